Source: an optimization exercise on an open RTL-to-GDS flow (aim: a short achievable clock period and few clock cycles per item). Production flows keep margins and buffers that such runs may drop.
Where RTL was checked, it was by simulation tests only, not by an equivalence proof against the original.
The runs stand in the order in which they began. Some may have run side by side, so a run need not build on the results above it, and the first need not be the original design.
Some runs may be left out. An edit can pass the tests and still lose a function that they never use.
No functional check of the RTL was part of runs 2 to 9.
In runs 7 to 9 the design's own scripts or RTL, not TritonCTS, make the clock network.
The clock port is modelled as an ideal driver, which makes a skipped or thinned clock tree look cheaper than it is; a real chip needs a root buffer or a tree.

[design/flow/run.sh]
#!/bin/bash
# synth_recipe.tcl (not shown) runs the flow's synth.tcl, then flattens the netlist and writes it again
# the make line also repeats each setting of config.mk as NAME=value (left out here)
make -C /OpenROAD-flow-scripts/flow DESIGN_CONFIG=/design/flow/config.mk WORK_HOME=/design/flow/orfs CLKGATE_MAP_FILE= SYNTH_SCRIPT=/design/flow/synth_recipe.tcl finish
[design/flow/config.mk]
export PLATFORM = sky130hd
export DESIGN_NAME = lru_page_replacement_unit
export DESIGN_NICKNAME = lru_page_replacement_unit
export VERILOG_FILES = /design/flow/design.v
export SDC_FILE = /design/flow/constraint.sdc
export NUM_CORES = 4
export LEC_CHECK = 0
export ABC_CLOCK_PERIOD_IN_PS = 2000
export CAP_MARGIN = 20
export CORE_MARGIN = 2
export CORE_UTILIZATION = 40
export SETUP_SLACK_MARGIN = 3.0
export SLEW_MARGIN = 20
[design/flow/constraint.sdc]
create_clock -name core_clock -period 5.0 [get_ports {clk}]
set_input_delay 1.0000 -clock core_clock [delete_from_list [all_inputs] [get_ports {clk}]]
set_output_delay 1.0000 -clock core_clock [all_outputs]
set_load 0.01 [all_outputs]
[design/flow/design.v]
package lrupr_pkg;
  localparam int FRAMES    = 8;
  localparam int PAGE_BITS = 16;
endpackage
module lru_page_replacement_unit (
  input  logic        clk,
  input  logic        rst_n,
  input  logic        cfg_valid,
  output logic        cfg_ready,
  input  logic [3:0]  cfg_data,
  input  logic        in_tvalid,
  output logic        in_tready,
  input  logic [15:0] in_tdata,    
  input  logic        in_tuser,    
  output logic        out_tvalid,
  input  logic        out_tready,
  output logic [55:0] out_tdata    
);
  localparam int F    = 8;
  localparam int RW   = 53;         
  localparam int FD   = 5;          
  localparam int CAP  = FD + 1;     
  logic [F-1:0] act_r;
  assign cfg_ready = 1'b1;
  always_ff @(posedge clk) begin
    if (!rst_n) begin
      act_r <= '1;
    end else if (cfg_valid) begin
      for (int k = 0; k < F; k++) begin
        act_r[k] <= (k == 0) || (cfg_data > 4'(k));
      end
    end
  end
  logic [15:0]  page_r [F];
  logic [F-1:0] valid_r;
  logic [2:0]   rank_r [F];
  logic        in_tready_r;
  logic        in_x;
  logic        p0_v;
  logic        p0_nr;
  logic [15:0] p0_pg;
  assign in_tready = in_tready_r;
  assign in_x      = in_tvalid && in_tready_r;
  always_ff @(posedge clk) begin
    p0_pg <= in_tdata;
    p0_nr <= in_tuser;
    if (!rst_n) p0_v <= 1'b0;
    else        p0_v <= in_x;
  end
  logic         p1_v;
  logic         p1_nr;
  logic [15:0]  p1_pg;
  logic [F-1:0] p1_cmp;
  logic         p1_eq;
  logic [F-1:0] p1_fwd;
  logic [F-1:0] seln;      
  always_ff @(posedge clk) begin
    p1_nr <= p0_nr;
    p1_pg <= p0_pg;
    for (int k = 0; k < F; k++) begin
      p1_cmp[k] <= (page_r[k] == p0_pg);
    end
    p1_eq <= (p1_pg == p0_pg);
    if (!rst_n) begin
      p1_v   <= 1'b0;
      p1_fwd <= '0;
    end else begin
      p1_v   <= p0_v;
      p1_fwd <= p1_v ? seln : '0;
    end
  end
  logic [F-1:0] m, hsel, e, esel, vsel, sel, inc_h, inc_v, inc;
  logic         hit, empty;
  logic [F-1:0] lt [F];    
  logic [2:0]   rank_p1 [F];
  always_comb begin
    for (int k = 0; k < F; k++) begin
      for (int j = 0; j < F; j++) begin
        lt[k][j] = (rank_r[k] < rank_r[j]);
      end
      rank_p1[k] = rank_r[k] + 3'd1;
    end
    for (int k = 0; k < F; k++) begin
      m[k] = act_r[k] && valid_r[k] && (p1_fwd[k] ? p1_eq : p1_cmp[k]);
      e[k] = act_r[k] && !valid_r[k];
    end
    hit   = |m;
    empty = |e;
    for (int k = 0; k < F; k++) begin
      hsel[k] = m[k];
      esel[k] = e[k];
      for (int j = 0; j < k; j++) begin
        if (m[j]) hsel[k] = 1'b0;
        if (e[j]) esel[k] = 1'b0;
      end
    end
    for (int k = 0; k < F; k++) begin
      vsel[k] = act_r[k];
      for (int j = 0; j < F; j++) begin
        if (j < k && act_r[j] && !lt[j][k]) vsel[k] = 1'b0;
        if (j > k && act_r[j] && lt[k][j])  vsel[k] = 1'b0;
      end
    end
    for (int k = 0; k < F; k++) begin
      inc_h[k] = 1'b0;
      inc_v[k] = 1'b0;
      for (int j = 0; j < F; j++) begin
        if (hsel[j] && lt[k][j]) inc_h[k] = 1'b1;
        if (vsel[j] && lt[k][j]) inc_v[k] = 1'b1;
      end
    end
    sel = hit ? hsel : (empty ? esel : vsel);
    for (int k = 0; k < F; k++) begin
      inc[k] = valid_r[k] && (hit ? inc_h[k] : (empty ? 1'b1 : inc_v[k]));
    end
    seln = p1_nr ? F'(1) : sel;
  end
  always_ff @(posedge clk) begin
    if (!rst_n) begin
      valid_r <= '0;
      for (int k = 0; k < F; k++) rank_r[k] <= '0;
    end else if (p1_v) begin
      if (p1_nr) begin
        valid_r <= F'(1);
        for (int k = 0; k < F; k++) rank_r[k] <= '0;
      end else begin
        valid_r <= valid_r | sel;
        for (int k = 0; k < F; k++) begin
          if (sel[k])      rank_r[k] <= '0;
          else if (inc[k]) rank_r[k] <= rank_p1[k];
        end
      end
    end
  end
  always_ff @(posedge clk) begin
    for (int k = 0; k < F; k++) begin
      if (p1_v && seln[k]) page_r[k] <= p1_pg;
    end
  end
  logic         p2_v;
  logic         p2_nr;
  logic         p2_hit;
  logic         p2_ev;
  logic [F-1:0] p2_slot;
  logic [15:0]  p2_evpg;
  logic [15:0]  evpg;
  always_comb begin
    evpg = '0;
    for (int k = 0; k < F; k++) begin
      if (vsel[k]) evpg = evpg | page_r[k];
    end
  end
  always_ff @(posedge clk) begin
    p2_nr   <= p1_nr;
    p2_hit  <= hit && !p1_nr;
    p2_ev   <= !hit && !empty && !p1_nr;
    p2_slot <= seln;
    p2_evpg <= evpg;
    if (!rst_n) p2_v <= 1'b0;
    else        p2_v <= p1_v;
  end
  logic [31:0]   fault_r;
  logic [31:0]   fault_nx;
  logic          p3_v;
  logic [RW-1:0] p3_d;
  logic [2:0]    slot_enc;
  always_comb begin
    if (p2_nr)                        fault_nx = 32'd1;
    else if (!p2_hit && !(&fault_r))  fault_nx = fault_r + 32'd1;
    else                              fault_nx = fault_r;
    slot_enc = '0;
    for (int k = 0; k < F; k++) begin
      if (p2_slot[k]) slot_enc = slot_enc | 3'(k);
    end
  end
  always_ff @(posedge clk) begin
    p3_d <= {fault_nx, (p2_ev ? p2_evpg : 16'd0), p2_ev, slot_enc, p2_hit};
    if (!rst_n) begin
      p3_v    <= 1'b0;
      fault_r <= '0;
    end else begin
      p3_v <= p2_v;
      if (p2_v) fault_r <= fault_nx;
    end
  end
  logic [RW-1:0] fifo [FD];
  logic [2:0]    f_rd, f_wr, f_cnt;
  logic          out_v;
  logic [RW-1:0] out_d;
  logic          load, f_empty, push, pop, out_x;
  logic [2:0]    cnt;
  assign f_empty = (f_cnt == 3'd0);
  assign load    = !out_v || out_tready;
  assign pop     = load && !f_empty;
  assign push    = p3_v && !(load && f_empty);
  assign out_x   = out_v && out_tready;
  always_ff @(posedge clk) begin
    if (load) begin
      out_d <= f_empty ? p3_d : fifo[f_rd];
    end
    if (push) begin
      fifo[f_wr] <= p3_d;
    end
    if (!rst_n) begin
      out_v       <= 1'b0;
      f_rd        <= '0;
      f_wr        <= '0;
      f_cnt       <= '0;
      cnt         <= '0;
      in_tready_r <= 1'b1;
    end else begin
      if (load) out_v <= !f_empty || p3_v;
      if (pop)  f_rd  <= (f_rd == 3'(FD - 1)) ? 3'd0 : f_rd + 3'd1;
      if (push) f_wr  <= (f_wr == 3'(FD - 1)) ? 3'd0 : f_wr + 3'd1;
      f_cnt <= f_cnt + 3'(push) - 3'(pop);
      unique case ({in_x, out_x})
        2'b10:   begin cnt <= cnt + 3'd1; in_tready_r <= (cnt + 3'd1 < 3'(CAP)); end
        2'b01:   begin cnt <= cnt - 3'd1; in_tready_r <= 1'b1; end
        default: begin in_tready_r <= (cnt < 3'(CAP)); end
      endcase
    end
  end
  assign out_tvalid = out_v;
  assign out_tdata  = {3'b000, out_d};
endmodule
==> run summary, run 1 <==
* Wirelength, routed at approximately 95,000 um
* Global route overflow at 0
* Number of detailed-route iterations in the first pass at 7
* Antenna Nets Post-Route at 0
* Die H at approximately 280 um
* Worst skew pair latency at around 620 ps
* Initial antenna violation count at 2
* Worst Tran Pin Value at ~950 ps
* R2r setup slk at between 1500 and 2000 ps
* IO Port Bufs at 80
* Max clock buf depth at 3
* Num CTS Buffers at about 70
* Total die area at ~76,000 um^2
* Sequential fraction of the synthesis area at 60.1%
* FP Rows at 99
* Final RePlAce weighted congestion at 0.964
* Clock H-tree levels at 3
* Top FF cell, synth: edfxtp_1
* Via count at ~21,000
* # DRC at 0
* GRT Overall Usage at 23.7%
* Worst R2R Start: rank_r[4][2]$_SDFFE_PN0P_
* Startpoint type of the worst setup path: register
* Post-route cell area at 39,700 um^2
* First-pass GRT wire length at around 140,000 um
* Synth warn at 5
* ANT cells at 0
* Post-DP Area at 32,500 um^2
* Fin nets at approximately 2,800
* Synth cell count leaders: edfxtp_1 (446), dfxtp_1 (222), nor2_1 (195)
* Leading area contributor after synthesis: edfxtp_1
* Max_cap viols at 0
* Min-delay worst type: reg2reg
* Post-synth EDFFs at roughly 450
* CP arrival at 3450 ps
* Drt initial violations at about 2,300
* Final worst-path cycle share at between 60% and 70%
* Share of cells above drive strength 1 at 34.5%
* Fmax at about 320 MHz
* CP Class: reg2reg
* RSZ-0062 raised after global routing: true
* Worst Setup EP: page_r[4][4]$_DFFE_PP_
* Worst reg2reg endpoint: page_r[4][4]$_DFFE_PP_
* Worst R2R Path Depth at 12
* CTS root buf: clkbuf_16
* Synthesized area at 29,700 um^2
* Run status: timing/DRC/antenna clean
* DR WL/cell at 25.5 um
* Clk_skew at 31.0 ps
* Die Width at 276 um
* Initial Util at between 40% and 50%
* Final core utilization at 54.2%
* CTS clk-pin slew, worst paths at 60 ps
* Async SR Flop Fraction at 0%
* Number of distinct library cells after synthesis at between 90 and 100
* Min cycle time layout at 3130 ps
* Via density at between 5 and 6
* Setup tns final at 0 ps
* Largest net degree at the start of global routing at just under 60
* Layout area overhead at 33.6%
* Yosys reg bits at approximately 670
* Most common cell in the netlist: edfxtp_1
* Clock tree from TritonCTS: built
* Avg Cell Area, Syn at around 13 um^2
* Final setup violation count at 0
* CP endpoint kind: register
* Top cells by area, synth: edfxtp_1 (45%), dfxtp_1 (15%), xnor2_1 (4.7%)
* Critical Path Fanout Max at 8
* Ports at 85
* Relative max-transition margin at 36.3%
* Core Region at between 70,000 and 80,000 um^2
* Hold violation count in the final report at 0
* Yosys top cell area share at roughly 45%
* Crit path from: rank_r[4][2]$_SDFFE_PN0P_
* Final slew viol count at 0
* CP Data Required Time at about 5300 ps
* Sink Count at 668
* Vias in the first global route at roughly 21,000
* HPWL after detailed placement at roughly 56,000 um
* Post-Syn Instances at ~2,300
==> layout make-up <==
class	instances	area, um^2
Tap cell	959	1200
Clock inverter	29	233
Timing Repair Buffer	381	3960
Clock buffer	102	2060
Sequential cell	668	18000
Inverter	56	283
Multi-Input combinational cell	1521	13900
Fill cell	6018	33500
==> worst min-delay path by stage <==
stage             startpoint             to  slack, ps  depth (start not counted)
2_1_floorplan  p0_nr$_DFF_P_  p1_nr$_DFF_P_        310                          0
3_3_place_gp   p0_nr$_DFF_P_  p1_nr$_DFF_P_        310                          0
3_5_place_dp   p0_nr$_DFF_P_  p1_nr$_DFF_P_        310                          0
4_1_cts        p0_nr$_DFF_P_  p1_nr$_DFF_P_        330                          0
5_1_grt        p0_nr$_DFF_P_  p1_nr$_DFF_P_        350                          0
6_report       p0_nr$_DFF_P_  p1_nr$_DFF_P_        330                          0
==> placed cells by master (no fill, tap or decap), types with 14 or more instances in the layout <==
cell type          n
edfxtp_1         446
buf_4            171
nor2_1           166
dfxtp_1          164
xnor2_1          154
nand2_1          107
a21oi_1          103
clkbuf_16         78
buf_6             70
ha_1              65
mux2i_1           60
nand4_1           56
nand3_1           56
mux4_2            53
buf_2             53
dfxtp_4           41
buf_12            41
ha_4              38
and2_1            37
a222oi_1          35
inv_1             31
o21ai_0           27
nand3b_1          26
a21oi_2           24
clkdlybuf4s50_1   23
nor2_4            20
a21oi_4           20
a22oi_1           20
and3_1            18
clkbuf_1          18
nor3_1            17
dfxtp_2           17
a21o_1            16
nand3_4           15
buf_16            15
and3_4            14
xor2_1            14
o21ai_1           14
nor4_1            14
clkinv_2          14
==> critical path: stages (launching register included) <==
cell      delay [ps]
dfxtp_4          390
ha_4             280
nand3b_1         140
a211o_4          380
a221o_2          390
nor4b_4          240
buf_6            160
a21oi_4           50
o31ai_2          180
buf_4            150
nor2b_4          170
buf_12           140
buf_16           140
==> state kept, by name, summed over array words and instances (netlist names), 7 cells and up, named ones only <==
signal / flops
p3_d: 53
rank_r: 24
p1_cmp: 8
p0_pg: 16
fault_r: 32
p2_slot: 7
valid_r: 8
out_d: 53
fifo: 265
p1_pg: 16
p1_fwd: 8
p2_evpg: 16
page_r: 128
act_r: 7
==> through the flow <==
step / hold WS [ps] / setup WS (ps) / cells
after floorplan: 310 / 1060 / 2347
after global placement: 314 / 1140 / 3310
after detailed placement: 314 / 1110 / 3310
after CTS: 334 / 1880 / 3649
after global routing: 352 / 1830 / 3716
final: 332 / 1870 / 3716
==> routing by layer <==
metal,track usage [%],part of all wire [%],vias to the layer above
met5,0,0,-
met4,8.70,4.2,0
met3,3.85,6.6,214
met2,40.1,48,868
met1,30.8,41,10700
li1,-,-,9640
==> cells by family (layout without fill, tap and decap cells) <==
group | Yosys count | in the layout | share of synthesized area (%)
other | 2 | 4 | 0.0253
buffers and inverters | 164 | 568 | 2.23
flip-flops | 668 | 668 | 60.1
adder cells (fa/ha/maj) | 104 | 104 | 4.41
AND/OR/NAND/NOR | 689 | 695 | 11.9
multiplexers | 123 | 123 | 6.44
XOR/XNOR | 179 | 179 | 5.28
AO/OA/AOI/OAI | 416 | 416 | 9.65
==> what timing repair did <==
| action | in CTS | in global routing |
|---|---|---|
| resized for setup | 637 | 129 |
| endpoints found under the hold margin | 0 | 0 |
| setup buffers | 189 | 62 |
| pin swaps | 165 | 141 |
| hold buffers | 0 | 0 |
| cloned | 19 | 5 |
| setup endpoints to repair | 681 | 441 |
Testbench counts, summed over its fixed seeds: cycles 24,040, items 24,000.
Power of run 1 is not shown: the default activity estimate is doubtful for this run.
==> run 2, diff against run 1 <==
==> design/flow/design.v (replaced) <==
package lrupr_pkg;
  localparam int FRAMES    = 8;
  localparam int PAGE_BITS = 16;
endpackage
module lru_page_replacement_unit (
  input  logic        clk,
  input  logic        rst_n,
  input  logic        cfg_valid,
  output logic        cfg_ready,
  input  logic [3:0]  cfg_data,
  input  logic        in_tvalid,
  output logic        in_tready,
  input  logic [15:0] in_tdata,    
  input  logic        in_tuser,    
  output logic        out_tvalid,
  input  logic        out_tready,
  output logic [55:0] out_tdata    
);
  localparam int F    = 8;
  localparam int EW   = 22;         
  localparam int FD   = 4;          
  localparam int CAP  = FD + 1;     
  logic [F-1:0] act_r;
  assign cfg_ready = 1'b1;
  always_ff @(posedge clk) begin
    if (!rst_n) begin
      act_r <= '1;
    end else if (cfg_valid) begin
      for (int k = 0; k < F; k++) begin
        act_r[k] <= (k == 0) || (cfg_data > 4'(k));
      end
    end
  end
  logic [15:0]  page_r [F];
  logic [F-1:0] valid_r;
  logic [2:0]   rank_r [F];
  logic [F-1:0] wsel_r;
  logic [15:0]  wpg_r;
  logic [15:0]  pg_eff [F];
  always_comb begin
    for (int k = 0; k < F; k++) begin
      pg_eff[k] = wsel_r[k] ? wpg_r : page_r[k];
    end
  end
  logic        in_tready_r;
  logic        in_x;
  logic        p0_v;
  logic        p0_nr;
  logic [15:0] p0_pg;
  assign in_tready = in_tready_r;
  assign in_x      = in_tvalid && in_tready_r;
  always_ff @(posedge clk) begin
    p0_pg <= in_tdata;
    p0_nr <= in_tuser;
    if (!rst_n) p0_v <= 1'b0;
    else        p0_v <= in_x;
  end
  logic         p1_v;
  logic         p1_nr;
  logic [15:0]  p1_pg;
  logic [F-1:0] m_r;       
  logic [F-1:0] pre;       
  logic         eq;        
  logic [F-1:0] seln;      
  logic [F-1:0] vnx;       
  always_comb begin
    for (int k = 0; k < F; k++) begin
      pre[k] = (pg_eff[k] == p0_pg);
    end
    eq = (p1_pg == p0_pg);
  end
  always_ff @(posedge clk) begin
    p1_nr <= p0_nr;
    p1_pg <= p0_pg;
    for (int k = 0; k < F; k++) begin
      m_r[k] <= act_r[k] && (seln[k] && p1_v ? eq : (vnx[k] && pre[k]));
    end
    if (!rst_n) p1_v <= 1'b0;
    else        p1_v <= p0_v;
  end
  logic [F-1:0] hsel, e, esel, vsel, sel, inc_h, inc_v, inc;
  logic         hit, empty;
  logic [F-1:0] lt [F];    
  logic [2:0]   rank_p1 [F];
  always_comb begin
    for (int k = 0; k < F; k++) begin
      for (int j = 0; j < F; j++) begin
        lt[k][j] = (rank_r[k] < rank_r[j]);
      end
      rank_p1[k] = rank_r[k] + 3'd1;
    end
    for (int k = 0; k < F; k++) begin
      e[k] = act_r[k] && !valid_r[k];
    end
    hit   = |m_r;
    empty = |e;
    for (int k = 0; k < F; k++) begin
      hsel[k] = m_r[k];
      esel[k] = e[k];
      for (int j = 0; j < k; j++) begin
        if (m_r[j]) hsel[k] = 1'b0;
        if (e[j])   esel[k] = 1'b0;
      end
    end
    for (int k = 0; k < F; k++) begin
      vsel[k] = act_r[k];
      for (int j = 0; j < F; j++) begin
        if (j < k && act_r[j] && !lt[j][k]) vsel[k] = 1'b0;
        if (j > k && act_r[j] && lt[k][j])  vsel[k] = 1'b0;
      end
    end
    for (int k = 0; k < F; k++) begin
      inc_h[k] = 1'b0;
      inc_v[k] = 1'b0;
      for (int j = 0; j < F; j++) begin
        if (hsel[j] && lt[k][j]) inc_h[k] = 1'b1;
        if (vsel[j] && lt[k][j]) inc_v[k] = 1'b1;
      end
    end
    sel = hit ? hsel : (empty ? esel : vsel);
    for (int k = 0; k < F; k++) begin
      inc[k] = valid_r[k] && (hit ? inc_h[k] : (empty || inc_v[k]));
    end
    seln = p1_nr ? F'(1) : sel;
    if (!p1_v)      vnx = valid_r;
    else if (p1_nr) vnx = F'(1);
    else            vnx = valid_r | sel;
  end
  always_ff @(posedge clk) begin
    if (!rst_n) begin
      valid_r <= '0;
      for (int k = 0; k < F; k++) rank_r[k] <= '0;
    end else begin
      valid_r <= vnx;
      if (p1_v) begin
        for (int k = 0; k < F; k++) begin
          if (p1_nr || sel[k]) rank_r[k] <= '0;
          else if (inc[k])     rank_r[k] <= rank_p1[k];
        end
      end
    end
  end
  always_ff @(posedge clk) begin
    wpg_r <= p1_pg;
    if (!rst_n) wsel_r <= '0;
    else        wsel_r <= p1_v ? seln : '0;
    for (int k = 0; k < F; k++) begin
      if (wsel_r[k]) page_r[k] <= wpg_r;
    end
  end
  logic         p2_v;
  logic         p2_nr;
  logic         p2_hit;
  logic         p2_ev;
  logic [F-1:0] p2_slot;
  logic [15:0]  p2_evpg;
  logic [15:0]  evpg;
  logic [2:0]   slot_enc;
  logic [EW-1:0] p2_d;
  always_comb begin
    evpg = '0;
    for (int k = 0; k < F; k++) begin
      if (vsel[k]) evpg = evpg | pg_eff[k];
    end
  end
  always_ff @(posedge clk) begin
    p2_nr   <= p1_nr;
    p2_hit  <= hit && !p1_nr;
    p2_ev   <= !hit && !empty && !p1_nr;
    p2_slot <= seln;
    p2_evpg <= evpg;
    if (!rst_n) p2_v <= 1'b0;
    else        p2_v <= p1_v;
  end
  always_comb begin
    slot_enc = '0;
    for (int k = 0; k < F; k++) begin
      if (p2_slot[k]) slot_enc = slot_enc | 3'(k);
    end
    p2_d = {p2_nr, (p2_ev ? p2_evpg : 16'd0), p2_ev, slot_enc, p2_hit};
  end
  logic [EW-1:0] fifo [FD];
  logic [1:0]    f_rd, f_wr;
  logic [2:0]    f_cnt;
  logic          out_v;
  logic [20:0]   out_d;
  logic [31:0]   out_fault;
  logic [31:0]   fault_nx;
  logic [EW-1:0] head;
  logic          load, f_empty, push, pop, out_x, head_v;
  logic [2:0]    cnt;
  assign f_empty = (f_cnt == 3'd0);
  assign load    = !out_v || out_tready;
  assign head    = f_empty ? p2_d : fifo[f_rd];
  assign head_v  = !f_empty || p2_v;
  assign pop     = load && !f_empty;
  assign push    = p2_v && !(load && f_empty);
  assign out_x   = out_v && out_tready;
  always_comb begin
    if (head[EW-1])                     fault_nx = 32'd1;
    else if (!head[0] && !(&out_fault)) fault_nx = out_fault + 32'd1;
    else                                fault_nx = out_fault;
  end
  always_ff @(posedge clk) begin
    if (load) begin
      out_d <= head[20:0];
    end
    if (push) begin
      fifo[f_wr] <= p2_d;
    end
    if (!rst_n) begin
      out_v       <= 1'b0;
      out_fault   <= '0;
      f_rd        <= '0;
      f_wr        <= '0;
      f_cnt       <= '0;
      cnt         <= '0;
      in_tready_r <= 1'b1;
    end else begin
      if (load) out_v <= head_v;
      if (load && head_v) out_fault <= fault_nx;
      if (pop)  f_rd  <= f_rd + 2'd1;
      if (push) f_wr  <= f_wr + 2'd1;
      f_cnt <= f_cnt + 3'(push) - 3'(pop);
      unique case ({in_x, out_x})
        2'b10:   begin cnt <= cnt + 3'd1; in_tready_r <= (cnt + 3'd1 < 3'(CAP)); end
        2'b01:   begin cnt <= cnt - 3'd1; in_tready_r <= 1'b1; end
        default: begin in_tready_r <= (cnt < 3'(CAP)); end
      endcase
    end
  end
  assign out_tvalid = out_v;
  assign out_tdata  = {3'b000, out_fault, out_d};
endmodule
==> run summary, run 2 <==
* Critical-path cell list: clkinv_8, ha_4, nor2b_4, or4_4, o2111a_1, nand4_1, buf_6, nor3_2, a221o_1, o31a_1, and4_1, o31a_1 (was ha_4, nand3b_1, a211o_4, a221o_2, nor4b_4, buf_6, a21oi_4, o31ai_2, buf_4, nor2b_4, buf_12, buf_16)
* Final core utilization at 55.4% (was 54.2%)
* Biggest regs: page_r x128, fifo x88, out_fault x32 (was fifo x265, page_r x128)
* CP Data Required Time at 5480 ps (was 5310 ps)
* Setup tns final at 0 ps (unchanged)
* Share of cells above drive strength 1 at 37.7% (was 34.5%)
* CTS clk-pin slew, worst paths at 70 ps (was 60 ps)
* Drt initial violations at 1,378 (was 2,312)
* DR WL/cell at 24.1 um (was 25.5 um)
* Antenna Nets Post-Route at 0 (unchanged)
* Clock tree from TritonCTS: built (unchanged)
* Startpoint type of the worst setup path: register (unchanged)
* Initial antenna violation count at 2 (unchanged)
* Initial Util at 40.3% (was 40.5%)
* Clock H-tree levels at 2 (was 3)
* CP max stage delay at 410 ps (was 390 ps)
* Final slew viol count at 0 (unchanged)
* Largest net degree at the start of global routing at 32 (was 59)
* Layout area overhead at 37.2% (was 33.6%)
* Crit path from: rank_r[1][1]$_SDFFE_PN0P_ (was rank_r[4][2]$_SDFFE_PN0P_)
* Max FFs per register at 128 (was 265)
* Clk_skew at 23.2 ps (was 31.0 ps)
* Global route overflow at 0 (unchanged)
* # DRC at 0 (unchanged)
* Number of distinct library cells after synthesis at 90 (was 99)
* IO Port Bufs at 80 (unchanged)
* Commonest cells after routing, fill and taps aside: dfxtp_1 (230), buf_4 (160), nand2_1 (142) (was edfxtp_1 (446), buf_4 (171), nor2_1 (166))
* Synth warn at 6 (was 5)
* Final RePlAce weighted congestion at 1.01 (was 0.964)
* Hold violation count in the final report at 0 (unchanged)
* Most flop-heavy register: page_r (was fifo)
* HPWL after detailed placement at 48,600 um (was 56,400 um)
* Top cells by area, synth: dfxtp_1 (30%), edfxtp_1 (16%), ha_1 (6.3%) (was edfxtp_1 (45%), dfxtp_1 (15%), xnor2_1 (4.7%))
* Run status: timing/DRC/antenna clean (unchanged)
* Avg Cell Area, Syn at 10.3 um^2 (was 12.7 um^2)
* Sink Count at 417 (was 668)
* Async SR Flop Fraction at 0% (unchanged)
* RSZ-0062 raised after global routing: true (unchanged)
* Wirelength, routed at 72,500 um (was 94,700 um)
* Worst R2R Start: rank_r[1][1]$_SDFFE_PN0P_ (was rank_r[4][2]$_SDFFE_PN0P_)
* Die Width at 231 um (was 276 um)
* Crit-path slowest cell: or4_4 (was dfxtp_4)
* Via count at 17,300 (was 21,500)
* Number of detailed-route iterations in the first pass at 5 (was 7)
* Core Region at 51,100 um^2 (was 73,200 um^2)
* Post-synth EDFFs at 109 (was 446)
* GRT Overall Usage at 26.7% (was 23.7%)
* Critical Path Fanout Max at 6 (was 8)
* CTS root buf: clkbuf_16 (unchanged)
* Min-delay worst type: reg2reg (unchanged)
* Relative max-transition margin at 30.0% (was 36.3%)
* CP arrival at 3430 ps (was 3450 ps)
* Num CTS Buffers at 44 (was 72)
* Fin nets at 2,417 (was 2,830)
* Post-route cell area at 28,300 um^2 (was 39,700 um^2)
* Via density at 5.75 (was 5.78)
* ANT cells at 0 (unchanged)
* Final setup violation count at 0 (unchanged)
* WHS at 329 ps (was 332 ps)
* Min-delay src: p0_nr$_DFF_P_ (unchanged)
* Yosys reg bits at 417 (was 668)
* CP Class: reg2reg (unchanged)
* Worst skew pair latency at 600 ps (was 620 ps)
* CP endpoint kind: register (unchanged)
* Vias in the first global route at 17,100 (was 21,400)
* First-pass GRT wire length at 108,000 um (was 137,000 um)
* Cts hold-fix bufs at 0 (unchanged)
* Min cycle time layout at 2950 ps (was 3130 ps)
* Final worst-path cycle share at 59.1% (was 62.7%)
* Most common cell in the netlist: dfxtp_1 (was edfxtp_1)
* Synthesized area at 20,600 um^2 (was 29,700 um^2)
* Ports at 85 (unchanged)
* Total die area at 53,400 um^2 (was 76,400 um^2)
* Top FF cell, synth: dfxtp_1 (was edfxtp_1)
* FP Rows at 83 (was 99)
* Commonest non-fill, non-tap cell in the layout: dfxtp_1 (was edfxtp_1)
* Post-DP Area at 23,300 um^2 (was 32,500 um^2)
* Yosys top cell area share at 29.9% (was 45.1%)
* Fmax at 339 MHz (was 319 MHz)
* Max clock buf depth at 3 (unchanged)
* Max_cap viols at 0 (unchanged)
* Post-Syn Instances at 2,009 (was 2,345)
* Most numerous cell on the critical path: o31a_1
* Sequential fraction of the synthesis area at 45.8% (was 60.1%)
* Worst Tran Pin Value at 1040 ps (was 953 ps)
* Die H at 231 um (was 276 um)
* Leading area contributor after synthesis: dfxtp_1 (was edfxtp_1)
* Synth cell count leaders: dfxtp_1 (308), nand2_1 (159), inv_1 (117) (was edfxtp_1 (446), dfxtp_1 (222), nor2_1 (195))
run 2: cell types whose count changed after synthesis, moves of 16 or more:
cell / change
inv_1: +63
mux4_2: -31
a21oi_1: -70
nor2_1: -88
xnor2_1: -71
clkbuf_1: -16
xor2_1: +64
edfxtp_1: -337
mux2_2: +60
a221o_1: +19
a222oi_1: -35
dfxtp_1: +86
o22ai_1: +16
nand2_1: +38
run 2: path summary, 6_finish.rpt:
path                               endpoint  slack (ps)  cells after the start
hold / removal                p1_nr$_DFF_P_         330                      0
setup / recovery  rank_r[4][2]$_SDFFE_PN0P_        2050                     12
hold reg to reg               p1_nr$_DFF_P_         330                      0
setup reg to reg  rank_r[4][2]$_SDFFE_PN0P_        2050                     12
run 2: logic make-up after synthesis:
group / count (synthesis) / share of synthesized area (%)
compound gates: 334 / 11.5
fa+ha+maj: 104 / 6.35
xor+xnor: 172 / 7.31
simple gates: 613 / 15.6
flops: 417 / 45.8
other cells: 2 / 0.0364
mux: 158 / 9.43
buf+inv: 209 / 4.02
run 2: cell type report:
class | instances | area, um^2
fill | 4327 | 22800
sequential | 417 | 9660
multi-input combinational | 1389 | 12600
clock inverter | 29 | 440
tap | 680 | 851
inverter | 118 | 533
timing repair inverter | 1 | 8.76
timing repair buffer | 316 | 2990
clock buffer | 53 | 1160
run 2: critical path: cells and delay by family (launching register included):
| kind | cells | cell delay, ps |
|---|---|---|
| flops | 1 | 390 |
| compound gates | 4 | 1020 |
| buf+inv | 2 | 260 |
| simple gates | 5 | 930 |
| fa+ha+maj | 1 | 220 |
run 2: what timing repair did:
action | CTS | global route
resized for setup | 605 | 85
setup buffers | 183 | 25
pin swaps | 97 | 62
setup endpoints to repair | 255 | 162
gates cloned | 8 | 0
endpoints found under the hold margin | 0 | 0
run 2: per-stage QoR:
step                worst slack, ps  std cells
global placement               1290       2705
floorplan                      2210       2011
detailed placement             1090       2705
global route                   1970       3003
finish                         2050       3003
CTS                            2110       2978
run 2: routing by layer:
metal	routed length, um	global-route usage [%]
met2	32900	43.0
met5	0	0
met3	4950	3.79
met4	2890	9.74
met1	31800	36.7
Power of run 2 is not shown: the default activity estimate is doubtful for this run.
==> run 3, diff against run 2 <==
--- a/design/flow/design.v
+++ b/design/flow/design.v
@@ -78,48 +78,32 @@
     if (!rst_n) p1_v <= 1'b0;
     else        p1_v <= p0_v;
   end
-  logic [F-1:0] hsel, e, esel, vsel, sel, inc_h, inc_v, inc;
+  logic [F-1:0] hsel, e, esel, vsel, sel, before_m;
   logic         hit, empty;
-  logic [F-1:0] lt [F];    
-  logic [2:0]   rank_p1 [F];
-  always_comb begin
-    for (int k = 0; k < F; k++) begin
-      for (int j = 0; j < F; j++) begin
-        lt[k][j] = (rank_r[k] < rank_r[j]);
-      end
-      rank_p1[k] = rank_r[k] + 3'd1;
-    end
+  logic [F-1:0] newer_r [F];
+  always_comb begin
     for (int k = 0; k < F; k++) begin
       e[k] = act_r[k] && !valid_r[k];
     end
     hit   = |m_r;
     empty = |e;
     for (int k = 0; k < F; k++) begin
-      hsel[k] = m_r[k];
-      esel[k] = e[k];
+      before_m[k] = 1'b0;
+      esel[k]     = e[k];
       for (int j = 0; j < k; j++) begin
-        if (m_r[j]) hsel[k] = 1'b0;
-        if (e[j])   esel[k] = 1'b0;
-      end
+        if (m_r[j]) before_m[k] = 1'b1;
+        if (e[j])   esel[k]     = 1'b0;
+      end
+      hsel[k] = m_r[k] && !before_m[k];
     end
     for (int k = 0; k < F; k++) begin
       vsel[k] = act_r[k];
       for (int j = 0; j < F; j++) begin
-        if (j < k && act_r[j] && !lt[j][k]) vsel[k] = 1'b0;
-        if (j > k && act_r[j] && lt[k][j])  vsel[k] = 1'b0;
-      end
-    end
-    for (int k = 0; k < F; k++) begin
-      inc_h[k] = 1'b0;
-      inc_v[k] = 1'b0;
-      for (int j = 0; j < F; j++) begin
-        if (hsel[j] && lt[k][j]) inc_h[k] = 1'b1;
-        if (vsel[j] && lt[k][j]) inc_v[k] = 1'b1;
-      end
-    end
-    sel = hit ? hsel : (empty ? esel : vsel);
-    for (int k = 0; k < F; k++) begin
-      inc[k] = valid_r[k] && (hit ? inc_h[k] : (empty || inc_v[k]));
+        if (j != k && act_r[j] && !newer_r[j][k]) vsel[k] = 1'b0;
+      end
+    end
+    for (int k = 0; k < F; k++) begin
+      sel[k] = hsel[k] || (!hit && (empty ? esel[k] : vsel[k]));
     end
     seln = p1_nr ? F'(1) : sel;
     if (!p1_v)      vnx = valid_r;
@@ -127,15 +111,12 @@
     else            vnx = valid_r | sel;
   end
   always_ff @(posedge clk) begin
-    if (!rst_n) begin
-      valid_r <= '0;
-      for (int k = 0; k < F; k++) rank_r[k] <= '0;
-    end else begin
-      valid_r <= vnx;
-      if (p1_v) begin
-        for (int k = 0; k < F; k++) begin
-          if (p1_nr || sel[k]) rank_r[k] <= '0;
-          else if (inc[k])     rank_r[k] <= rank_p1[k];
+    if (!rst_n) valid_r <= '0;
+    else        valid_r <= vnx;
+    if (p1_v) begin
+      for (int k = 0; k < F; k++) begin
+        for (int j = 0; j < F; j++) begin
+          if (j != k) newer_r[k][j] <= seln[k] || (!seln[j] && newer_r[k][j]);
         end
       end
     end
--- a/design/flow/config.mk
+++ b/design/flow/config.mk
@@ -5,9 +5,9 @@
 export SDC_FILE = /design/flow/constraint.sdc
 export NUM_CORES = 4
 export LEC_CHECK = 0
-export ABC_CLOCK_PERIOD_IN_PS = 2000
+export ABC_CLOCK_PERIOD_IN_PS = 1500
 export CAP_MARGIN = 20
 export CORE_MARGIN = 2
 export CORE_UTILIZATION = 40
-export SETUP_SLACK_MARGIN = 3.0
+export SETUP_SLACK_MARGIN = 3.3
 export SLEW_MARGIN = 20
==> run summary, run 3 <==
* DR WL/cell at 22.7 um (was 24.1 um)
* IO Port Bufs at 80 (unchanged)
* CP endpoint kind: register (unchanged)
* RSZ-0062 raised after global routing: true (unchanged)
* Drt initial violations at 1,433 (was 1,378)
* Sink Count at 449 (was 417)
* Worst Tran Pin Value at 721 ps (was 1040 ps)
* Final setup violation count at 0 (unchanged)
* Biggest regs: page_r x128, fifo x88, newer_r x56 (was page_r x128, fifo x88, out_fault x32)
* CP arrival at 2810 ps (was 3430 ps)
* Largest net degree at the start of global routing at 45 (was 32)
* Die Width at 222 um (was 231 um)
* # DRC at 0 (unchanged)
* CP Class: reg2reg (unchanged)
* CTS root buf: clkbuf_16 (unchanged)
* Top cells by area, synth: dfxtp_1 (30%), edfxtp_1 (26%), mux2i_1 (6.7%) (was dfxtp_1 (30%), edfxtp_1 (16%), ha_1 (6.3%))
* Run status: timing/DRC/antenna clean (unchanged)
* CP max stage delay at 530 ps (was 410 ps)
* Ports at 85 (unchanged)
* Final slew viol count at 0 (unchanged)
* Synth warn at 4 (was 6)
* Via density at 5.56 (was 5.75)
* Startpoint type of the worst setup path: register (unchanged)
* Number of detailed-route iterations in the first pass at 22 (was 5)
* Async SR Flop Fraction at 0% (unchanged)
* Cts hold-fix bufs at 0 (unchanged)
* Most flop-heavy register: page_r (unchanged)
* Final worst-path cycle share at 46.1% (was 59.1%)
* Post-Syn Instances at 1,694 (was 2,009)
* Worst R2R Path Depth at 8 (was 12)
* GRT Overall Usage at 23.4% (was 26.7%)
* WHS Endpoint: p1_nr$_DFF_P_ (unchanged)
* Vias in the first global route at 14,700 (was 17,100)
* Worst skew pair latency at 590 ps (was 600 ps)
* Sequential fraction of the synthesis area at 56.2% (was 45.8%)
* Share of cells above drive strength 1 at 44.1% (was 37.7%)
* R2r setup slk at 2700 ps (was 2050 ps)
* Largest delay share family, worst path: simple AND/OR/NAND/NOR gates (was compound AO/OA/AOI/OAI gates)
* FP Rows at 79 (was 83)
* Min-delay src: p0_nr$_DFF_P_ (unchanged)
* Global route overflow at 0 (unchanged)
* Die H at 222 um (was 231 um)
* Commonest cells after routing, fill and taps aside: dfxtp_1 (211), edfxtp_1 (165), buf_4 (152) (was dfxtp_1 (230), buf_4 (160), nand2_1 (142))
* Min-delay worst type: reg2reg (unchanged)
* Avg Cell Area, Syn at 11.2 um^2 (was 10.3 um^2)
* Synth cell count leaders: dfxtp_1 (284), edfxtp_1 (165), inv_1 (164) (was dfxtp_1 (308), nand2_1 (159), inv_1 (117))
* Core Region at 46,700 um^2 (was 51,100 um^2)
* ANT cells at 0 (unchanged)
* Relative max-transition margin at 51.9% (was 30.0%)
* Fin nets at 2,071 (was 2,417)
* Max_cap viols at 0 (unchanged)
* Bufs and invs on worst path at 2 (unchanged)
* Total die area at 49,100 um^2 (was 53,400 um^2)
* Via count at 14,900 (was 17,300)
* Fmax at 434 MHz (was 339 MHz)
* Hold depth at 0 (unchanged)
* Yosys top cell area share at 30.0% (was 29.9%)
* CTS clk-pin slew, worst paths at 60 ps (was 70 ps)
* Post-synth EDFFs at 165 (was 109)
* Final RePlAce weighted congestion at 0.858 (was 1.01)
* Number of distinct library cells after synthesis at 70 (was 90)
* Hold violation count in the final report at 0 (unchanged)
* Crit-path slowest cell: mux4_2 (was or4_4)
* Num CTS Buffers at 49 (was 44)
* Worst reg2reg endpoint: out_fault[22]$_SDFFE_PN0P_ (was rank_r[4][2]$_SDFFE_PN0P_)
* HPWL after detailed placement at 32,200 um (was 48,600 um)
* Synthesized area at 18,900 um^2 (was 20,600 um^2)
* Layout area overhead at 47.0% (was 37.2%)
* Initial Util at 40.6% (was 40.3%)
* First-pass GRT wire length at 88,300 um (was 108,000 um)
* Top FF cell, synth: dfxtp_1 (unchanged)
* Max clock buf depth at 3 (unchanged)
* Critical-path cell list: buf_12, mux4_2, nor3_4, a31o_4, a21oi_4, buf_6, or4_4, a21oi_2 (was clkinv_8, ha_4, nor2b_4, or4_4, o2111a_1, nand4_1, buf_6, nor3_2, a221o_1, o31a_1, and4_1, o31a_1)
* Wirelength, routed at 60,800 um (was 72,500 um)
* Leading area contributor after synthesis: dfxtp_1 (unchanged)
* Clock tree from TritonCTS: built (unchanged)
* Clock H-tree levels at 2 (unchanged)
* Antenna Nets Post-Route at 0 (unchanged)
* CP Data Required Time at 5510 ps (was 5480 ps)
* Commonest non-fill, non-tap cell in the layout: dfxtp_1 (unchanged)
* Clk_skew at 15.0 ps (was 23.2 ps)
* Yosys reg bits at 449 (was 417)
* Initial antenna violation count at 1 (was 2)
* Setup tns final at 0 ps (unchanged)
* Min cycle time layout at 2300 ps (was 2950 ps)
* Max FFs per register at 128 (unchanged)
* Critical Path Fanout Max at 6 (unchanged)
* Most common cell in the netlist: dfxtp_1 (unchanged)
[run 3: worst max path at each step]
stage                from                          to  depth (start not counted)
2_1_floorplan  out_tready         f_cnt[2]$_SDFF_PN0_                         12
3_3_place_gp   out_tready         f_cnt[2]$_SDFF_PN0_                         13
3_5_place_dp   out_tready         f_cnt[2]$_SDFF_PN0_                         13
4_1_cts          register  out_fault[23]$_SDFFE_PN0P_                          8
5_1_grt          register  out_fault[23]$_SDFFE_PN0P_                          8
6_report         register  out_fault[22]$_SDFFE_PN0P_                          8
[run 3: what timing repair did]
action,4_1_cts,5_1_grt
setup buffers,192,67
pin swaps,134,83
endpoints found under the setup margin,360,282
gates cloned,28,2
gates resized for setup,686,279
[run 3: area by class of cell]
class	instances	area (um^2)
clock buffers	71	1470
fillers	3517	18800
repair buffers	367	3960
repair inverters	3	26.3
clock inverters	20	210
flip-flops and latches	449	10800
inverters	166	687
well taps	607	759
multi-input cells	997	9890
[run 3: routing by layer]
metal / vias to the layer above / routed length, um / GRT usage (%)
li1: 6652 / - / -
met1: 7408 / 24000 / 29.4
met2: 679 / 29700 / 39.7
met3: 173 / 4200 / 3.96
met4: 0 / 2900 / 10.4
met5: - / 0 / 0
[run 3: cells by family (layout without fill, tap and decap cells)]
logic type | Yosys count | in the layout | share of synthesized area, %
AO/OA/AOI/OAI | 229 | 233 | 8.02
XOR/XNOR | 156 | 156 | 7.22
adder cells (fa/ha/maj) | 12 | 12 | 0.833
other | 2 | 4 | 0.0397
flip-flops | 449 | 449 | 56.2
buffers and inverters | 269 | 627 | 5.63
multiplexers | 159 | 159 | 9.93
AND/OR/NAND/NOR | 418 | 433 | 12.1
[run 3: metrics by stage]
| stage | utilization [%] | hold slack, ps | instance area [um^2] | setup slack [ps] | instances |
|---|---|---|---|---|---|
| final | 59.6 | 326 | 27800 | 2700 | 2680 |
| after global placement | 44.0 | 317 | 20500 | 971 | 2300 |
| after global routing | 59.6 | 332 | 27800 | 2650 | 2680 |
| after detailed placement | 44.0 | 316 | 20500 | 907 | 2300 |
| after CTS | 55.7 | 329 | 26000 | 2700 | 2611 |
| after floorplan | - | 310 | 19500 | 1790 | 1696 |
Power of run 3 is not shown: the default activity estimate is doubtful for this run.
==> run 4, diff against run 3 <==
==> design/flow/design.v (replaced) <==
package lrupr_pkg;
  localparam int FRAMES    = 8;
  localparam int PAGE_BITS = 16;
endpackage
module lru_page_replacement_unit (
  input  logic        clk,
  input  logic        rst_n,
  input  logic        cfg_valid,
  output logic        cfg_ready,
  input  logic [3:0]  cfg_data,
  input  logic        in_tvalid,
  output logic        in_tready,
  input  logic [15:0] in_tdata,    
  input  logic        in_tuser,    
  output logic        out_tvalid,
  input  logic        out_tready,
  output logic [55:0] out_tdata    
);
  localparam int F    = 8;
  localparam int EW   = 22;         
  localparam int FD   = 4;          
  localparam int CAP  = FD + 1;     
  logic [F-1:0] act_r;
  assign cfg_ready = 1'b1;
  always_ff @(posedge clk) begin
    if (!rst_n) begin
      act_r <= '1;
    end else if (cfg_valid) begin
      for (int k = 0; k < F; k++) begin
        act_r[k] <= (k == 0) || (cfg_data > 4'(k));
      end
    end
  end
  logic [15:0]  page_r [F];
  logic [F-1:0] valid_r;
  logic [F-1:0] newer_r [F];
  logic [F-1:0] wsel_r;
  logic [15:0]  wpg_r;
  logic        in_tready_o;    
  logic        in_nrdy;        
  logic        in_x;
  logic        p0_v;
  logic        p0_nr;
  logic [15:0] p0_pg;
  assign in_tready = in_tready_o;
  assign in_x      = in_tvalid && !in_nrdy;
  always_ff @(posedge clk) begin
    p0_pg <= in_tdata;
    p0_nr <= in_tuser;
    if (!rst_n) p0_v <= 1'b0;
    else        p0_v <= in_x;
  end
  logic         p1_v;
  logic         p1_nr;
  logic [15:0]  p1_pg;
  logic [F-1:0] m_r;       
  logic [F-1:0] pre;       
  logic         eq;        
  logic         eqw;       
  logic [F-1:0] selg;      
  logic [F-1:0] vnx;       
  always_comb begin
    eq  = (p1_pg == p0_pg);
    eqw = (wpg_r == p0_pg);
    for (int k = 0; k < F; k++) begin
      pre[k] = wsel_r[k] ? eqw : (page_r[k] == p0_pg);
    end
  end
  always_ff @(posedge clk) begin
    p1_nr <= p0_nr;
    p1_pg <= p0_pg;
    for (int k = 0; k < F; k++) begin
      m_r[k] <= act_r[k] && (selg[k] ? eq : (vnx[k] && pre[k]));
    end
    if (!rst_n) p1_v <= 1'b0;
    else        p1_v <= p0_v;
  end
  logic [F-1:0] hsel, e, esel, vsel, sel, before_m;
  logic         hit, empty;
  always_comb begin
    for (int k = 0; k < F; k++) begin
      e[k] = act_r[k] && !valid_r[k];
    end
    hit   = |m_r;
    empty = |e;
    for (int k = 0; k < F; k++) begin
      before_m[k] = 1'b0;
      esel[k]     = e[k];
      for (int j = 0; j < k; j++) begin
        if (m_r[j]) before_m[k] = 1'b1;
        if (e[j])   esel[k]     = 1'b0;
      end
      hsel[k] = m_r[k] && !before_m[k];
    end
    for (int k = 0; k < F; k++) begin
      vsel[k] = act_r[k];
      for (int j = 0; j < F; j++) begin
        if (j != k && act_r[j] && !newer_r[j][k]) vsel[k] = 1'b0;
      end
    end
    for (int k = 0; k < F; k++) begin
      sel[k] = hsel[k] || (!hit && (empty ? esel[k] : vsel[k]));
    end
    if (!p1_v)      selg = '0;
    else if (p1_nr) selg = F'(1);
    else            selg = sel;
    if (p1_v && p1_nr) vnx = F'(1);
    else               vnx = valid_r | selg;
  end
  always_ff @(posedge clk) begin
    if (!rst_n) valid_r <= '0;
    else        valid_r <= vnx;
    for (int k = 0; k < F; k++) begin
      for (int j = 0; j < F; j++) begin
        if (j != k) newer_r[k][j] <= selg[k] || (!selg[j] && newer_r[k][j]);
      end
    end
  end
  always_ff @(posedge clk) begin
    wpg_r <= p1_pg;
    if (!rst_n) wsel_r <= '0;
    else        wsel_r <= selg;
    for (int k = 0; k < F; k++) begin
      if (wsel_r[k]) page_r[k] <= wpg_r;
    end
  end
  logic         p2_v;
  logic         p2_nr;
  logic         p2_hit;
  logic         p2_ev;
  logic [F-1:0] p2_slot;
  logic [15:0]  p2_evpg;
  logic [15:0]  evpg;
  logic [2:0]   slot_enc;
  logic [EW-1:0] p2_d;
  always_comb begin
    evpg = '0;
    for (int k = 0; k < F; k++) begin
      if (vsel[k]) evpg = evpg | (wsel_r[k] ? wpg_r : page_r[k]);
    end
  end
  always_ff @(posedge clk) begin
    p2_nr   <= p1_nr;
    p2_hit  <= hit && !p1_nr;
    p2_ev   <= !hit && !empty && !p1_nr;
    p2_slot <= p1_nr ? F'(1) : sel;
    p2_evpg <= evpg;
    if (!rst_n) p2_v <= 1'b0;
    else        p2_v <= p1_v;
  end
  always_comb begin
    slot_enc = '0;
    for (int k = 0; k < F; k++) begin
      if (p2_slot[k]) slot_enc = slot_enc | 3'(k);
    end
    p2_d = {p2_nr, (p2_ev ? p2_evpg : 16'd0), p2_ev, slot_enc, p2_hit};
  end
  logic [EW-1:0] fifo [FD];
  logic [FD-1:0] occ;
  logic [FD-1:0] wpos;
  logic          out_v_o;      
  logic          out_nv;       
  logic [20:0]   out_d;
  logic [31:0]   fault_o;      
  logic [31:0]   fault_c;      
  logic [31:0]   fault_nx;
  logic [EW-1:0] head;
  logic          head_v;
  logic          load, pop, upd, out_x;
  logic [2:0]    cnt;
  logic [2:0]    cnt_inc, cnt_dec;
  logic          rdy_inc;
  assign load   = out_nv || out_tready;
  assign pop    = load && occ[0];
  assign head   = occ[0] ? fifo[0] : p2_d;
  assign head_v = occ[0] || p2_v;
  assign upd    = load && head_v;
  assign out_x  = !out_nv && out_tready;
  always_comb begin
    for (int i = 0; i < FD; i++) begin
      wpos[i] = !occ[i] && ((i == 0) || occ[i-1]);
    end
    if (head[EW-1])                   fault_nx = 32'd1;
    else if (!head[0] && !(&fault_c)) fault_nx = fault_c + 32'd1;
    else                              fault_nx = fault_c;
    cnt_inc = cnt + 3'd1;
    cnt_dec = cnt - 3'd1;
    rdy_inc = (cnt_inc < 3'(CAP));
  end
  always_ff @(posedge clk) begin
    for (int i = 0; i < FD; i++) begin
      if (pop) begin
        fifo[i] <= (i + 1 < FD && occ[(i + 1) % FD]) ? fifo[(i + 1) % FD] : p2_d;
      end else if (wpos[i]) begin
        fifo[i] <= p2_d;
      end
    end
    if (load) out_d <= head[20:0];
    if (!rst_n) begin
      occ         <= '0;
      out_v_o     <= 1'b0;
      out_nv      <= 1'b1;
      fault_c     <= '0;
      fault_o     <= '0;
      cnt         <= '0;
      in_tready_o <= 1'b1;
      in_nrdy     <= 1'b0;
    end else begin
      for (int i = 0; i < FD; i++) begin
        if (pop) occ[i] <= ((i + 1 < FD) && occ[(i + 1) % FD]) || (p2_v && occ[i]);
        else     occ[i] <= occ[i] || (p2_v && !load && wpos[i]);
      end
      out_v_o <= !load || head_v;
      out_nv  <= load && !head_v;
      if (upd) fault_c <= fault_nx;
      fault_o <= upd ? fault_nx : (load ? 32'd0 : fault_c);
      if (in_x && !out_x) begin
        cnt         <= cnt_inc;
        in_tready_o <= rdy_inc;
        in_nrdy     <= !rdy_inc;
      end else if (!in_x && out_x) begin
        cnt         <= cnt_dec;
        in_tready_o <= 1'b1;
        in_nrdy     <= 1'b0;
      end
    end
  end
  assign out_tvalid = out_v_o;
  assign out_tdata  = {3'b000, fault_o, out_d};
endmodule
==> run summary, run 4 <==
* # DRC at 0 (unchanged)
* Initial Util at 40.6% (about the same)
* Clk_skew at 25.9 ps (was 15.0 ps)
* Clock H-tree levels at 2 (unchanged)
* Most common cell in the netlist: dfxtp_1 (unchanged)
* Via density at 5.70 (was 5.56)
* DR WL/cell at 22.3 um (was 22.7 um)
* Worst R2R Path Depth at 8 (unchanged)
* CP endpoint kind: register (unchanged)
* Run status: timing/DRC/antenna clean (unchanged)
* ANT cells at 0 (unchanged)
* CP max stage delay at 740 ps (was 530 ps)
* CP Data Required Time at 5480 ps (was 5510 ps)
* CP Class: reg2reg (unchanged)
* Worst Tran Pin Value at 923 ps (was 721 ps)
* Share of cells above drive strength 1 at 45.0% (was 44.1%)
* Biggest regs: page_r x128, fifo x88, newer_r x56 (unchanged)
* Bufs and invs on worst path at 3 (was 2)
* First-pass GRT wire length at 98,100 um (was 88,300 um)
* Yosys reg bits at 478 (was 449)
* Sequential fraction of the synthesis area at 52.5% (was 56.2%)
* HPWL after detailed placement at 36,500 um (was 32,200 um)
* Startpoint type of the worst setup path: register (unchanged)
* Worst skew pair latency at 610 ps (was 590 ps)
* Relative max-transition margin at 38.1% (was 51.9%)
* Die H at 227 um (was 222 um)
* IO Port Bufs at 80 (unchanged)
* CP Depth at 8 (unchanged)
* FP Rows at 81 (was 79)
* Number of distinct library cells after synthesis at 82 (was 70)
* Post-Syn Instances at 1,960 (was 1,694)
* Dpl cells at 2,605 (was 2,300)
* Final RePlAce weighted congestion at 0.865 (was 0.858)
* CP arrival at 2770 ps (was 2810 ps)
* Core Region at 49,100 um^2 (was 46,700 um^2)
* Vias in the first global route at 16,600 (was 14,700)
* Async SR Flop Fraction at 0% (unchanged)
* Fmax at 436 MHz (was 434 MHz)
* Critical Path Fanout Max at 7 (was 6)
* Global route overflow at 0 (unchanged)
* Antenna Nets Post-Route at 0 (unchanged)
* Fillers at 3,918 (was 3,517)
* Ports at 85 (unchanged)
* Critical-path cell list: or4_4, nor2_4, buf_6, buf_4, o31ai_2, nor2_4, buf_12, a21o_1 (was buf_12, mux4_2, nor3_4, a31o_4, a21oi_4, buf_6, or4_4, a21oi_2)
* Most flop-heavy register: page_r (unchanged)
* Drt initial violations at 1,513 (was 1,433)
* Top cells by area, synth: dfxtp_1 (39%), edfxtp_1 (13%), mux2_2 (7.6%) (was dfxtp_1 (30%), edfxtp_1 (26%), mux2i_1 (6.7%))
* Largest delay share family, worst path: compound AO/OA/AOI/OAI gates (was simple AND/OR/NAND/NOR gates)
* GRT Overall Usage at 24.8% (was 23.4%)
* Max clock buf depth at 3 (unchanged)
* Sink Count at 478 (was 449)
* Number of detailed-route iterations in the first pass at 5 (was 22)
* Wirelength, routed at 67,300 um (was 60,800 um)
* Final worst-path cycle share at 45.8% (was 46.1%)
* CTS clk-pin slew, worst paths at 60 ps (about the same)
* Fin nets at 2,341 (was 2,071)
* Final slew viol count at 0 (unchanged)
* Synthesized area at 19,900 um^2 (was 18,900 um^2)
* Hold violation count in the final report at 0 (unchanged)
* Via count at 17,200 (was 14,900)
* Commonest cells after routing, fill and taps aside: dfxtp_1 (308), buf_4 (184), nand2_1 (177) (was dfxtp_1 (211), edfxtp_1 (165), buf_4 (152))
* CTS root buf: clkbuf_16 (unchanged)
* Hold depth at 0 (unchanged)
* Post-synth EDFFs at 87 (was 165)
* Non-filler instance count after layout at 3,013 (was 2,680)
* Cts hold-fix bufs at 0 (unchanged)
* WHS at 333 ps (was 326 ps)
* Min cycle time layout at 2290 ps (was 2300 ps)
* Setup tns final at 0 ps (unchanged)
* Layout area overhead at 44.0% (was 47.0%)
* Synth warn at 5 (was 4)
* Min-delay worst type: reg2reg (unchanged)
* Top FF cell, synth: dfxtp_1 (unchanged)
* Post-DP Area at 21,800 um^2 (was 20,500 um^2)
* Initial antenna violation count at 2 (was 1)
* Die Width at 227 um (was 222 um)
* RSZ-0062 raised after global routing: true (unchanged)
* Synth cell count leaders: dfxtp_1 (391), nand2_1 (223), xnor2_1 (142) (was dfxtp_1 (284), edfxtp_1 (165), inv_1 (164))
* Total die area at 51,500 um^2 (was 49,100 um^2)
* Commonest non-fill, non-tap cell in the layout: dfxtp_1 (unchanged)
* Leading area contributor after synthesis: dfxtp_1 (unchanged)
* Max_cap viols at 0 (unchanged)
* Final setup violation count at 0 (unchanged)
* Avg Cell Area, Syn at 10.2 um^2 (was 11.2 um^2)
* Crit-path slowest cell: o31ai_2 (was mux4_2)
* Most numerous cell on the critical path: nor2_4
* Largest net degree at the start of global routing at 72 (was 45)
* Post-route cell area at 28,700 um^2 (was 27,800 um^2)
* Num CTS Buffers at 51 (was 49)
* Yosys top cell area share at 39.3% (was 30.0%)
* Max FFs per register at 128 (unchanged)
* Clock tree from TritonCTS: built (unchanged)
[run 4: routing by layer]
metal | wire, um | up-vias | GRT usage (%) | share of wire, %
met5 | 9 | - | 0 | 0.013
met4 | 2740 | 2 | 9.89 | 4.1
met3 | 4590 | 203 | 3.54 | 6.8
met2 | 32600 | 726 | 41.8 | 48
met1 | 27300 | 8498 | 32.1 | 41
li1 | - | 7749 | - | -
[run 4: worst paths after layout]
check	startpoint	end	slack, ps
max	m_r[6]$_DFF_P_	newer_r[0][7]$_DFF_P_	2710
min	p0_nr$_DFF_P_	p1_nr$_DFF_P_	330
max reg2reg	m_r[6]$_DFF_P_	newer_r[0][7]$_DFF_P_	2710
min reg2reg	p0_nr$_DFF_P_	p1_nr$_DFF_P_	330
[run 4: cells by family after synthesis]
family,count (synthesis),share of synthesized area [%]
and+or+nand+nor,568,14.7
other,2,0.0377
adders and majority gates,4,0.252
DFF,478,52.5
muxes,143,8.04
xor gates and xnor gates,163,7.17
AOI/OAI and AO/OA,418,13.6
buffers and inverters,184,3.71
[run 4: through the flow]
| stage | worst slack [ps] | util, % |
|---|---|---|
| 6_report | 2710 | 58.4 |
| 5_1_grt | 2680 | 58.4 |
| 4_1_cts | 2730 | 55.6 |
| 3_5_place_dp | 969 | 44.3 |
| 3_3_place_gp | 1120 | 44.3 |
| 2_1_floorplan | 2860 | - |
[run 4: what timing repair did]
item | in CTS | in global routing
gates cloned | 20 | 7
setup buffers | 239 | 51
gates resized for setup | 672 | 203
endpoints found under the setup margin | 400 | 331
pin swaps | 180 | 139
endpoints found under the hold margin | 0 | 0
[run 4: cell type report]
class / count / area [um^2] / share of cell area [%]
clock buffer: 69 / 1470 / 5.11
multi-input combinational: 1320 / 11200 / 39.0
timing repair inverter: 1 / 8.76 / 0.0306
timing repair buffer: 399 / 4010 / 14.0
inverter: 60 / 253 / 0.882
sequential: 478 / 10700 / 37.2
clock inverter: 22 / 265 / 0.926
tap: 664 / 831 / 2.90
[run 4: worst register-to-register path, cell delays in order, from the launching register on]
cell	delay, ps
dfxtp_1	460
or4_4	190
nor2_4	40
buf_6	120
buf_4	140
o31ai_2	740
nor2_4	150
buf_12	190
a21o_1	150
Power of run 4 is not shown: the default activity estimate is doubtful for this run.
==> run 5, diff against run 4 <==
--- a/design/flow/config.mk
+++ b/design/flow/config.mk
@@ -9,5 +9,7 @@
 export CAP_MARGIN = 20
 export CORE_MARGIN = 2
 export CORE_UTILIZATION = 40
+export CTS_CLUSTER_DIAMETER = 60
+export CTS_CLUSTER_SIZE = 30
 export SETUP_SLACK_MARGIN = 3.3
 export SLEW_MARGIN = 20
==> run summary, run 5 <==
* CP endpoint kind: register (unchanged)
* CP Class: reg2reg (unchanged)
* Number of distinct library cells after synthesis at 82 (unchanged)
* Worst Tran Pin Value at 1000 ps (was 923 ps)
* CP arrival at 2840 ps (was 2770 ps)
* Worst reg2reg endpoint: m_r[1]$_DFF_P_ (was newer_r[0][7]$_DFF_P_)
* Post-synth EDFFs at 87 (unchanged)
* Global route overflow at 0 (unchanged)
* Max FFs per register at 128 (unchanged)
* Biggest regs: page_r x128, fifo x88, newer_r x56 (unchanged)
* Hold violation count in the final report at 0 (unchanged)
* Clk_skew at 33.1 ps (was 25.9 ps)
* Fmax at 428 MHz (was 436 MHz)
* Final setup violation count at 0 (unchanged)
* Async SR Flop Fraction at 0% (unchanged)
* Initial antenna violation count at 3 (was 2)
* Share of cells above drive strength 1 at 44.7% (was 45.0%)
* CP Data Required Time at 5500 ps (was 5480 ps)
* Antenna Nets Post-Route at 0 (unchanged)
* Final worst-path cycle share at 46.7% (was 45.8%)
* Min-delay worst type: reg2reg (unchanged)
* R2r setup slk at 2670 ps (was 2710 ps)
* Avg Cell Area, Syn at 10.2 um^2 (unchanged)
* Wirelength, routed at 65,800 um (was 67,300 um)
* Core Region at 49,100 um^2 (unchanged)
* CP max stage delay at 530 ps (was 740 ps)
* First-pass GRT wire length at 96,300 um (was 98,100 um)
* Num CTS Buffers at 39 (was 51)
* Crit path from: act_r[3]$_SDFFE_PN1P_ (was m_r[6]$_DFF_P_)
* Cts hold-fix bufs at 0 (unchanged)
* Critical-path cell list: and2b_2, or4_4, buf_12, nor4_4, o211ai_1, buf_6, or2_0, a21boi_1 (was or4_4, nor2_4, buf_6, buf_4, o31ai_2, nor2_4, buf_12, a21o_1)
* Die Width at 227 um (unchanged)
* RSZ-0062 raised after global routing: true (unchanged)
* Setup tns final at 0 ps (unchanged)
* Worst Setup EP: m_r[1]$_DFF_P_ (was newer_r[0][7]$_DFF_P_)
* GRT Overall Usage at 24.5% (was 24.8%)
* Number of detailed-route iterations in the first pass at 6 (was 5)
* Sink Count at 478 (unchanged)
* WHS at 341 ps (was 333 ps)
* Critical Path Fanout Max at 6 (was 7)
* Final slew viol count at 0 (unchanged)
* Commonest cells after routing, fill and taps aside: dfxtp_1 (306), buf_4 (179), nand2_1 (160) (was dfxtp_1 (308), buf_4 (184), nand2_1 (177))
* Fillers at 4,026 (was 3,918)
* IO Port Bufs at 80 (unchanged)
* Largest net degree at the start of global routing at 39 (was 72)
* Total die area at 51,500 um^2 (unchanged)
* Yosys reg bits at 478 (unchanged)
* Most common cell in the netlist: dfxtp_1 (unchanged)
* Min cycle time layout at 2330 ps (was 2290 ps)
* Sequential fraction of the synthesis area at 52.5% (unchanged)
* Vias in the first global route at 16,400 (was 16,600)
* Max_cap viols at 0 (unchanged)
* Worst R2R Start: act_r[3]$_SDFFE_PN1P_ (was m_r[6]$_DFF_P_)
* Crit-path slowest cell: or4_4 (was o31ai_2)
* Leading area contributor after synthesis: dfxtp_1 (unchanged)
* Die H at 227 um (unchanged)
* Ports at 85 (unchanged)
* Via density at 5.69 (was 5.70)
* CTS root buf: clkbuf_16 (unchanged)
* HPWL after detailed placement at 36,500 um (unchanged)
* Clock tree from TritonCTS: built (unchanged)
* Fin nets at 2,305 (was 2,341)
* FP Rows at 81 (unchanged)
* ANT cells at 0 (unchanged)
* Initial Util at 40.6% (unchanged)
* Clock H-tree levels at 2 (unchanged)
* Layout area overhead at 40.5% (was 44.0%)
* Synth cell count leaders: dfxtp_1 (391), nand2_1 (223), xnor2_1 (142) (unchanged)
* Top cells by area, synth: dfxtp_1 (39%), edfxtp_1 (13%), mux2_2 (7.6%) (unchanged)
* Synth warn at 5 (unchanged)
* Drt initial violations at 1,518 (was 1,513)
* Worst R2R Path Depth at 8 (unchanged)
* DR WL/cell at 22.2 um (was 22.3 um)
* Commonest non-fill, non-tap cell in the layout: dfxtp_1 (unchanged)
* Post-Syn Instances at 1,960 (unchanged)
* # DRC at 0 (unchanged)
* Final RePlAce weighted congestion at 0.865 (unchanged)
* Via count at 16,900 (was 17,200)
* Yosys top cell area share at 39.3% (unchanged)
* Most flop-heavy register: page_r (unchanged)
* Synthesized area at 19,900 um^2 (unchanged)
* CTS clk-pin slew, worst paths at 80 ps (was 60 ps)
* Run status: timing/DRC/antenna clean (unchanged)
* Top FF cell, synth: dfxtp_1 (unchanged)
* Relative max-transition margin at 32.6% (was 38.1%)
* Startpoint type of the worst setup path: register (unchanged)
* Worst skew pair latency at 600 ps (was 610 ps)
* Max clock buf depth at 3 (unchanged)
## run 5: cell counts after synthesis
Identical to the previous run, type by type.
## run 5: logic make-up (layout without fill, tap and decap cells)
kind of cell | after synthesis | count (layout) | share of synthesized area, %
AND/OR/NAND/NOR | 568 | 582 | 14.7
multiplexers | 143 | 143 | 8.04
buffers and inverters | 184 | 510 | 3.71
other | 2 | 4 | 0.0377
adder cells (fa/ha/maj) | 4 | 4 | 0.252
AO/OA/AOI/OAI | 418 | 422 | 13.6
flip-flops | 478 | 478 | 52.5
XOR/XNOR | 163 | 163 | 7.17
## run 5: what timing repair did
item | 4_1_cts | 5_1_grt
setup buffers | 213 | 54
resized for setup | 667 | 203
pin swaps | 175 | 127
cloned | 23 | 3
endpoints found under the setup margin | 399 | 325
## run 5: critical path, delay by kind of cell, from the launching register on
| family | cells | cell delay, ps |
|---|---|---|
| flip-flops | 1 | 380 |
| AO/OA/AOI/OAI | 2 | 360 |
| buffers and inverters | 2 | 340 |
| AND/OR/NAND/NOR | 4 | 1170 |
## run 5: per-layer routing
| layer | share of wire [%] | global-route usage (%) |
|---|---|---|
| met1 | 42 | 31.6 |
| met2 | 48 | 41.3 |
| met3 | 6.2 | 3.69 |
| met4 | 3.7 | 9.51 |
| met5 | 0.035 | 0 |
## run 5: worst min-delay path by stage
stage	start	end	slack, ps	cells after the start
5_1_grt	p0_nr$_DFF_P_	p1_nr$_DFF_P_	340	0
6_report	p0_nr$_DFF_P_	p1_nr$_DFF_P_	340	0
3_5_place_dp	p0_nr$_DFF_P_	p1_nr$_DFF_P_	330	0
2_1_floorplan	p0_nr$_DFF_P_	p1_nr$_DFF_P_	310	0
4_1_cts	p0_nr$_DFF_P_	p1_nr$_DFF_P_	340	0
3_3_place_gp	p0_nr$_DFF_P_	p1_nr$_DFF_P_	320	0
## run 5: metrics by stage
stage,area (um^2),cells,utilization (%),setup slack [ps]
final,28000,2970,57.0,2670
after floorplan,20800,1962,-,2860
after CTS,26600,2913,54.3,2740
after global placement,21800,2605,44.3,1120
after detailed placement,21800,2605,44.3,969
after global routing,28000,2970,57.0,2610
## run 5: final cells by class
type                            count  area [um^2]  share of cell area (%)
Inverter                           60          246                   0.882
Sequential cell                   478        10700                    38.1
Clock buffer                       42         1020                    3.64
Timing Repair Buffer              377         3710                    13.3
Tap cell                          664          831                    2.97
Clock inverter                     30          323                    1.15
Timing Repair inverter              1         11.3                  0.0403
Multi-Input combinational cell   1318        11200                    39.9
Power of run 5 is not shown: the default activity estimate is doubtful for this run.
==> run 6, diff against run 5 <==
--- a/design/flow/design.v
+++ b/design/flow/design.v
@@ -33,7 +33,8 @@
   end
   logic [15:0]  page_r [F];
   logic [F-1:0] valid_r;
-  logic [F-1:0] newer_r [F];
+  logic [F-1:0] newer_r [F];    
+  logic [F-1:0] nw [F];         
   logic [F-1:0] wsel_r;
   logic [15:0]  wpg_r;
   logic        in_tready_o;    
@@ -93,9 +94,16 @@
       hsel[k] = m_r[k] && !before_m[k];
     end
     for (int k = 0; k < F; k++) begin
+      for (int j = 0; j < F; j++) begin
+        if (k < j)      nw[k][j] = newer_r[k][j];
+        else if (k > j) nw[k][j] = !newer_r[j][k];
+        else            nw[k][j] = 1'b0;
+      end
+    end
+    for (int k = 0; k < F; k++) begin
       vsel[k] = act_r[k];
       for (int j = 0; j < F; j++) begin
-        if (j != k && act_r[j] && !newer_r[j][k]) vsel[k] = 1'b0;
+        if (j != k && act_r[j] && !nw[j][k]) vsel[k] = 1'b0;
       end
     end
     for (int k = 0; k < F; k++) begin
@@ -112,7 +120,7 @@
     else        valid_r <= vnx;
     for (int k = 0; k < F; k++) begin
       for (int j = 0; j < F; j++) begin
-        if (j != k) newer_r[k][j] <= selg[k] || (!selg[j] && newer_r[k][j]);
+        if (k < j) newer_r[k][j] <= selg[k] || (!selg[j] && newer_r[k][j]);
       end
     end
   end
@@ -160,7 +168,8 @@
   logic [FD-1:0] wpos;
   logic          out_v_o;      
   logic          out_nv;       
-  logic [20:0]   out_d;
+  logic [20:0]   out_d;        
+  logic [20:0]   out_d_c;      
   logic [31:0]   fault_o;      
   logic [31:0]   fault_c;      
   logic [31:0]   fault_nx;
@@ -195,7 +204,8 @@
         fifo[i] <= p2_d;
       end
     end
-    if (load) out_d <= head[20:0];
+    if (load) out_d_c <= head[20:0];
+    out_d <= load ? head[20:0] : out_d_c;
     if (!rst_n) begin
       occ         <= '0;
       out_v_o     <= 1'b0;
--- a/design/flow/config.mk
+++ b/design/flow/config.mk
@@ -9,7 +9,6 @@
 export CAP_MARGIN = 20
 export CORE_MARGIN = 2
 export CORE_UTILIZATION = 40
-export CTS_CLUSTER_DIAMETER = 60
-export CTS_CLUSTER_SIZE = 30
+export GPL_TIMING_DRIVEN = 1
 export SETUP_SLACK_MARGIN = 3.3
 export SLEW_MARGIN = 20
==> run summary, run 6 <==
* Die H at 222 um (was 227 um)
* Biggest regs: page_r x128, fifo x88 (was page_r x128, fifo x88, newer_r x56)
* Top FF cell, synth: dfxtp_1 (unchanged)
* CP arrival at 2790 ps (was 2840 ps)
* Largest net degree at the start of global routing at 44 (was 39)
* Slack of the critical path at 2680 ps (was 2670 ps)
* Share of cells above drive strength 1 at 39.9% (was 44.7%)
* Commonest cells after routing, fill and taps aside: dfxtp_1 (266), nand2_1 (193), xnor2_1 (151) (was dfxtp_1 (306), buf_4 (179), nand2_1 (160))
* Sink Count at 450 (was 478)
* Synthesized area at 19,000 um^2 (was 19,900 um^2)
* Yosys top cell area share at 38.3% (was 39.3%)
* Layout area overhead at 38.1% (was 40.5%)
* WL met3 at 3430 um (was 4060 um)
* Num CTS Buffers at 48 (was 39)
* Min cycle time layout at 2320 ps (was 2330 ps)
* Leading area contributor after synthesis: dfxtp_1 (unchanged)
* CP endpoint kind: register (unchanged)
* Antenna Nets Post-Route at 0 (unchanged)
* HPWL after detailed placement at 33,500 um (was 36,500 um)
* Clock H-tree levels at 2 (unchanged)
* IO Port Bufs at 80 (unchanged)
* Compound-Gate Fraction of Synth Area at 13.8% (was 13.6%)
* Most flop-heavy register: page_r (unchanged)
* Most common cell in the netlist: dfxtp_1 (unchanged)
* Run status: timing/DRC/antenna clean (unchanged)
* Final slew viol count at 0 (unchanged)
* Fmax at 431 MHz (was 428 MHz)
* Max clock buf depth at 3 (unchanged)
* Setup tns final at 0 ps (unchanged)
* Final RePlAce weighted congestion at 0.854 (was 0.865)
* CP Class: reg2reg (unchanged)
* Synth cell count leaders: dfxtp_1 (363), nand2_1 (233), xnor2_1 (153) (was dfxtp_1 (391), nand2_1 (223), xnor2_1 (142))
* Sequential fraction of the synthesis area at 52.1% (was 52.5%)
* Ports at 85 (unchanged)
* Max FFs per register at 128 (unchanged)
* DR WL/cell at 21.0 um (was 22.2 um)
* Avg Cell Area, Syn at 10.1 um^2 (was 10.2 um^2)
* Initial Util at 40.7% (was 40.6%)
* Adder-cell area share of the yosys netlist at 0.264% (was 0.252%)
* Vias in the first global route at 15,200 (was 16,400)
* Place WS at 1210 ps (was 969 ps)
* Worst Tran Pin Value at 845 ps (was 1000 ps)
* Wirelength, routed at 58,300 um (was 65,800 um)
* Global route overflow at 0 (unchanged)
* Hold violation count in the final report at 0 (unchanged)
* Async SR Flop Fraction at 0% (unchanged)
* Largest family of logic cells by synthesized area: compound AO/OA/AOI/OAI gates (was simple AND/OR/NAND/NOR gates)
* Via count at 15,800 (was 16,900)
* Synth warn at 6 (was 5)
* CTS clk-pin slew, worst paths at 60 ps (was 80 ps)
* Fin nets at 2,154 (was 2,305)
* Post-Syn Instances at 1,877 (was 1,960)
* # DRC at 0 (unchanged)
* FP Rows at 79 (was 81)
* CTS root buf: clkbuf_16 (unchanged)
* Worst skew pair latency at 590 ps (was 600 ps)
* Post-route cell area at 26,200 um^2 (was 28,000 um^2)
* First-pass GRT wire length at 86,900 um (was 96,300 um)
* Clk_skew at 20.4 ps (was 33.1 ps)
* Core Region at 46,700 um^2 (was 49,100 um^2)
* Yosys reg bits at 450 (was 478)
* Top cells by area, synth: dfxtp_1 (38%), edfxtp_1 (14%), xnor2_1 (7.1%) (was dfxtp_1 (39%), edfxtp_1 (13%), mux2_2 (7.6%))
* Max_cap viols at 0 (unchanged)
* GRT Overall Usage at 22.2% (was 24.5%)
* Relative max-transition margin at 43.6% (was 32.6%)
* Commonest non-fill, non-tap cell in the layout: dfxtp_1 (unchanged)
* Fillers at 3,835 (was 4,026)
* Final setup violation count at 0 (unchanged)
* Drt initial violations at 1,319 (was 1,518)
* Number of distinct library cells after synthesis at 76 (was 82)
* Die Width at 222 um (was 227 um)
* Multiplexer share of the synthesized area at 8.56% (was 8.04%)
* Initial antenna violation count at 0 (was 3)
* Simple-gate area share of the yosys netlist at 13.1% (was 14.7%)
* Detail Route met2 WL at 28,200 um (was 31,900 um)
* Post-synth EDFFs at 87 (unchanged)
* WHS at 327 ps (was 341 ps)
* Total die area at 49,200 um^2 (was 51,500 um^2)
* ANT cells at 0 (unchanged)
* Critical Path Fanout Max at 4 (was 6)
* Final worst-path cycle share at 46.4% (was 46.7%)
* Highest metal used: met4 (was met5)
* DRT met1 WL at 24,300 um (was 27,400 um)
* Min-delay worst type: reg2reg (unchanged)
* Clock tree from TritonCTS: built (unchanged)
* Xor and xnor area share after synthesis at 7.57% (was 7.17%)
* Number of detailed-route iterations in the first pass at 18 (was 6)
* Post-DP Area at 20,700 um^2 (was 21,800 um^2)
* CP Data Required Time at 5470 ps (was 5500 ps)
* Via density at 5.71 (was 5.69)
* RSZ-0062 raised after global routing: true (unchanged)
* Startpoint type of the worst setup path: register (unchanged)
run 6: path summary, 6_finish.rpt:
check | startpoint | to | slack, ps | cells past startpoint
worst max register to register | act_r[5]$_SDFFE_PN1P_ | newer_r[0][1]$_DFF_P_ | 2680 | 6
worst min-delay path | p0_nr$_DFF_P_ | p1_nr$_DFF_P_ | 330 | 0
worst min register to register | p0_nr$_DFF_P_ | p1_nr$_DFF_P_ | 330 | 0
worst max-delay path | act_r[5]$_SDFFE_PN1P_ | newer_r[0][1]$_DFF_P_ | 2680 | 6
run 6: logic make-up after synthesis:
| group | after synthesis |
|---|---|
| simple gates | 505 |
| mux | 149 |
| fa+ha+maj | 4 |
| xor+xnor | 164 |
| buf+inv | 212 |
| flops | 450 |
| other cells | 2 |
| compound gates | 391 |
run 6: repair_timing:
item / CTS / global route
setup endpoints to repair: 367 / 309
cloned: 9 / 5
pin swaps: 143 / 105
setup buffers: 174 / 48
gates resized for setup: 591 / 172
hold buffers: 0 / 0
run 6: final cells by class:
class | count | area [um^2] | share of cell area, %
repair buffers | 317 | 3090 | 11.8
inverters | 78 | 317 | 1.21
flip-flops and latches | 450 | 10100 | 38.6
clock inverters | 21 | 303 | 1.16
repair inverters | 2 | 17.5 | 0.0668
well taps | 607 | 759 | 2.90
multi-input cells | 1227 | 10200 | 39.0
clock buffers | 68 | 1400 | 5.33
run 6: metal layers:
| layer | up-vias | track usage (%) |
|---|---|---|
| met4 | 0 | 8.11 |
| met2 | 617 | 36.7 |
| li1 | 7253 | - |
| met5 | - | 0 |
| met1 | 7743 | 29.0 |
| met3 | 190 | 3.94 |
run 6: per-stage QoR:
step | std cells | util [%]
4_1_cts | 2717 | 53.5
3_5_place_dp | 2445 | 44.3
3_3_place_gp | 2445 | 44.3
2_1_floorplan | 1879 | -
5_1_grt | 2770 | 56.2
6_report | 2770 | 56.2
run 6: critical path, cell delays in order, from the launching register on:
cell      delay [ps]
dfxtp_4          370
nor2b_4          140
or4_4            590
or3_4            420
a311oi_4         390
inv_2            130
a21o_1           180
Power of run 6 is not shown: the default activity estimate is doubtful for this run.
==> run 7, diff against run 6 <==
--- a/design/flow/design.v
+++ b/design/flow/design.v
@@ -34,7 +34,6 @@
   logic [15:0]  page_r [F];
   logic [F-1:0] valid_r;
   logic [F-1:0] newer_r [F];    
-  logic [F-1:0] nw [F];         
   logic [F-1:0] wsel_r;
   logic [15:0]  wpg_r;
   logic        in_tready_o;    
@@ -71,56 +70,96 @@
     p1_nr <= p0_nr;
     p1_pg <= p0_pg;
     for (int k = 0; k < F; k++) begin
-      m_r[k] <= act_r[k] && (selg[k] ? eq : (vnx[k] && pre[k]));
+      m_r[k] <= act_r[k] && p0_v && !p0_nr && (selg[k] ? eq : (vnx[k] && pre[k]));
     end
     if (!rst_n) p1_v <= 1'b0;
     else        p1_v <= p0_v;
   end
-  logic [F-1:0] hsel, e, esel, vsel, sel, before_m;
-  logic         hit, empty;
-  always_comb begin
-    for (int k = 0; k < F; k++) begin
-      e[k] = act_r[k] && !valid_r[k];
-    end
+  logic [F-1:0] e_r;
+  logic [F-1:0] esel_r;    
+  logic         empty_r;   
+  logic [F-1:0] e_full, esel_full, e2, esel2, e_nr, esel_nr;
+  logic         fill;
+  logic [F-1:0] old_r [F];
+  logic [F-1:0] vsel, ms, msg, m_bef, m_aft;
+  logic         hit, empty, nrv;
+  logic [F-1:0] nw_n [F];  
+  always_comb begin
     hit   = |m_r;
-    empty = |e;
-    for (int k = 0; k < F; k++) begin
-      before_m[k] = 1'b0;
-      esel[k]     = e[k];
+    empty = empty_r;
+    nrv   = p1_v && p1_nr;
+    for (int k = 0; k < F; k++) begin
+      m_bef[k] = 1'b0;
+      m_aft[k] = 1'b0;
+      for (int j = 0; j < F; j++) begin
+        if (j < k && m_r[j]) m_bef[k] = 1'b1;
+        if (j > k && m_r[j]) m_aft[k] = 1'b1;
+      end
+    end
+    for (int k = 0; k < F; k++) begin
+      vsel[k] = act_r[k];
+      for (int j = 0; j < F; j++) begin
+        if (j != k && !old_r[j][k]) vsel[k] = 1'b0;
+      end
+    end
+    for (int k = 0; k < F; k++) begin
+      ms[k]  = empty ? esel_r[k] : vsel[k];
+      msg[k] = ms[k] && p1_v && !p1_nr;
+      selg[k] = !m_bef[k] && (m_r[k] || (!m_aft[k] && msg[k]));
+    end
+    selg[0] = selg[0] || nrv;
+    if (nrv) vnx = F'(1);
+    else     vnx = valid_r | selg;
+    for (int k = 0; k < F; k++) begin
+      for (int j = 0; j < F; j++) begin
+        if (k < j)      nw_n[k][j] = selg[k] || (!selg[j] && newer_r[k][j]);
+        else if (k > j) nw_n[k][j] = !selg[j] && (selg[k] || !newer_r[j][k]);
+        else            nw_n[k][j] = 1'b0;
+      end
+    end
+  end
+  always_comb begin
+    e_full = act_r & ~valid_r;
+    e2     = e_r & ~esel_r;
+    e_nr   = act_r & ~F'(1);
+    for (int k = 0; k < F; k++) begin
+      esel_full[k] = e_full[k];
+      esel2[k]     = e2[k];
+      esel_nr[k]   = e_nr[k];
       for (int j = 0; j < k; j++) begin
-        if (m_r[j]) before_m[k] = 1'b1;
-        if (e[j])   esel[k]     = 1'b0;
-      end
-      hsel[k] = m_r[k] && !before_m[k];
-    end
-    for (int k = 0; k < F; k++) begin
-      for (int j = 0; j < F; j++) begin
-        if (k < j)      nw[k][j] = newer_r[k][j];
-        else if (k > j) nw[k][j] = !newer_r[j][k];
-        else            nw[k][j] = 1'b0;
-      end
-    end
-    for (int k = 0; k < F; k++) begin
-      vsel[k] = act_r[k];
-      for (int j = 0; j < F; j++) begin
-        if (j != k && act_r[j] && !nw[j][k]) vsel[k] = 1'b0;
-      end
-    end
-    for (int k = 0; k < F; k++) begin
-      sel[k] = hsel[k] || (!hit && (empty ? esel[k] : vsel[k]));
-    end
-    if (!p1_v)      selg = '0;
-    else if (p1_nr) selg = F'(1);
-    else            selg = sel;
-    if (p1_v && p1_nr) vnx = F'(1);
-    else               vnx = valid_r | selg;
-  end
-  always_ff @(posedge clk) begin
-    if (!rst_n) valid_r <= '0;
-    else        valid_r <= vnx;
-    for (int k = 0; k < F; k++) begin
-      for (int j = 0; j < F; j++) begin
-        if (k < j) newer_r[k][j] <= selg[k] || (!selg[j] && newer_r[k][j]);
+        if (e_full[j]) esel_full[k] = 1'b0;
+        if (e2[j])     esel2[k]     = 1'b0;
+        if (e_nr[j])   esel_nr[k]   = 1'b0;
+      end
+    end
+    fill = !hit && empty_r;
+  end
+  always_ff @(posedge clk) begin
+    if (!rst_n) begin
+      valid_r <= '0;
+      e_r     <= '1;
+      esel_r  <= F'(1);
+      empty_r <= 1'b1;
+    end else begin
+      valid_r <= vnx;
+      if (!p1_v) begin
+        e_r     <= e_full;
+        esel_r  <= esel_full;
+        empty_r <= |e_full;
+      end else if (p1_nr) begin
+        e_r     <= e_nr;
+        esel_r  <= esel_nr;
+        empty_r <= |e_nr;
+      end else if (fill) begin
+        e_r     <= e2;
+        esel_r  <= esel2;
+        empty_r <= |e2;
+      end
+    end
+    for (int k = 0; k < F; k++) begin
+      for (int j = 0; j < F; j++) begin
+        if (k < j)  newer_r[k][j] <= nw_n[k][j];
+        if (j != k) old_r[j][k]   <= !act_r[j] || nw_n[j][k];
       end
     end
   end
@@ -149,9 +188,9 @@
   end
   always_ff @(posedge clk) begin
     p2_nr   <= p1_nr;
-    p2_hit  <= hit && !p1_nr;
+    p2_hit  <= hit;
     p2_ev   <= !hit && !empty && !p1_nr;
-    p2_slot <= p1_nr ? F'(1) : sel;
+    p2_slot <= selg;
     p2_evpg <= evpg;
     if (!rst_n) p2_v <= 1'b0;
     else        p2_v <= p1_v;
@@ -172,6 +211,11 @@
   logic [20:0]   out_d_c;      
   logic [31:0]   fault_o;      
   logic [31:0]   fault_c;      
+  logic [7:0]    flo;          
+  logic [23:0]   fhi;          
+  logic [23:0]   fhip;         
+  logic          lo_all1, finc;
+  logic [31:0]   fault_inc;
   logic [31:0]   fault_nx;
   logic [EW-1:0] head;
   logic          head_v;
@@ -189,9 +233,13 @@
     for (int i = 0; i < FD; i++) begin
       wpos[i] = !occ[i] && ((i == 0) || occ[i-1]);
     end
-    if (head[EW-1])                   fault_nx = 32'd1;
-    else if (!head[0] && !(&fault_c)) fault_nx = fault_c + 32'd1;
-    else                              fault_nx = fault_c;
+    fault_c   = {fhi, flo};
+    lo_all1   = &flo;
+    finc      = !head[0] && !(lo_all1 && (&fhi));
+    fault_inc = {(lo_all1 ? fhip : fhi), flo + 8'd1};
+    if (head[EW-1]) fault_nx = 32'd1;
+    else if (finc)  fault_nx = fault_inc;
+    else            fault_nx = fault_c;
     cnt_inc = cnt + 3'd1;
     cnt_dec = cnt - 3'd1;
     rdy_inc = (cnt_inc < 3'(CAP));
@@ -205,12 +253,14 @@
       end
     end
     if (load) out_d_c <= head[20:0];
-    out_d <= load ? head[20:0] : out_d_c;
+    out_d <= load ? (head_v ? head[20:0] : 21'd0) : out_d_c;
     if (!rst_n) begin
       occ         <= '0;
       out_v_o     <= 1'b0;
       out_nv      <= 1'b1;
-      fault_c     <= '0;
+      flo         <= '0;
+      fhi         <= '0;
+      fhip        <= 24'd1;
       fault_o     <= '0;
       cnt         <= '0;
       in_tready_o <= 1'b1;
@@ -222,7 +272,12 @@
       end
       out_v_o <= !load || head_v;
       out_nv  <= load && !head_v;
-      if (upd) fault_c <= fault_nx;
+      if (upd) begin
+        flo  <= fault_nx[7:0];
+        fhi  <= fault_nx[31:8];
+        if (head[EW-1])          fhip <= 24'd1;
+        else if (finc && lo_all1) fhip <= fhip + 24'd1;
+      end
       fault_o <= upd ? fault_nx : (load ? 32'd0 : fault_c);
       if (in_x && !out_x) begin
         cnt         <= cnt_inc;
==> design/flow/flow/run.sh (new file) <==
#!/bin/bash
# The standard layout, with the clock tree built by flow/mcts_hook.tcl before
# the cts step (two buffer levels: root buffers fed by the clk port, then leaf
# buffers next to the flip-flops). All of make's output goes to standard.log;
# each ORFS step also keeps its own log under orfs/logs.
set -euo pipefail
export PRE_CTS_TCL="$PWD/flow/mcts_hook.tcl"
bash standard.sh > standard.log 2>&1
==> design/flow/flow/mcts.tcl (new file) <==
proc mcts_kmeans {xs ys K} {
  set n [llength $xs]
  set idx [lsort -command [list apply {{xs a b} {expr {[lindex $xs $a] < [lindex $xs $b] ? -1 : 1}}} $xs] [lsearch -all $xs *]]
  set cx {}; set cy {}
  for {set k 0} {$k < $K} {incr k} {
    set i [lindex $idx [expr {int(($k + 0.5) * $n / $K)}]]
    lappend cx [lindex $xs $i]; lappend cy [lindex $ys $i]
  }
  set asg [lrepeat $n 0]
  for {set it 0} {$it < 40} {incr it} {
    set cnt [lrepeat $K 0]
    for {set i 0} {$i < $n} {incr i} {
      set best 0; set bd 1e30
      set x [lindex $xs $i]; set y [lindex $ys $i]
      for {set k 0} {$k < $K} {incr k} {
        set dx [expr {$x - [lindex $cx $k]}]; set dy [expr {$y - [lindex $cy $k]}]
        set d [expr {$dx * $dx + $dy * $dy}]
        if {$d < $bd} { set bd $d; set best $k }
      }
      lset asg $i $best
      lset cnt $best [expr {[lindex $cnt $best] + 1}]
    }
    set sx [lrepeat $K 0.0]; set sy [lrepeat $K 0.0]
    for {set i 0} {$i < $n} {incr i} {
      set k [lindex $asg $i]
      lset sx $k [expr {[lindex $sx $k] + [lindex $xs $i]}]
      lset sy $k [expr {[lindex $sy $k] + [lindex $ys $i]}]
    }
    for {set k 0} {$k < $K} {incr k} {
      if {[lindex $cnt $k] > 0} {
        lset cx $k [expr {[lindex $sx $k] / [lindex $cnt $k]}]
        lset cy $k [expr {[lindex $sy $k] / [lindex $cnt $k]}]
      }
    }
  }
  return [list $asg $cx $cy $cnt]
}

proc mcts_build {R K root_master leaf_master} {
  set block [ord::get_db_block]
  set db [ord::get_db]
  set clknet [$block findNet clk]
  set sinks [$clknet getITerms]
  set n [llength $sinks]
  set xs {}; set ys {}
  foreach it $sinks {
    set bb [[$it getInst] getBBox]
    lappend xs [expr {([$bb xMin] + [$bb xMax]) / 2.0}]
    lappend ys [expr {([$bb yMin] + [$bb yMax]) / 2.0}]
  }
  lassign [mcts_kmeans $xs $ys $K] asg cx cy cnt
  puts "MCTS sinks $n leaves $K sizes $cnt"
  lassign [mcts_kmeans $cx $cy $R] rasg rx ry rcnt
  puts "MCTS roots $R sizes $rcnt"
  set rm [$db findMaster $root_master]
  set lm [$db findMaster $leaf_master]
  set rnets {}
  for {set r 0} {$r < $R} {incr r} {
    set b [odb::dbInst_create $block $rm "mcts_root_$r"]
    $b setLocation [expr {int([lindex $rx $r])}] [expr {int([lindex $ry $r])}]
    $b setPlacementStatus PLACED
    set net [odb::dbNet_create $block "mcts_root_net_$r"]
    $net setSigType CLOCK
    lappend rnets $net
  }
  set lnets {}
  for {set k 0} {$k < $K} {incr k} {
    set b [odb::dbInst_create $block $lm "mcts_leaf_$k"]
    $b setLocation [expr {int([lindex $cx $k])}] [expr {int([lindex $cy $k])}]
    $b setPlacementStatus PLACED
    set net [odb::dbNet_create $block "mcts_leaf_net_$k"]
    $net setSigType CLOCK
    [$b findITerm A] connect [lindex $rnets [lindex $rasg $k]]
    [$b findITerm X] connect $net
    lappend lnets $net
  }
  for {set i 0} {$i < $n} {incr i} {
    set it [lindex $sinks $i]
    $it disconnect
    $it connect [lindex $lnets [lindex $asg $i]]
  }
  for {set r 0} {$r < $R} {incr r} {
    set b [$block findInst "mcts_root_$r"]
    [$b findITerm A] connect $clknet
    [$b findITerm X] connect [lindex $rnets $r]
  }
}
==> design/flow/flow/mcts_hook.tcl (new file) <==
# PRE_CTS_TCL hook: build the clock tree by hand (see mcts.tcl) in place of
# clock_tree_synthesis; the rest of the cts step (legalisation, timing and
# hold repair) runs as usual on this tree.
source [file join [file dirname [info script]] mcts.tcl]
mcts_build 4 24 sky130_fd_sc_hd__clkbuf_16 sky130_fd_sc_hd__clkbuf_16
set_propagated_clock [all_clocks]
proc clock_tree_synthesis {args} {
  puts "clock_tree_synthesis skipped: the clock tree was built by mcts_hook.tcl"
}
==> design/flow/standard.sh (new file) <==
#!/bin/bash
# synth_recipe.tcl (not shown) runs the flow's synth.tcl, then flattens the netlist and writes it again
# the make line also repeats each setting of config.mk as NAME=value (left out here)
make -C /OpenROAD-flow-scripts/flow DESIGN_CONFIG=/design/flow/config.mk WORK_HOME=/design/flow/orfs CLKGATE_MAP_FILE= SYNTH_SCRIPT=/design/flow/synth_recipe.tcl "${@:-finish}"
--- a/design/flow/config.mk
+++ b/design/flow/config.mk
@@ -9,6 +9,5 @@
 export CAP_MARGIN = 20
 export CORE_MARGIN = 2
 export CORE_UTILIZATION = 40
-export GPL_TIMING_DRIVEN = 1
 export SETUP_SLACK_MARGIN = 3.3
 export SLEW_MARGIN = 20
removed: design/flow/run.sh
==> run summary, run 7 <==
* Yosys reg bits at 560 (was 450)
* Startpoint type of the worst setup path: register (unchanged)
* Final RePlAce weighted congestion at 0.883 (was 0.854)
* Antenna Nets Post-Route at 0 (unchanged)
* Cts hold-fix bufs at 0 (unchanged)
* Min cycle time layout at 2180 ps (was 2320 ps)
* CP endpoint kind: register (unchanged)
* Synthesized area at 21,400 um^2 (was 19,000 um^2)
* Final setup violation count at 0 (unchanged)
* Hold violation count in the final report at 0 (unchanged)
* IO Port Bufs at 80 (unchanged)
* Leading area contributor after synthesis: dfxtp_1 (unchanged)
* Most flop-heavy register: page_r (unchanged)
* Top cells by area, synth: dfxtp_1 (44%), edfxtp_1 (12%), mux2_2 (7.0%) (was dfxtp_1 (38%), edfxtp_1 (14%), xnor2_1 (7.1%))
* Global route overflow at 0 (unchanged)
* Worst skew pair latency at 400 ps (was 590 ps)
* Post-synth EDFFs at 87 (unchanged)
* Largest delay share family, worst path: simple AND/OR/NAND/NOR gates (unchanged)
* Via density at 5.75 (was 5.71)
* Min-delay worst type: reg2reg (unchanged)
* DR WL/cell at 22.4 um (was 21.0 um)
* Synth warn at 7 (was 6)
* Top FF cell, synth: dfxtp_1 (unchanged)
* Layout area overhead at 37.3% (was 38.1%)
* Sequential fraction of the synthesis area at 56.4% (was 52.1%)
* Final worst-path cycle share at 43.5% (was 46.4%)
* Final slew viol count at 0 (unchanged)
* Ports at 85 (unchanged)
* Core Region at 52,800 um^2 (was 46,700 um^2)
* Via count at 17,400 (was 15,800)
* FP Rows at 84 (was 79)
* Commonest cells after routing, fill and taps aside: dfxtp_1 (353), buf_4 (169), nand2_1 (141), xnor2_1 (141), mux2_2 (128) (was dfxtp_1 (266), nand2_1 (193), xnor2_1 (151))
* Max_cap viols at 0 (unchanged)
* Worst Tran Pin Value at 952 ps (was 845 ps)
* Drt initial violations at 1,454 (was 1,319)
* Setup tns final at 0 ps (unchanged)
* Crit-path slowest cell: dfxtp_1 (was or4_4)
* Commonest non-fill, non-tap cell in the layout: dfxtp_1 (unchanged)
* Vias in the first global route at 15,900 (was 15,200)
* GRT Overall Usage at 20.6% (was 22.2%)
* Relative max-transition margin at 36.4% (was 43.6%)
* Number of distinct library cells after synthesis at 69 (was 76)
* First-pass GRT wire length at 91,600 um (was 86,900 um)
* Multi-input logic area at 11,100 um^2 (was 10,200 um^2)
* HPWL after detailed placement at 36,000 um (was 33,500 um)
* Fin nets at 2,370 (was 2,154)
* CP max stage delay at 520 ps (was 590 ps)
* FF/Latch Area at 12,400 um^2 (was 10,100 um^2)
* Avg Cell Area, Syn at 10.7 um^2 (was 10.1 um^2)
* Total die area at 55,400 um^2 (was 49,200 um^2)
* Yosys top cell area share at 44.2% (was 38.3%)
* Fmax at 459 MHz (was 431 MHz)
* Clk_skew at 82.1 ps (was 20.4 ps)
* Largest net degree at the start of global routing at 65 (was 44)
* Max FFs per register at 128 (unchanged)
* Critical-path cell list: ha_1, nand4_1, a211o_4, or4_4, a21oi_2 (was nor2b_4, or4_4, or3_4, a311oi_4, inv_2, a21o_1)
* Wirelength, routed at 67,700 um (was 58,300 um)
* Most common cell in the netlist: dfxtp_1 (unchanged)
* Fillers at 4,252 (was 3,835)
* Share of cells above drive strength 1 at 43.4% (was 39.9%)
* RSZ-0062 raised after global routing: true (unchanged)
* Critical Path Fanout Max at 8 (was 4)
* CP Class: reg2reg (unchanged)
* Initial Util at 40.6% (was 40.7%)
* Synth cell count leaders: dfxtp_1 (473), nand2_1 (218), xnor2_1 (159) (was dfxtp_1 (363), nand2_1 (233), xnor2_1 (153))
* # DRC at 0 (unchanged)
* Die H at 235 um (was 222 um)
* Initial antenna violation count at 2 (was 0)
* Number of detailed-route iterations in the first pass at 5 (was 18)
* Post-Syn Instances at 2,004 (was 1,877)
* CP Data Required Time at 5300 ps (was 5470 ps)
* Die Width at 235 um (was 222 um)
* CP arrival at 2470 ps (was 2790 ps)
* Bufs and invs on worst path at 0 (was 1)
* CTS clk-pin slew, worst paths at 120 ps (was 60 ps)
* Biggest regs: page_r x128, fifo x88, old_r x56 (was page_r x128, fifo x88)
* Run status: timing/DRC/antenna clean (unchanged)
* Async SR Flop Fraction at 0% (unchanged)
## run 7: worst paths after layout
path                            slack [ps]  cells past startpoint                     to            startpoint
worst min-delay path                   360                      0       wpg_r[4]$_DFF_P_      p1_pg[4]$_DFF_P_
worst min register to register         360                      0       wpg_r[4]$_DFF_P_      p1_pg[4]$_DFF_P_
worst max register to register        2820                      5  fhip[16]$_SDFFE_PN0P_  fhip[1]$_SDFFE_PN0P_
worst max-delay path                  2820                      5  fhip[16]$_SDFFE_PN0P_  fhip[1]$_SDFFE_PN0P_
## run 7: repair_timing
| action | CTS | global route |
|---|---|---|
| endpoints found under the setup margin | 483 | 422 |
| gates resized for setup | 641 | 386 |
| gates cloned | 23 | 29 |
| pin swaps | 110 | 182 |
| setup buffers | 151 | 132 |
## run 7: layout make-up
cell class                 instances  share of cell area (%)
inverter                          53                   0.795
tap                              688                    2.93
antenna                            2                  0.0170
buffer                            28                    2.38
multi-input combinational       1300                    37.7
sequential                       560                    42.0
timing repair buffer             396                    14.2
## run 7: worst reg2reg max path: stages (launching register included)
cell,delay [ps]
dfxtp_1,520
ha_1,280
nand4_1,250
a211o_4,440
or4_4,440
a21oi_2,150
## run 7: per-stage QoR
step	std cells	util, %	setup slack [ps]	hold slack [ps]	instance area (um^2)
2_1_floorplan	2006	-	2780	326	21900
3_3_place_gp	2662	43.4	1550	353	22900
3_5_place_dp	2662	43.4	1520	355	22900
4_1_cts	2864	50.1	2960	363	26400
5_1_grt	3025	55.7	2800	373	29400
6_report	3027	55.8	2820	361	29400
## run 7: kinds of logic (layout without fill, tap and decap cells)
group | count (synthesis) | count (layout) | synth area share (%)
AOI/OAI and AO/OA | 419 | 431 | 13.4
xor gates and xnor gates | 165 | 165 | 6.75
adders and majority gates | 5 | 5 | 0.292
buffers and inverters | 181 | 477 | 3.46
DFF | 560 | 560 | 56.4
muxes | 143 | 143 | 7.54
other | 2 | 6 | 0.0351
and+or+nand+nor | 529 | 552 | 12.1
## run 7: layer usage
layer  GRT usage (%)  wire length (um)
met1            27.3             27500
met2            35.3             32900
met3            2.63              4170
met4            5.69              3180
met5               0                10
Power of run 7 is not shown: the default activity estimate is doubtful for this run.
==> run 8, diff against run 7 <==
--- a/design/flow/design.v
+++ b/design/flow/design.v
@@ -214,6 +214,9 @@
   logic [7:0]    flo;          
   logic [23:0]   fhi;          
   logic [23:0]   fhip;         
+  logic [12:0]   fhip_lo;      
+  logic [11:0]   fhi_hi;       
+  logic          fhi_all1;     
   logic          lo_all1, finc;
   logic [31:0]   fault_inc;
   logic [31:0]   fault_nx;
@@ -235,7 +238,7 @@
     end
     fault_c   = {fhi, flo};
     lo_all1   = &flo;
-    finc      = !head[0] && !(lo_all1 && (&fhi));
+    finc      = !head[0] && !(lo_all1 && fhi_all1);
     fault_inc = {(lo_all1 ? fhip : fhi), flo + 8'd1};
     if (head[EW-1]) fault_nx = 32'd1;
     else if (finc)  fault_nx = fault_inc;
@@ -252,6 +255,10 @@
         fifo[i] <= p2_d;
       end
     end
+    fhip_lo  <= {1'b0, fhi[11:0]} + 13'd1;
+    fhi_hi   <= fhi[23:12];
+    fhip     <= {fhi_hi + 12'(fhip_lo[12]), fhip_lo[11:0]};
+    fhi_all1 <= &fhi;
     if (load) out_d_c <= head[20:0];
     out_d <= load ? (head_v ? head[20:0] : 21'd0) : out_d_c;
     if (!rst_n) begin
@@ -260,7 +267,6 @@
       out_nv      <= 1'b1;
       flo         <= '0;
       fhi         <= '0;
-      fhip        <= 24'd1;
       fault_o     <= '0;
       cnt         <= '0;
       in_tready_o <= 1'b1;
@@ -275,8 +281,6 @@
       if (upd) begin
         flo  <= fault_nx[7:0];
         fhi  <= fault_nx[31:8];
-        if (head[EW-1])          fhip <= 24'd1;
-        else if (finc && lo_all1) fhip <= fhip + 24'd1;
       end
       fault_o <= upd ? fault_nx : (load ? 32'd0 : fault_c);
       if (in_x && !out_x) begin
--- a/design/flow/flow/mcts.tcl
+++ b/design/flow/flow/mcts.tcl
@@ -1,4 +1,4 @@
-proc mcts_kmeans {xs ys K} {
+proc mcts_kmeans {xs ys K {cap 0}} {
   set n [llength $xs]
   set idx [lsort -command [list apply {{xs a b} {expr {[lindex $xs $a] < [lindex $xs $b] ? -1 : 1}}} $xs] [lsearch -all $xs *]]
   set cx {}; set cy {}
@@ -33,6 +33,27 @@
       }
     }
   }
+  if {$cap > 0} {
+    # final assignment with at most cap sinks per group, nearest pairs first
+    set pairs {}
+    for {set i 0} {$i < $n} {incr i} {
+      set x [lindex $xs $i]; set y [lindex $ys $i]
+      for {set k 0} {$k < $K} {incr k} {
+        set dx [expr {$x - [lindex $cx $k]}]; set dy [expr {$y - [lindex $cy $k]}]
+        lappend pairs [list [expr {$dx * $dx + $dy * $dy}] $i $k]
+      }
+    }
+    set pairs [lsort -real -index 0 $pairs]
+    set done [lrepeat $n 0]
+    set cnt [lrepeat $K 0]
+    foreach pr $pairs {
+      lassign $pr d i k
+      if {[lindex $done $i] || [lindex $cnt $k] >= $cap} { continue }
+      lset done $i 1
+      lset asg $i $k
+      lset cnt $k [expr {[lindex $cnt $k] + 1}]
+    }
+  }
   return [list $asg $cx $cy $cnt]
 }
 
@@ -48,7 +69,7 @@
     lappend xs [expr {([$bb xMin] + [$bb xMax]) / 2.0}]
     lappend ys [expr {([$bb yMin] + [$bb yMax]) / 2.0}]
   }
-  lassign [mcts_kmeans $xs $ys $K] asg cx cy cnt
+  lassign [mcts_kmeans $xs $ys $K [expr {int(ceil(1.15 * $n / $K))}]] asg cx cy cnt
   puts "MCTS sinks $n leaves $K sizes $cnt"
   lassign [mcts_kmeans $cx $cy $R] rasg rx ry rcnt
   puts "MCTS roots $R sizes $rcnt"
==> design/flow/flow/mcts_hook.tcl (replaced) <==
# PRE_CTS_TCL hook: build the clock tree by hand (see mcts.tcl) in place of
# clock_tree_synthesis; the rest of the cts step (legalisation, timing and
# hold repair) runs as usual on this tree.
source [file join [file dirname [info script]] mcts.tcl]
mcts_build 4 32 sky130_fd_sc_hd__clkbuf_16 sky130_fd_sc_hd__clkbuf_16
set_propagated_clock [all_clocks]
proc clock_tree_synthesis {args} {
  puts "clock_tree_synthesis skipped: the clock tree was built by mcts_hook.tcl"
}
==> run summary, run 8 <==
* CP Data Required Time at 5290 ps (was 5300 ps)
* Layout area overhead at 34.6% (was 37.3%)
* DR WL/cell at 21.6 um (was 22.4 um)
* Synthesized area at 21,700 um^2 (was 21,400 um^2)
* Yosys reg bits at 586 (was 560)
* Run status: timing/DRC/antenna clean (unchanged)
* Relative max-transition margin at 42.8% (was 36.4%)
* # DRC at 0 (unchanged)
* Synth warn at 7 (unchanged)
* Die H at 237 um (was 235 um)
* Final setup violation count at 0 (unchanged)
* Wirelength, routed at 63,800 um (was 67,700 um)
* Min-delay worst type: reg2reg (unchanged)
* Max_cap viols at 0 (unchanged)
* Number of distinct library cells after synthesis at 73 (was 69)
* Drt initial violations at 1,092 (was 1,454)
* Most common cell in the netlist: dfxtp_1 (unchanged)
* Post-Syn Instances at 2,029 (was 2,004)
* CTS clk-pin slew, worst paths at 90 ps (was 120 ps)
* Initial Util at 40.4% (was 40.6%)
* Sequential fraction of the synthesis area at 58.1% (was 56.4%)
* Min cycle time layout at 2180 ps (about the same)
* Startpoint type of the worst setup path: register (unchanged)
* Fin nets at 2,297 (was 2,370)
* Max FFs per register at 128 (unchanged)
* Top cells by area, synth: dfxtp_1 (46%), edfxtp_1 (12%), mux2_2 (6.9%) (was dfxtp_1 (44%), edfxtp_1 (12%), mux2_2 (7.0%))
* Most flop-heavy register: page_r (unchanged)
* Largest net degree at the start of global routing at 58 (was 65)
* Leading area contributor after synthesis: dfxtp_1 (unchanged)
* CP Class: reg2reg (unchanged)
* CP endpoint kind: register (unchanged)
* Worst skew pair latency at 390 ps (was 400 ps)
* WHS at 308 ps (was 361 ps)
* Biggest regs: page_r x128, fifo x88, old_r x56 (unchanged)
* HPWL after detailed placement at 35,500 um (was 36,000 um)
* Setup tns final at 0 ps (unchanged)
* FP Rows at 85 (was 84)
* Share of cells above drive strength 1 at 40.6% (was 43.4%)
* Die Width at 237 um (was 235 um)
* Antenna Nets Post-Route at 0 (unchanged)
* Yosys top cell area share at 46.1% (was 44.2%)
* Fmax at 459 MHz (about the same)
* Clk_skew at 49.3 ps (was 82.1 ps)
* Via count at 16,300 (was 17,400)
* Final worst-path cycle share at 43.5% (about the same)
* Synth cell count leaders: dfxtp_1 (499), nand2_1 (269), xnor2_1 (171) (was dfxtp_1 (473), nand2_1 (218), xnor2_1 (159))
* Global route overflow at 0 (unchanged)
* RSZ-0062 raised after global routing: true (unchanged)
* Top FF cell, synth: dfxtp_1 (unchanged)
* CP arrival at 2470 ps (about the same)
* Vias in the first global route at 16,000 (was 15,900)
* Cts hold-fix bufs at 0 (unchanged)
* Post-synth EDFFs at 87 (unchanged)
* Async SR Flop Fraction at 0% (unchanged)
* First-pass GRT wire length at 93,800 um (was 91,600 um)
* IO Port Bufs at 80 (unchanged)
* Commonest non-fill, non-tap cell in the layout: dfxtp_1 (unchanged)
* Via density at 5.51 (was 5.75)
* Avg Cell Area, Syn at 10.7 um^2 (about the same)
* Critical Path Fanout Max at 7 (was 8)
* Hold violation count in the final report at 0 (unchanged)
* Worst Tran Pin Value at 857 ps (was 952 ps)
* Total die area at 56,100 um^2 (was 55,400 um^2)
* Ports at 85 (unchanged)
* Number of detailed-route iterations in the first pass at 5 (unchanged)
* Final RePlAce weighted congestion at 0.904 (was 0.883)
* GRT Overall Usage at 21.2% (was 20.6%)
* Final slew viol count at 0 (unchanged)
* Core Region at 53,700 um^2 (was 52,800 um^2)
* Initial antenna violation count at 0 (was 2)
* Commonest cells after routing, fill and taps aside: dfxtp_1 (406), nand2_1 (174), xnor2_1 (152) (was dfxtp_1 (353), buf_4 (169), nand2_1 (141), xnor2_1 (141), mux2_2 (128))
## run 8: path summary, 6_finish.rpt
kind	startpoint	to	slack, ps	cells after the start
min	fhip_lo[1]$_DFF_P_	fhip[1]$_DFF_P_	310	0
max	m_r[2]$_DFF_P_	old_r[7][5]$_DFF_P_	2820	6
max reg2reg	m_r[2]$_DFF_P_	old_r[7][5]$_DFF_P_	2820	6
min reg2reg	fhip_lo[1]$_DFF_P_	fhip[1]$_DFF_P_	310	0
## run 8: layer usage
metal / global-route usage (%) / up-vias / share of wire [%]
met3: 2.41 / 177 / 5.1
met5: 0 / - / 0
met1: 26.6 / 8023 / 41
li1: - / 7601 / -
met4: 6.02 / 0 / 4.2
met2: 38.3 / 514 / 50
## run 8: metrics by stage
stage | std cells | util, % | area [um^2] | setup slack (ps)
floorplan | 2031 | - | 22200 | 2880
global placement | 2691 | 43.2 | 23200 | 1300
detailed placement | 2691 | 43.2 | 23200 | 1190
CTS | 2912 | 51.4 | 27600 | 2790
global route | 2958 | 54.3 | 29200 | 2750
finish | 2959 | 54.3 | 29200 | 2820
## run 8: logic make-up (layout without fill, tap and decap cells)
family,Yosys count,count (layout),synth area share (%)
AO/OA/AOI/OAI,370,382,11.1
buffers and inverters,181,384,3.41
flip-flops,586,586,58.1
AND/OR/NAND/NOR,557,573,12.1
other,2,5,0.0347
multiplexers,142,142,7.33
XOR/XNOR,184,184,7.44
adder cells (fa/ha/maj),7,7,0.404
## run 8: cell type report
class / count / area (um^2)
diodes: 1 / 2.50
plain buffers: 36 / 901
fillers: 4324 / 24500
inverters: 53 / 235
multi-input cells: 1292 / 10800
flip-flops and latches: 586 / 12800
well taps: 696 / 871
repair buffers: 294 / 3520
repair inverters: 1 / 16.3
## run 8: critical path, cell delays in order (launching register included)
cell and delay (ps):
dfxtp_4 360, or4_4 550, or3_1 320, or3_4 430, buf_4 170, a21o_1 170, nand2_1 70
## run 8: repair_timing
item                                    4_1_cts  5_1_grt
resized for setup                           735      278
pin swaps                                   191      127
setup buffers                               143       40
endpoints found under the setup margin      456      392
cloned                                       42        6
Power of run 8 is not shown: the default activity estimate is doubtful for this run.
==> run 9, diff against run 8 <==
--- a/design/flow/flow/mcts.tcl
+++ b/design/flow/flow/mcts.tcl
@@ -63,6 +63,10 @@
   set clknet [$block findNet clk]
   set sinks [$clknet getITerms]
   set n [llength $sinks]
+  if {$K <= 0} {
+    # about 17 flip-flops per leaf buffer
+    set K [expr {max(8, int(round($n / 17.0)))}]
+  }
   set xs {}; set ys {}
   foreach it $sinks {
     set bb [[$it getInst] getBBox]
==> design/flow/flow/mcts_hook.tcl (replaced) <==
# PRE_CTS_TCL hook: build the clock tree by hand (see mcts.tcl) in place of
# clock_tree_synthesis; the rest of the cts step (legalisation, timing and
# hold repair) runs as usual on this tree.
source [file join [file dirname [info script]] mcts.tcl]
mcts_build 4 0 sky130_fd_sc_hd__clkbuf_16 sky130_fd_sc_hd__clkbuf_16
set_propagated_clock [all_clocks]
proc clock_tree_synthesis {args} {
  puts "clock_tree_synthesis skipped: the clock tree was built by mcts_hook.tcl"
}
--- a/design/flow/config.mk
+++ b/design/flow/config.mk
@@ -5,7 +5,7 @@
 export SDC_FILE = /design/flow/constraint.sdc
 export NUM_CORES = 4
 export LEC_CHECK = 0
-export ABC_CLOCK_PERIOD_IN_PS = 1500
+export ABC_CLOCK_PERIOD_IN_PS = 500
 export CAP_MARGIN = 20
 export CORE_MARGIN = 2
 export CORE_UTILIZATION = 40
==> run summary, run 9 <==
* DR WL/cell at 21.9 um (was 21.6 um)
* CP arrival at 2480 ps (was 2470 ps)
* Initial antenna violation count at 1 (was 0)
* Largest net degree at the start of global routing at 58 (unchanged)
* Vias in the first global route at 16,200 (was 16,000)
* Total die area at 56,100 um^2 (unchanged)
* Final slew viol count at 0 (unchanged)
* Final RePlAce weighted congestion at 0.904 (unchanged)
* First-pass GRT wire length at 95,200 um (was 93,800 um)
* Wirelength, routed at 65,800 um (was 63,800 um)
* CP endpoint kind: register (unchanged)
* Startpoint type of the worst setup path: register (unchanged)
* Yosys top cell area share at 46.1% (unchanged)
* Commonest non-fill, non-tap cell in the layout: dfxtp_1 (unchanged)
* R2r setup slk at 2840 ps (was 2820 ps)
* Synthesized area at 21,700 um^2 (unchanged)
* # DRC at 0 (unchanged)
* Most flop-heavy register: page_r (unchanged)
* WHS at 323 ps (was 308 ps)
* IO Port Bufs at 80 (unchanged)
* GRT Overall Usage at 21.4% (was 21.2%)
* Biggest regs: page_r x128, fifo x88, old_r x56 (unchanged)
* Fillers at 4,275 (was 4,324)
* Max_cap viols at 0 (unchanged)
* Global route overflow at 0 (unchanged)
* Top FF cell, synth: dfxtp_1 (unchanged)
* Avg Cell Area, Syn at 10.7 um^2 (unchanged)
* Commonest cells after routing, fill and taps aside: dfxtp_1 (407), nand2_1 (168), xnor2_1 (154) (was dfxtp_1 (406), nand2_1 (174), xnor2_1 (152))
* Core Region at 53,700 um^2 (unchanged)
* Setup tns final at 0 ps (unchanged)
* Fin nets at 2,340 (was 2,297)
* Hold depth at 0 (unchanged)
* Ports at 85 (unchanged)
* Most common cell in the netlist: dfxtp_1 (unchanged)
* Worst R2R Start: p0_pg[13]$_DFF_P_ (was m_r[2]$_DFF_P_)
* Hold violation count in the final report at 0 (unchanged)
* Yosys reg bits at 586 (unchanged)
* Via density at 5.55 (was 5.51)
* Post-Syn Instances at 2,029 (unchanged)
* Worst skew pair latency at 410 ps (was 390 ps)
* Worst reg2reg endpoint: m_r[5]$_DFF_P_ (was old_r[7][5]$_DFF_P_)
* Share of cells above drive strength 1 at 43.6% (was 40.6%)
* Max FFs per register at 128 (unchanged)
* CTS clk-pin slew, worst paths at 90 ps (about the same)
* Final setup violation count at 0 (unchanged)
* Critical Path Fanout Max at 8 (was 7)
* RSZ-0062 raised after global routing: true (unchanged)
* Via count at 16,700 (was 16,300)
* Initial Util at 40.4% (unchanged)
* Die H at 237 um (unchanged)
* Min cycle time layout at 2160 ps (was 2180 ps)
* Async SR Flop Fraction at 0% (unchanged)
* Drt initial violations at 1,155 (was 1,092)
* CP Class: reg2reg (unchanged)
* Leading area contributor after synthesis: dfxtp_1 (unchanged)
* Synth cell count leaders: dfxtp_1 (499), nand2_1 (269), xnor2_1 (171) (unchanged)
* Number of detailed-route iterations in the first pass at 7 (was 5)
* Min-delay worst type: reg2reg (unchanged)
* Run status: timing/DRC/antenna clean (unchanged)
* Relative max-transition margin at 37.2% (was 42.8%)
* Worst R2R Path Depth at 7 (was 6)
* Sequential fraction of the synthesis area at 58.1% (unchanged)
* Final worst-path cycle share at 43.2% (was 43.5%)
* Top cells by area, synth: dfxtp_1 (46%), edfxtp_1 (12%), mux2_2 (6.9%) (unchanged)
* Cts hold-fix bufs at 0 (unchanged)
* FP Rows at 85 (unchanged)
* Number of distinct library cells after synthesis at 73 (unchanged)
* Min-delay src: fhip_lo[6]$_DFF_P_ (was fhip_lo[1]$_DFF_P_)
* Die Width at 237 um (unchanged)
* HPWL after detailed placement at 35,500 um (unchanged)
* CP Data Required Time at 5310 ps (was 5290 ps)
* Post-synth EDFFs at 87 (unchanged)
* Fmax at 462 MHz (was 459 MHz)
* Slack of the critical path at 2840 ps (was 2820 ps)
* Place WS at 1190 ps (unchanged)
* Worst Tran Pin Value at 941 ps (was 857 ps)
* ANT cells at 0 (was 1)
* Synth warn at 7 (unchanged)
* Antenna Nets Post-Route at 0 (unchanged)
* WHS Endpoint: fhip[6]$_DFF_P_ (was fhip[1]$_DFF_P_)
* Layout area overhead at 37.6% (was 34.6%)
* Clk_skew at 70.6 ps (was 49.3 ps)
==> run 9: cell counts after synthesis <==
No cell type changed its count.
==> run 9: area by class of cell <==
cell class / count / area, um^2 / share of cell area (%)
multi-input combinational: 1295 / 11100 / 37.1
tap: 696 / 871 / 2.92
timing repair buffer: 330 / 3820 / 12.8
timing repair inverter: 3 / 38.8 / 0.130
sequential: 586 / 12800 / 43.0
inverter: 53 / 250 / 0.839
buffer: 38 / 951 / 3.19
==> run 9: metal layers <==
metal,track usage (%),vias to the layer above,share of wire [%]
li1,-,7696,-
met1,26.9,8201,40
met2,38.3,581,50
met3,2.62,176,5.5
met4,6.83,0,4.1
met5,0,-,0
==> run 9: timing repair <==
action,4_1_cts,5_1_grt
pin swaps,192,167
setup endpoints to repair,457,433
gates resized for setup,731,367
setup buffers,135,84
cloned,47,6
==> run 9: through the flow <==
step	util (%)	instance area (um^2)	cells
after floorplan	-	22200	2031
after global placement	43.2	23200	2691
after detailed placement	43.2	23200	2691
after CTS	51.3	27500	2911
after global routing	55.5	29800	3001
final	55.5	29800	3001
==> run 9: worst max path at each step <==
stage / from / end / slack, ps / depth (start not counted)
5_1_grt: p0_pg[13]$_DFF_P_ / m_r[5]$_DFF_P_ / 2750 / 7
4_1_cts: p0_pg[0]$_DFF_P_ / m_r[5]$_DFF_P_ / 2900 / 6
2_1_floorplan: out_tready / fifo[1][0]$_DFFE_PP_ / 2880 / 4
3_5_place_dp: out_tready / fifo[1][17]$_DFFE_PP_ / 1190 / 7
3_3_place_gp: out_tready / fault_o[8]$_SDFF_PN0_ / 1300 / 8
6_report: p0_pg[13]$_DFF_P_ / m_r[5]$_DFF_P_ / 2840 / 7
==> run 9: kinds of logic (layout without fill, tap and decap cells) <==
kind of cell / after synthesis / count (layout) / synth area share [%]
simple gates: 557 / 575 / 12.1
xor+xnor: 184 / 184 / 7.44
flops: 586 / 586 / 58.1
buf+inv: 181 / 424 / 3.41
fa+ha+maj: 7 / 7 / 0.404
mux: 142 / 142 / 7.33
compound gates: 370 / 383 / 11.1
other cells: 2 / 4 / 0.0347
==> run 9: worst max-delay path: stages, from the launching register on <==
cell     delay (ps)
dfxtp_4         360
buf_4           180
xnor2_1         310
nand4_1         210
nor4_4          340
mux2i_4         120
nor4b_2         360
o21a_1          170
Power of run 9 is not shown: the default activity estimate is doubtful for this run.

## static timing again, ports no longer ideal
How much do the figures lean on ideal ports? The routed layouts below were timed once more, with nothing changed but the port constraints. Step 1 (the two cells are an assumption about what drives the block):
set clk [get_ports {clk}]
set_driving_cell -lib_cell sky130_fd_sc_hd__clkbuf_16 $clk
set_driving_cell -lib_cell sky130_fd_sc_hd__buf_2 [delete_from_list [all_inputs] $clk]
Step 2, shift: input delay + t, output delay - t, t = (earliest + latest rising clock arrival at the registers) / 2. This alone moves slack from input paths to output paths. Three values: ideal, step 1, step 2; two values: the first two.
run	shift t [ns]	setup WS [ns]	worst register clock-pin slew, ns
run 1	0.663	1.866 / 1.866 / 1.866	0.06 / 0.06
run 2	0.644	2.046 / 2.046 / 1.878	0.07 / 0.07
run 3	0.642	2.697 / 2.697 / 2.070	0.06 / 0.06
run 4	0.647	2.709 / 2.709 / 2.492	0.07 / 0.07
run 5	0.641	2.666 / 2.666 / 2.480	0.09 / 0.09
run 6	0.635	2.679 / 2.679 / 2.562	0.06 / 0.06
run 7	0.486	2.823 / 2.823 / 2.501	0.13 / 0.13
run 8	0.484	2.823 / 2.823 / 2.565	0.09 / 0.09
run 9	0.503	2.838 / 2.838 / 2.545	0.09 / 0.09
After both steps every run listed still meets setup and hold. For run 3, which loses most, drivers alone change the setup slack by 0.000 ns; drivers and shift together by -0.627 ns.
